What follows belongs to an exercise in optimizing a design on an open flow for small area and few clock cycles per item; a production flow would make more cautious choices. Function was checked by simulation only, so behaviour that the tests miss may differ from the original. Order is by start time. A run may have started before the one above it ended, and the first run may already hold edits. The series may have gaps, and a smaller design here may also do less where the tests do not look. Power and IR drop assume default switching activity.

==> design.v <==
module gray_vertical_census_bank #(
  parameter int LANES       = 16,
  parameter int PIX_W       = 8,
  parameter int RADIUS      = 8,
  parameter int FRAME_LINES = 480,
  parameter int INFO_W      = 8
) (
  input  logic                     clk,
  input  logic                     reset,
  input  logic [LANES*PIX_W-1:0]   in_pixels,
  input  logic [INFO_W-1:0]        in_info,
  input  logic                     in_valid,
  output logic                     in_ready,
  input  logic                     cfg_mode,
  input  logic [PIX_W-1:0]         cfg_threshold,
  output logic [2*LANES-1:0]       out_bits,
  output logic [INFO_W-1:0]        out_info,
  output logic                     out_border,
  output logic                     out_last,
  output logic                     out_valid,
  input  logic                     out_ready
);
  localparam int N     = 2 * RADIUS + 1;
  localparam int SUM_W = PIX_W + $clog2(N);
  localparam int CMP_W = SUM_W + 2;
  localparam int K_W   = $clog2(FRAME_LINES + 1);
  localparam logic [K_W-1:0]   K_LAST   = K_W'(FRAME_LINES - 1);
  localparam logic [K_W-1:0]   K_BORDER = K_W'(2 * RADIUS);
  localparam logic [CMP_W-1:0] N_C      = CMP_W'(N);
  logic                  en;
  logic                  accept;
  logic [K_W-1:0]        k;
  logic [K_W-1:0]        s1_k;
  logic                  s1_valid;
  logic [INFO_W-1:0]     s1_info;
  logic [PIX_W-1:0]      win [LANES][N];
  logic [SUM_W-1:0]      sum [LANES];
  logic                  mode_l;
  logic [PIX_W-1:0]      thr_l;
  logic [2*LANES-1:0]    bits_next;
  logic                  border_next;
  logic                  last_next;
  logic [CMP_W-1:0]      ts;
  assign en       = !out_valid || out_ready;
  assign in_ready = en;
  assign accept   = in_valid && en;
  always_ff @(posedge clk) begin
    if (reset) begin
      for (int i = 0; i < LANES; i++) begin
        for (int j = 0; j < N; j++) win[i][j] <= '0;
        sum[i] <= '0;
      end
      k        <= '0;
      s1_k     <= '0;
      s1_valid <= 1'b0;
      s1_info  <= '0;
      mode_l   <= 1'b0;
      thr_l    <= '0;
    end else begin
      if (accept) begin
        for (int i = 0; i < LANES; i++) begin
          for (int j = N - 1; j > 0; j--) win[i][j] <= win[i][j-1];
          win[i][0] <= in_pixels[i*PIX_W +: PIX_W];
          sum[i]    <= sum[i] + SUM_W'(in_pixels[i*PIX_W +: PIX_W]) - SUM_W'(win[i][N-1]);
        end
        if (k == '0) begin
          mode_l <= cfg_mode;
          thr_l  <= cfg_threshold;
        end
        k       <= (k == K_LAST) ? '0 : k + 1'b1;
        s1_k    <= k;
        s1_info <= in_info;
      end
      if (en) s1_valid <= accept;
    end
  end
  always_comb begin
    bits_next   = '0;
    border_next = (s1_k < K_BORDER);
    last_next   = (s1_k == K_LAST);
    ts          = mode_l ? CMP_W'(thr_l) : '0;
    for (int i = 0; i < LANES; i++) begin
      if (!border_next) begin
        bits_next[2*i]   = (N_C * CMP_W'(win[i][RADIUS])) > (CMP_W'(sum[i]) + N_C * ts);
        bits_next[2*i+1] = mode_l &&
                           ((N_C * CMP_W'(win[i][RADIUS]) + N_C * ts) < CMP_W'(sum[i]));
      end
    end
  end
  always_ff @(posedge clk) begin
    if (reset) begin
      out_valid  <= 1'b0;
      out_bits   <= '0;
      out_info   <= '0;
      out_border <= 1'b0;
      out_last   <= 1'b0;
    end else if (en) begin
      out_valid  <= s1_valid;
      out_bits   <= bits_next;
      out_info   <= s1_info;
      out_border <= border_next;
      out_last   <= last_next;
    end
  end
endmodule
==> run.sh <==
#!/bin/bash
# synth_recipe.tcl (not shown) runs the flow's synth.tcl, then flattens the netlist and writes it again
# the make line also repeats each setting of config.mk as NAME=value (left out here)
make -C /OpenROAD-flow-scripts/flow DESIGN_CONFIG=/design/flow/config.mk WORK_HOME=/design/flow/orfs CLKGATE_MAP_FILE= SYNTH_SCRIPT=/design/flow/synth_recipe.tcl finish
==> config.mk <==
export PLATFORM = sky130hd
export DESIGN_NAME = gray_vertical_census_bank
export DESIGN_NICKNAME = gray_vertical_census_bank
export VERILOG_FILES = /design/flow/design.v
export SDC_FILE = /design/flow/constraint.sdc
export NUM_CORES = 4
export LEC_CHECK = 0
export CAP_MARGIN = 20
export CORE_MARGIN = 2
export CORE_UTILIZATION = 40
export SLEW_MARGIN = 20
==> constraint.sdc <==
create_clock -name core_clock -period 6.0 [get_ports {clk}]
set_input_delay 1.2000 -clock core_clock [delete_from_list [all_inputs] [get_ports {clk}]]
set_output_delay 1.2000 -clock core_clock [all_outputs]
set_load 0.01 [all_outputs]
==> metrics.md, run 1 <==
| Metric | Value |
|---|---|
| Reg-to-Reg End | `out_bits[16]` |
| Yosys reg bits | `2463` |
| Area post-placement | `133300 um2` |
| Synthesis Warnings | `3` |
| Initial antenna violation count | `14` |
| Crit end category | `flop` |
| Multiplexer share of the synthesized area | `0.1018%` |
| Max cap viols | `0` |
| Util after Layout | `44.99%` |
| Clock power share | `38.7%` |
| CTS Buf Count | `281` |
| Int Power | `31630 uW` |
| Via count | `106.5k` |
| Layout Nets | `17.53k` |
| Seq pwr share | `38.4%` |
| Final hold vios | `0` |
| Comb pwr share | `22.9%` |
| Post-route cell area | `143000 um2` |
| Fill count | `31.76k` |
| Hold Path End | `win[215][0]` |
| Leakage | `0.05465 uW` |
| Routability congestion estimate | `0.8777` |
| RSZ-0062 raised after global routing | `no` |
| Syn_nets | `17.86k` |
| EDFF count, synth | `0` |
| Commonest register cell after synthesis | `dfxtp_1` |
| Post-cts hold buffer count | `0` |
| Peak supply drop | `232.4 uV` |
| Compound-cell area share of the yosys netlist | `18.49%` |
| XOR/XNOR Fraction of Synth Area | `4.491%` |
| Cell total after placement | `20.04k` |
| Synth-to-Final Area Change | `11.91%` |
| Final antenna-violating net count | `0` |
| Fmax | `188.1 MHz` |
| Share of post-route cells with drive strength above 1 | `4.356%` |
| TritonRoute pass-1 iters | `8` |
| Synth async-reset ratio | `0%` |
| Switch Pwr | `14170 uW` |
| Die Span X | `569.2 um` |
| Drt total wl | `327500 um` |
| Clk pin slew, worst setup/hold paths | `60 ps` |
| Final worst path period share | `88.62%` |
| Total global routing overflow | `0` |
| Synthesized instance count | `16.47k` |
| Hold crit path type | `reg2reg` |
| I/O pin cnt | `193` |
| Setup TNS | `0 ps` |
| Crit path max fanout | `28` |
| Starting Density | `40.20%` |
| Number of global-route vias before repair | `97.73k` |
| Netlist cell types | `90` |
| Core region area | `317800 um2` |
| Worst Tran Pin Value | `1003 ps` |
| H-tree Lvls | `5` |
| Slowest stage delay, CP | `500 ps` |
| Routed len/inst | `15.93 um` |
| # rows | `207` |
| Post-CTS Setup Inserts | `0` |
| CP max-delay cell | `mux2i_4` |
| Adder-cell area share of the yosys netlist | `13.15%` |
| Slew headroom | `33.12%` |
| Worst reg2reg startpoint | `mode_l` |
| Clock Skew | `68.61 ps` |
| DIE AREA | `323900 um2` |
| Pin count of the biggest net entering global routing | `222` |
| Register area share after synthesis | `38.59%` |
| DRC Markers | `0` |
| Syn Std Cell Area | `127800 um2` |
| DRT iter0 DRCs | `8334` |
| CTS sink count | `2463` |
| Final Max Slew Viols | `0` |
| Clock latency (worst-skew pair) | `920 ps` |
| DP Wirelength | `220100 um` |
| First-pass GRT wire length | `523300 um` |
| CTS root buffer | `clkbuf_16` |
| CTS tree | `done` |
| CP Data Arrival Time | `6110 ps` |
| PD cells | `320.3 nW/um2` |
| Min Tclk post-route | `5317 ps` |
| I/O Buffers | `192` |
| Hold path start | `win[214][0]` |
| Main combinational cell family by area after synthesis | `simple AND/OR/NAND/NOR gates` |
| Post-CTS Resized | `0` |
| Outcome | `timing/DRC/antenna clean` |
| Final cell count without fillers | `20.56k` |
| Die H | `569.2 um` |
| # setup viols final | `0` |
| Cells along the critical path | `buf_4 -> and3_1 -> ha_1 -> a21o_1 -> a21oi_1 -> inv_1 -> a21oi_1 -> nor2_1 -> mux2i_4 -> buf_12 -> buf_4 -> ha_1 -> a21o_1 -> a21o_1 -> a41oi_1 -> xor2_1 -> ha_1 -> a2111oi_0 -> nand2_1 -> a31oi_1 -> o31ai_1` |
| Sw Ratio | `30.93%` |
| Buf+Inv Stages, Crit Path | `4` |
| Cell family with most CP delay | `compound AO/OA/AOI/OAI gates` |
| Reg-to-reg slack, setup | `680 ps` |
| Worst EP required | `6790 ps` |
| Worst Hold Depth | `2` |
| Via/cell ratio | `5.179` |
| Max Buffers Root-to-Sink | `4` |
| Syn Area/Cell | `7.756 um2` |
| Setup Crit Path Kind | `reg2reg` |
| Startpoint types | `flop` |
| Total track usage | `19.51%` |
| Post-synthesis simple-gate area fraction | `19.95%` |
| R2R cell count | `21` |
synth_stat cells (all sizes together) (15+ instances only):
library cell	number	share of area [%]
fa	145	2.3
buf	131	0.47
o21a	119	0.70
nor2	338	0.99
a211o	16	0.11
inv	789	2.3
o2111ai	46	0.32
xor2	171	1.2
and3	35	0.18
dfxtp	2463	39
or2	20	0.098
a31oi	56	0.27
xnor2	439	3.0
o21bai	37	0.22
ha	1095	11
or4	20	0.12
nor2b	150	0.73
o31a	25	0.17
a211oi	92	0.56
a2111oi	24	0.17
maj3	19	0.15
a221oi	37	0.26
o31ai	59	0.35
nand2b	86	0.42
a21oi	2821	11
o2111a	16	0.14
o211ai	80	0.47
nand3	252	0.99
nand4	94	0.46
nor3	145	0.57
a311oi	21	0.15
a21o	193	1.1
a311o	19	0.15
nor4	25	0.14
and4	15	0.10
or3	69	0.34
o21ai	327	1.3
clkbuf	835	2.5
nand2	4950	15
per-stage QoR:
stage | setup WS [ps] | total power [uW] | hold slack, ps
6_report | 682.6 | 45800 | 400.3
5_1_grt | 241.1 | 48410 | 426.3
4_1_cts | 709.4 | 46290 | 392.6
3_5_place_dp | 771.8 | 28350 | 440.4
3_3_place_gp | 734.6 | 28310 | 436.0
2_1_floorplan | 91.86 | 25810 | 432.1
cell families after synthesis:
kind of cell,Yosys count
AO/OA/AOI/OAI,4116
XOR/XNOR,625
adder cells (fa/ha/maj),1259
buffers and inverters,1755
flip-flops,2463
multiplexers,13
AND/OR/NAND/NOR,6241
worst max-delay path by stage:
stage	end	slack [ps]	from	depth (start not counted)
2_1_floorplan	out_bits[14]	90	mode_l	22
3_3_place_gp	out_bits[28]	730	mode_l	20
3_5_place_dp	out_bits[16]	770	mode_l	21
4_1_cts	out_bits[30]	710	mode_l	20
5_1_grt	out_bits[28]	240	mode_l	20
6_report	out_bits[16]	680	mode_l	21
registers in the layout (all words and copies together), names as in the netlist:
register and count:
win 2176, sum 208, out_bits 32, k 9
s1_k 9, out_info 8, s1_info 8, thr_l 8
mode_l 1, out_border 1, out_last 1, out_valid 1
s1_valid 1
tightest hold or removal path, delay by kind of cell, from the launching register on:
family,cells,cell delay (ps)
compound gates,1,50
simple gates,1,50
flops,1,310
final cells by class:
| class | instances | area [um2] | share of cell area [%] |
|---|---|---|---|
| multi-input combinational | 12250 | 71950 | 50.32 |
| sequential | 2463 | 49320 | 34.49 |
| clock buffer | 385 | 7924 | 5.542 |
| tap | 4180 | 5230 | 3.658 |
| timing repair buffer | 354 | 3839 | 2.685 |
| inverter | 789 | 2963 | 2.072 |
| clock inverter | 124 | 1742 | 1.218 |
| antenna | 8 | 20.02 | 0.01400 |
power groups by stage:
stage	clock network, uW	registers, uW	logic, uW
after floorplan	0	17600	8210
after global placement	0	17900	10400
after detailed placement	0	17900	10400
after CTS	18200	17600	10500
after global routing	18900	17700	11900
final	17700	17600	10500
per-layer routing:
| layer | track usage [%] | part of all wire (%) | vias up | routed length [um] |
|---|---|---|---|---|
| met3 | 1.929 | 3.7 | 429 | 12100 |
| met2 | 31.30 | 45 | 1607 | 146100 |
| li1 | - | - | 54770 | - |
| met1 | 27.47 | 49 | 49650 | 159300 |
| met4 | 6.110 | 3.0 | 0 | 9902 |
| met5 | 0 | 0 | - | 0 |
cells in the final DEF, fill, tap and decap left out, types with 33 or more instances in the layout:
| master | n |
|---|---|
| nor3_1 | 144 |
| nor2b_1 | 149 |
| nand3_1 | 252 |
| o21a_1 | 119 |
| nand4_1 | 94 |
| nand2_1 | 4945 |
| a211oi_1 | 86 |
| xnor2_1 | 438 |
| a21o_1 | 193 |
| buf_4 | 108 |
| o211ai_1 | 80 |
| and3_1 | 33 |
| clkdlybuf4s50_1 | 191 |
| dfxtp_1 | 2459 |
| or3_1 | 68 |
| xor2_1 | 169 |
| a31oi_1 | 56 |
| o21ai_0 | 324 |
| inv_1 | 787 |
| a221oi_1 | 36 |
| buf_12 | 53 |
| nor2_1 | 335 |
| clkbuf_16 | 282 |
| o31ai_1 | 59 |
| fa_1 | 144 |
| o2111ai_1 | 45 |
| clkinv_2 | 47 |
| clkbuf_1 | 55 |
| ha_1 | 1093 |
| a21oi_1 | 2819 |
| clkbuf_8 | 48 |
| o21bai_1 | 37 |
| nand2b_1 | 86 |
Testbench counts, summed over its fixed seeds: cycles 11,536, items 11,520.
==> inputs of run 2 (changes only) <==
==> design.v (replaced) <==
module gray_vertical_census_bank #(
  parameter int LANES       = 16,
  parameter int PIX_W       = 8,
  parameter int RADIUS      = 8,
  parameter int FRAME_LINES = 480,
  parameter int INFO_W      = 8
) (
  input  logic                     clk,
  input  logic                     reset,
  input  logic [LANES*PIX_W-1:0]   in_pixels,
  input  logic [INFO_W-1:0]        in_info,
  input  logic                     in_valid,
  output logic                     in_ready,
  input  logic                     cfg_mode,
  input  logic [PIX_W-1:0]         cfg_threshold,
  output logic [2*LANES-1:0]       out_bits,
  output logic [INFO_W-1:0]        out_info,
  output logic                     out_border,
  output logic                     out_last,
  output logic                     out_valid,
  input  logic                     out_ready
);
  localparam int H = 2 * RADIUS;           
  logic        en, accept;
  logic [8:0]  k;                          
  logic        k_first, k_border, k_last;
  logic        mode_l;
  logic [7:0]  thr_l;
  logic [12:0] t17;                        
  logic [7:0]  win [LANES][H];             
  logic [11:0] sum [LANES];                
  logic [2*LANES-1:0] bits_next;
  assign en       = !out_valid || out_ready;
  assign in_ready = en;
  assign accept   = in_valid && en;
  assign k_first  = (k == 9'd0);
  assign k_border = (k < 9'd16);
  assign k_last   = (k == 9'd479);
  assign t17 = mode_l ? ({1'b0, thr_l, 4'b0} + {5'b0, thr_l}) : 13'd0;
  always_ff @(posedge clk) begin
    if (reset) begin
      k <= '0;
    end else if (accept) begin
      k <= k_last ? 9'd0 : k + 9'd1;
    end
  end
  always_ff @(posedge clk) begin
    if (accept && k_first) begin
      mode_l <= cfg_mode;
      thr_l  <= cfg_threshold;
    end
  end
  always_ff @(posedge clk) begin
    if (accept) begin
      for (int i = 0; i < LANES; i++) begin
        for (int j = H - 1; j > 0; j--) win[i][j] <= win[i][j-1];
        win[i][0] <= in_pixels[i*PIX_W +: PIX_W];
      end
    end
  end
  always_ff @(posedge clk) begin
    for (int i = 0; i < LANES; i++) begin
      sum[i] <= (accept && k_first ? 12'd0 : sum[i])
              + (accept ? {4'd0, in_pixels[i*PIX_W +: PIX_W]} : 12'd0)
              - (accept && !k_border ? {4'd0, win[i][H-1]} : 12'd0);
    end
  end
  always_comb begin
    for (int i = 0; i < LANES; i++) begin
      logic [13:0] s, c17;
      s   = {2'b0, sum[i]} + {6'd0, in_pixels[i*PIX_W +: PIX_W]};
      c17 = {2'b0, win[i][RADIUS-1], 4'b0} + {6'b0, win[i][RADIUS-1]};
      bits_next[2*i]   = !k_border && (c17 > s + {1'b0, t17});
      bits_next[2*i+1] = !k_border && mode_l && (c17 + {1'b0, t17} < s);
    end
  end
  always_ff @(posedge clk) begin
    if (reset) out_valid <= 1'b0;
    else if (en) out_valid <= accept;
  end
  always_ff @(posedge clk) begin
    if (en) begin
      out_bits   <= bits_next;
      out_info   <= in_info;
      out_border <= k_border;
      out_last   <= k_last;
    end
  end
endmodule
==> run 2 against run 1 <==
  * Register-to-register slack worse by 150 ps
  * Non-clock buffer count is 137 higher
  * Synthesized cell count is 46% lower
  * Sequential power is 16% higher
  * Critical endpoint is now out_bits[17]
  * Highest routed layer is now met5
==> metrics.md, run 2 <==
| Metric | Value |
|---|---|
| Seq pwr share | `29.9% (-8.5 points)` |
| Fmax | `182.8 MHz (-2.8%)` |
| DRT iter0 DRCs | `4866 (-42%)` |
| Hold path start | `win[72][2]` |
| Post-CTS Setup Inserts | `0 (unchanged)` |
| Final cell count without fillers | `13.71k (-33%)` |
| Min Tclk post-route | `5470 ps (+152.1 ps)` |
| Biggest regs | `win (2048), sum (192), out_bits (32)` |
| Synth-to-Final Area Change | `14.96%` |
| Max reg flops | `2048 (-5.9%)` |
| Final worst path period share | `91.16% (+2.5 points)` |
| Leakage | `0.05438 uW (-0.50%)` |
| Peak supply drop | `291.3 uV (+25%)` |
| Sw Ratio | `36.77% (+5.8 points)` |
| Clock Skew | `41.06 ps (-27.55 ps)` |
| Layout Nets | `11.13k (-36%)` |
| I/O Buffers | `192 (unchanged)` |
| CTS Buf Count | `239 (-15%)` |
| Crit end category | `flop` |
| Die H | `544.2 um (-4.4%)` |
| Netlist cell types | `87 (-3.3%)` |
| TritonRoute pass-1 iters | `6 (-2)` |
| Startpoint types | `flop` |
| Comb pwr share | `47.6% (+25 points)` |
| Yosys reg bits | `2301 (-6.6%)` |
| Outcome | `timing/DRC/antenna clean` |
| Syn Area/Cell | `13.03 um2 (+68%)` |
| Post-CTS Resized | `0 (unchanged)` |
| Setup TNS | `0 ps (unchanged)` |
| Top-area cell type share of the netlist area | `54.00% (+15 points)` |
| First-pass GRT wire length | `402900 um (-23%)` |
| Int Power | `43210 uW (+37%)` |
| Die Span X | `544.2 um (-4.4%)` |
| EDFF count, synth | `2099 (+2099)` |
| Max cap viols | `0 (unchanged)` |
| Commonest register cell after synthesis | `edfxtp_1` |
| Slew headroom | `27.11% (-6.0 points)` |
| Initial antenna violation count | `17 (+3)` |
| Fill count | `25.49k (-20%)` |
| R2R cell count | `21 (unchanged)` |
| DRC Markers | `0 (unchanged)` |
| Seq. cell area | `67070 um2 (+36%)` |
| CTS sink count | `2301 (-6.6%)` |
| Switch Pwr | `25130 uW (+77%)` |
| DP Wirelength | `184800 um (-16%)` |
| Worst Hold Depth | `0 (-2)` |
| Syn_nets | `10.49k (-41%)` |
| Cell total after placement | `13.26k (-34%)` |
| Clk pin slew, worst setup/hold paths | `60 ps (about the same)` |
| Max Buffers Root-to-Sink | `4 (unchanged)` |
| Multi-input gate area | `46470 um2 (-35%)` |
| Final antenna-violating net count | `0 (unchanged)` |
| Routability congestion estimate | `0.8321 (-5.2%)` |
| Count leader, synth | `edfxtp_1` |
| Setup Crit Path Kind | `reg2reg` |
| # rows | `198 (-4.3%)` |
| Number of global-route vias before repair | `70.71k (-28%)` |
| CTS root buffer | `clkbuf_16` |
| Reg-to-reg slack, setup | `530 ps (-150 ps)` |
| Hold Path End | `win[73][2]` |
| H-tree Lvls | `4 (-1)` |
| Routed len/inst | `19.11 um (+20%)` |
| # setup viols final | `0 (unchanged)` |
| Register area share after synthesis | `57.47% (+19 points)` |
| Drt total wl | `262000 um (-20%)` |
| Share of post-route cells with drive strength above 1 | `7.763% (+3.4 points)` |
| Synthesized instance count | `8955 (-46%)` |
| Total track usage | `17.45% (-2.1 points)` |
| Final hold vios | `0 (unchanged)` |
| Clock power share | `22.5% (-16 points)` |
| Post-cts hold buffer count | `0 (unchanged)` |
| Via count | `70.17k (-34%)` |
| Worst Tran Pin Value | `1093 ps (+90.09 ps)` |
| Pin count of the biggest net entering global routing | `133 (-40%)` |
| RSZ-0062 raised after global routing | `no` |
| CTS tree | `done` |
| Via/cell ratio | `5.118 (-1.2%)` |
| Post-synth top cells | `edfxtp_1 (2099), ha_1 (1190), inv_1 (794)` |
| Register name with the most flops | `win` |
| Total global routing overflow | `0 (unchanged)` |
| Syn Std Cell Area | `116700 um2 (-8.6%)` |
| Synth top area cells | `edfxtp_1 (54%), ha_1 (13%), dfxtp_1 (3.5%), fa_1 (3.3%), xnor2_1 (3.0%)` |
| Most frequent cells in the layout | `edfxtp_1 (2099), ha_1 (1187), inv_1 (789), nand2_1 (575), a21oi_1 (471)` |
| CP Data Arrival Time | `6220 ps (+110 ps)` |
| Area leader, netlist | `edfxtp_1` |
| I/O pin cnt | `193 (unchanged)` |
| PD cells | `509.3 nW/um2 (+59%)` |
| Hold crit path type | `reg2reg` |
| Crit path max fanout | `19 (-32%)` |
| DIE AREA | `296100 um2 (-8.6%)` |
| Reg-to-Reg End | `out_bits[17]` |
| Clock latency (worst-skew pair) | `900 ps (-20 ps)` |
| Commonest non-fill, non-tap cell in the layout | `edfxtp_1` |
| Final Max Slew Viols | `0 (unchanged)` |
| Synthesis Warnings | `3 (unchanged)` |
| Core region area | `290600 um2 (-8.6%)` |
| Worst EP required | `6750 ps (-40 ps)` |
| Starting Density | `40.17% (about the same)` |
| Worst reg2reg startpoint | `thr_l[4]` |
| Synth async-reset ratio | `0% (unchanged)` |
-- run 2: cell count changes after synthesis, moves of 60 or more --
| cell | previous run | this run |
|---|---|---|
| nand2_1 | 4950 | 577 |
| a21oi_1 | 2820 | 473 |
| dfxtp_1 | 2463 | 202 |
| edfxtp_1 | 0 | 2099 |
| clkbuf_1 | 835 | 65 |
| nand3_1 | 252 | 74 |
| and2_1 | 12 | 140 |
| nor2_1 | 338 | 435 |
| xor2_1 | 170 | 266 |
| ha_1 | 1095 | 1190 |
| a21o_1 | 193 | 283 |
| o21ai_0 | 324 | 262 |
| buf_1 | 72 | 12 |
-- run 2: cells by family (layout without fill, tap and decap cells) --
family	Yosys count	after routing	share of synthesized area, %
adders and majority gates	1404	1404	16.25
muxes	27	27	0.2315
AOI/OAI and AO/OA	1721	1721	9.845
and+or+nand+nor	1947	1947	8.274
xor gates and xnor gates	671	671	5.064
buffers and inverters	884	1732	2.874
other	0	7	0
DFF	2301	2301	57.47
-- run 2: power groups by stage --
stage / Sequential [uW] / Clock (uW) / Combinational [uW]
final: 20500 / 15400 / 32500
after global routing: 20700 / 16500 / 37000
after CTS: 20500 / 15900 / 32600
after detailed placement: 20800 / 0 / 32300
after global placement: 20700 / 0 / 31200
after floorplan: 20500 / 0 / 24500
-- run 2: metal layers --
layer	GRT usage, %	routed length (um)	vias to the layer above
li1	-	-	34200
met5	0	13	-
met3	1.940	9147	380
met2	28.48	121000	1195
met4	5.377	7591	2
met1	24.37	124200	34400
-- run 2: stage by stage --
stage / setup WS, ps / total power, uW / utilization [%] / area [um2] / hold slack, ps
3_5_place_dp: -360.4 / 53040 / 43.35 / 126000 / 404.5
5_1_grt: 139.1 / 74100 / 46.17 / 134200 / 394.9
3_3_place_gp: -370.8 / 51930 / 43.35 / 126000 / 400.2
6_report: 530.4 / 68340 / 46.17 / 134200 / 396.3
4_1_cts: 560.9 / 68890 / 46.17 / 134200 / 389.1
2_1_floorplan: -3208 / 44970 / - / 116900 / 400.3
-- run 2: critical path, cell delays in order (launching register included) --
cell and delay [ps]:
edfxtp_1 500, ha_1 230, inv_1 60, fa_1 370
nor2b_1 180, o21ai_0 100, nand2b_1 110, xor2_1 170
and2_4 530, buf_12 270, ha_1 270, o21a_1 120
o22a_1 220, maj3_1 360, a21oi_1 210, xnor2_1 150
ha_1 270, a21o_1 190, a211oi_1 220, o21ai_0 130
nor4b_1 430, buf_4 240
-- run 2: layout make-up --
class                           count  share of cell area, %
Antenna cell                        7                0.01305
Clock buffer                      292                  4.719
Clock inverter                    151                  1.390
Inverter                          798                  2.247
Multi-Input combinational cell   5770                  34.63
Sequential cell                  2301                  49.99
Tap cell                         3900                  3.637
Timing Repair Buffer              491                  3.375
-- run 2: worst max-delay path by stage --
stage | startpoint | end | slack [ps]
finish | thr_l[4] | out_bits[17] | 530
global route | thr_l[4] | out_bits[11] | 140
CTS | thr_l[4] | out_bits[17] | 560
detailed placement | in_pixels[96] | out_bits[24] | -360
global placement | in_pixels[97] | out_bits[24] | -370
floorplan | out_ready | sum[3][11] | -3210
Testbench counts for the RTL of run 2, summed over its fixed seeds: cycles 11,528, items 11,520.
==> inputs of run 3 (changes only) <==
==> design.v (replaced) <==
module gray_vertical_census_bank #(
  parameter int LANES       = 16,
  parameter int PIX_W       = 8,
  parameter int RADIUS      = 8,
  parameter int FRAME_LINES = 480,
  parameter int INFO_W      = 8
) (
  input  logic                     clk,
  input  logic                     reset,
  input  logic [LANES*PIX_W-1:0]   in_pixels,
  input  logic [INFO_W-1:0]        in_info,
  input  logic                     in_valid,
  output logic                     in_ready,
  input  logic                     cfg_mode,
  input  logic [PIX_W-1:0]         cfg_threshold,
  output logic [2*LANES-1:0]       out_bits,
  output logic [INFO_W-1:0]        out_info,
  output logic                     out_border,
  output logic                     out_last,
  output logic                     out_valid,
  input  logic                     out_ready
);
  localparam int N = 2 * RADIUS + 1;       
  logic        en, accept;
  logic [8:0]  k;                          
  logic        k_first, k_border, k_last, k_sub;
  logic        mode_l;
  logic [7:0]  thr_l;
  logic [12:0] t17;
  logic [13:0] lim_lo, lim_hi;             
  logic [7:0]  win [LANES][N];             
  logic [7:0]  llo [LANES];
  logic [3:0]  lhi [LANES];
  logic [1:0]  lq  [LANES];
  logic        s1_valid, s1_border, s1_last;
  logic [7:0]  s1_info;
  logic [2*LANES-1:0] bits_next;
  assign en       = !out_valid || out_ready;
  assign in_ready = en;
  assign accept   = in_valid && en;
  assign k_first  = (k == 9'd0);
  assign k_border = (k < 9'd16);
  assign k_last   = (k == 9'd479);
  assign k_sub    = (k > 9'd16);           
  always_ff @(posedge clk) begin
    if (reset) begin
      k <= '0;
    end else if (accept) begin
      k <= k_last ? 9'd0 : k + 9'd1;
    end
  end
  always_ff @(posedge clk) begin
    if (accept && k_first) begin
      mode_l <= cfg_mode;
      thr_l  <= cfg_threshold;
    end
  end
  assign t17    = mode_l ? ({1'b0, thr_l, 4'b0} + {5'b0, thr_l}) : 13'd0;
  assign lim_lo = 14'd4335 - {1'b0, t17};
  assign lim_hi = 14'd4335 + {1'b0, t17};
  always_ff @(posedge clk) begin
    if (accept) begin
      for (int i = 0; i < LANES; i++) begin
        for (int j = N - 1; j > 1; j--) win[i][j] <= win[i][j-1];
        win[i][1] <= ~win[i][0];
        win[i][0] <= in_pixels[i*PIX_W +: PIX_W];
      end
      s1_info   <= in_info;
      s1_border <= k_border;
      s1_last   <= k_last;
    end
  end
  always_ff @(posedge clk) begin
    if (accept) begin
      for (int i = 0; i < LANES; i++) begin
        logic [7:0] s, cy, z;
        logic [9:0] t;
        logic [8:0] c;
        z = win[i][N-1] | {8{!k_sub}};
        for (int b = 0; b < 8; b++) begin
          s[b]  = llo[i][b] ^ win[i][0][b] ^ z[b];
          cy[b] = (llo[i][b] & win[i][0][b]) | (llo[i][b] & z[b]) | (win[i][0][b] & z[b]);
        end
        c[0] = 1'b1;
        for (int b = 0; b < 8; b++) begin
          logic y;
          y = (b > 0) ? cy[b-1] : 1'b0;
          t[b]   = s[b] ^ y ^ c[b];
          c[b+1] = (s[b] & y) | (s[b] & c[b]) | (y & c[b]);
        end
        t[8] = cy[7] ^ c[8];
        t[9] = cy[7] & c[8];
        llo[i] <= k_first ? 8'd0 : t[7:0];
        lq[i]  <= k_first ? 2'd0 : t[9:8];
        lhi[i] <= k_first ? 4'd0 : lhi[i] + {2'b0, lq[i]} + 4'hf;
      end
    end
  end
  always_comb begin
    for (int i = 0; i < LANES; i++) begin
      logic [13:0] l, a, b, c, s1, c1, s2, c2, p;
      logic [7:0]  nc;
      logic [14:0] gl, gh;
      nc = win[i][RADIUS];                           
      l  = {2'b0, lhi[i] + {2'b0, lq[i]}, llo[i]};
      a  = {6'b0, win[i][0]};
      b  = {2'b0, nc, 4'b0};
      c  = {6'b0, nc};
      for (int j = 0; j < 14; j++) begin
        s1[j] = l[j] ^ a[j] ^ c[j];
        c1[j] = (l[j] & a[j]) | (l[j] & c[j]) | (a[j] & c[j]);
      end
      for (int j = 0; j < 14; j++) begin
        logic y;
        y = (j > 0) ? c1[j-1] : 1'b0;
        s2[j] = s1[j] ^ y ^ b[j];
        c2[j] = (s1[j] & y) | (s1[j] & b[j]) | (y & b[j]);
      end
      p = s2 + {c2[12:0], 1'b0};
      gl[0] = 1'b1;
      gh[0] = 1'b1;
      for (int j = 0; j < 14; j++) begin
        gl[j+1] = (p[j] & !lim_lo[j]) | (p[j] & gl[j]) | (!lim_lo[j] & gl[j]);
        gh[j+1] = (!p[j] & lim_hi[j]) | (!p[j] & gh[j]) | (lim_hi[j] & gh[j]);
      end
      bits_next[2*i]   = !s1_border && !gl[14];
      bits_next[2*i+1] = !s1_border && mode_l && !gh[14];
    end
  end
  always_ff @(posedge clk) begin
    if (reset) begin
      s1_valid  <= 1'b0;
      out_valid <= 1'b0;
    end else if (en) begin
      s1_valid  <= accept;
      out_valid <= s1_valid;
    end
  end
  always_ff @(posedge clk) begin
    if (en) begin
      out_bits   <= bits_next;
      out_info   <= s1_info;
      out_border <= s1_border;
      out_last   <= s1_last;
    end
  end
endmodule
==> run 3 against run 2 <==
  * Sequential share of layout area rose by 11 points
  * Worst setup slack got worse by 290 ps
  * Sequential power rose by 3%
  * Highest routed layer is now met4
  * Die area fell by 10%
  * Critical path type unchanged
  * Via count fell by 25%
==> metrics.md, run 3 <==
| Metric | Value |
|---|---|
| Int Power | `36490 uW (-16%)` |
| Cells along the critical path | `or4_1 -> a21oi_4 -> buf_12 -> buf_12 -> nor2_1 -> fa_1 -> inv_1 -> fa_1 -> fa_1 -> fa_1 -> fa_1 -> fa_1 -> fa_1 -> fa_1 -> ha_1 -> nor2b_1` |
| Final Max Slew Viols | `0 (unchanged)` |
| Clock Skew | `57.17 ps (+16.11 ps)` |
| CP max-delay cell | `or4_1` |
| Setup ws final | `243.1 ps (-287.4 ps)` |
| Via/cell ratio | `5.063 (-1.1%)` |
| Initial antenna violation count | `6 (-11)` |
| RSZ-0062 raised after global routing | `no` |
| Area leader, netlist | `edfxtp_1` |
| Worst slack, placed | `192.8 ps (+553.2 ps)` |
| CTS sink count | `2472 (+7.4%)` |
| GR Util met2 | `23.99% (-4.5 points)` |
| CTS tree | `done` |
| Commonest register cell after synthesis | `edfxtp_1` |
| CP most frequent cell | `fa_1` |
| I/O Buffers | `192 (unchanged)` |
| Power consumption | `52480 uW (-23%)` |
| Clock latency (worst-skew pair) | `860 ps (-40 ps)` |
| Register name with the most flops | `win` |
| Synth-to-Final Area Change | `15.91%` |
| Max cap viols | `0 (unchanged)` |
| Synth top area cells | `edfxtp_1 (71%), fa_1 (9.2%), ha_1 (3.9%), inv_1 (2.7%), nor2_1 (1.4%)` |
| Area post-placement | `111800 um2 (-11%)` |
| Biggest regs | `win (2176), llo (128), lhi (64)` |
| Syn_nets | `7234 (-31%)` |
| I/O pin cnt | `193 (unchanged)` |
| Layer carrying the most global-route usage | `met2` |
| # rows | `187 (-5.6%)` |
| Final cell count without fillers | `10.38k (-24%)` |
| Startpoint types | `flop` |
| Met3 Usage GRT | `2.698% (+0.76 points)` |
| Syn Std Cell Area | `104400 um2 (-11%)` |
| CTS root buffer | `clkbuf_16` |
| Util after Layout | `46.60% (+0.42 points)` |
| Number of global-route vias before repair | `53.03k (-25%)` |
| Via count | `52.55k (-25%)` |
| Max Buffers Root-to-Sink | `4 (unchanged)` |
| DRT iter0 DRCs | `5398 (+11%)` |
| Slew headroom | `15.99% (-11 points)` |
| Register area share after synthesis | `70.99% (+14 points)` |
| Fmax | `173.7 MHz (-5.0%)` |
| Post-CTS Resized | `0 (unchanged)` |
| Clock power share | `32.6% (+10 points)` |
| Max reg flops | `2176 (+6.3%)` |
| Netlist cell types | `88 (+1.1%)` |
| EDFF count, synth | `2461 (+17%)` |
| Die Span X | `514.9 um (-5.4%)` |
| Synthesized instance count | `6275 (-30%)` |
| Syn Area/Cell | `16.64 um2 (+28%)` |
| # setup viols final | `0 (unchanged)` |
| Crit end category | `flop` |
| First-pass GRT wire length | `325700 um (-19%)` |
| Cell total after placement | `9893 (-25%)` |
| Commonest non-fill, non-tap cell in the layout | `edfxtp_1` |
| Final worst path period share | `95.95% (+4.8 points)` |
| Leakage | `0.04487 uW (-17%)` |
| Post-cts hold buffer count | `0 (unchanged)` |
| Met1 usage | `23.77% (-0.60 points)` |
| CTS Buf Count | `273 (+14%)` |
| Drt total wl | `217200 um (-17%)` |
| Layout Nets | `7725 (-31%)` |
| Routability congestion estimate | `0.8553 (+2.8%)` |
| Yosys reg bits | `2472 (+7.4%)` |
| CP Data Arrival Time | `6320 ps (+100 ps)` |
| Top-area cell type share of the netlist area | `70.78% (+17 points)` |
| H-tree Lvls | `5 (+1)` |
| Outcome | `timing/DRC/antenna clean` |
| Setup Crit Path Kind | `reg2reg` |
| Hold crit path type | `reg2reg` |
| Peak supply drop | `254.7 uV (-13%)` |
| Die H | `514.9 um (-5.4%)` |
| Most frequent cells in the layout | `edfxtp_1 (2461), inv_1 (740), fa_1 (481), nor2_1 (379), ha_1 (329)` |
| Starting Density | `40.20% (about the same)` |
| Synth async-reset ratio | `0% (unchanged)` |
| Post-route cell area | `121000 um2 (-9.8%)` |
| Clk pin slew, worst setup/hold paths | `70 ps (about the same)` |
| Seq pwr share | `40.3% (+10 points)` |
| DP Wirelength | `149000 um (-19%)` |
| Core region area | `259700 um2 (-11%)` |
| Comb pwr share | `27.1% (-21 points)` |
| DIE AREA | `265100 um2 (-10%)` |
| Total track usage | `16.26% (-1.2 points)` |
| Final hold vios | `0 (unchanged)` |
| DRC Markers | `0 (unchanged)` |
| Post-CTS Setup Inserts | `0 (unchanged)` |
| Pin count of the biggest net entering global routing | `140 (+5.3%)` |
| Crit path max fanout | `17 (-2)` |
| Total global routing overflow | `0 (unchanged)` |
| Post-synth top cells | `edfxtp_1 (2461), inv_1 (741), fa_1 (481)` |
| Min Tclk post-route | `5757 ps (+287.4 ps)` |
| Worst Tran Pin Value | `1260 ps (+166.8 ps)` |
| Routed len/inst | `20.93 um (+9.5%)` |
| Switch Pwr | `15990 uW (-36%)` |
| Worst EP required | `6560 ps (-190 ps)` |
| Sw Ratio | `30.47% (-6.3 points)` |
| Final antenna-violating net count | `0 (unchanged)` |
| Share of post-route cells with drive strength above 1 | `9.285% (+1.5 points)` |
| Count leader, synth | `edfxtp_1` |
| PD cells | `433.6 nW/um2 (-15%)` |
| TritonRoute pass-1 iters | `6 (unchanged)` |
| Synthesis Warnings | `5 (+2)` |
| Slowest stage delay, CP | `640 ps (+110 ps)` |
run 3: cell type report:
cell class,instances,area (um2)
multi-input cells,2929,27090
inverters,744,2823
clock buffers,307,7000
flip-flops and latches,2472,74120
well taps,3402,4257
diodes,9,22.52
repair buffers,346,3528
clock inverters,170,2180
fillers,22010,138700
run 3: power by group through the flow:
stage	Sequential, uW	Combinational (uW)	Clock [uW]
6_report	21200	14200	17100
5_1_grt	21300	15900	18200
4_1_cts	21200	14200	17600
3_3_place_gp	21500	13700	0
3_5_place_dp	21500	14100	0
2_1_floorplan	21400	10300	0
run 3: final timing paths:
kind	start	endpoint	slack, ps	cells past startpoint
setup reg to reg	k[5]	lq[13][0]	240	16
hold reg to reg	win[62][6]	win[63][6]	370	0
hold / removal	win[62][6]	win[63][6]	370	0
setup / recovery	k[5]	lq[13][0]	240	16
run 3: cells by family (layout without fill, tap and decap cells):
logic type	count (synthesis)	after routing	share of synthesized area [%]
fa+ha+maj	915	915	14.20
buf+inv	874	1567	3.196
simple gates	944	944	4.219
other cells	0	9	0
mux	3	3	0.03116
compound gates	846	846	5.474
flops	2472	2472	70.99
xor+xnor	221	221	1.889
run 3: critical path: cells and delay by family (launching register included):
family,cells,cell delay [ps]
adder cells (fa/ha/maj),9,3560
AND/OR/NAND/NOR,3,840
buffers and inverters,3,460
flip-flops,1,350
AO/OA/AOI/OAI,1,230
run 3: per-stage QoR:
stage,TNS [ps],hold slack [ps]
final,0,374.6
after global placement,0,400.5
after detailed placement,0,404.5
after floorplan,-3843750,400.3
after CTS,0,372.4
after global routing,0,380.0
run 3: layer usage:
metal,part of all wire (%),up-vias,wire length (um)
met1,46,26660,100300
met5,0,-,0
li1,-,23790,-
met3,5.6,482,12100
met4,4.5,0,9771
met2,44,1622,95000
Testbench counts for the RTL of run 3, summed over its fixed seeds: cycles 11,536, items 11,520.
==> inputs of run 4 (changes only) <==
--- a/config.mk
+++ b/config.mk
@@ -7,5 +7,8 @@
 export LEC_CHECK = 0
 export CAP_MARGIN = 20
 export CORE_MARGIN = 2
-export CORE_UTILIZATION = 40
+export CORE_UTILIZATION = 60
+export CTS_BUF_LIST = sky130_fd_sc_hd__clkbuf_16
+export CTS_CLUSTER_DIAMETER = 60
+export CTS_CLUSTER_SIZE = 30
 export SLEW_MARGIN = 20
==> run 4 against run 3 <==
  * Still clean
  * Register-to-register slack got worse by 50 ps
  * Power fell by 9.8%
  * Non-clock buffer count fell by 2
  * Clock skew fell by 18 ps
  * Sequential share of layout area rose by 2.6 points
  * Sequential power barely moved
  * First-iteration DRC count fell by 11%
  * Critical endpoint is now lq[6][0]
  * Highest routed layer is now met5
==> metrics.md, run 4 <==
| Metric | Value |
|---|---|
| Outcome | `timing/DRC/antenna clean` |
| Final hold vios | `0 (unchanged)` |
| Clock power share | `25.4% (-7.2 points)` |
| # rows | `153 (-18%)` |
| Routability congestion estimate | `0.8793 (+2.8%)` |
| Yosys reg bits | `2472 (unchanged)` |
| Fmax | `172.3 MHz (-0.80%)` |
| Worst EP required | `6530 ps (-30 ps)` |
| RSZ-0062 raised after global routing | `no` |
| Post-CTS Resized | `0 (unchanged)` |
| PD cells | `408.2 nW/um2 (-5.9%)` |
| Hold crit path type | `reg2reg` |
| CTS sink count | `2472 (unchanged)` |
| # setup viols final | `0 (unchanged)` |
| Count leader, synth | `edfxtp_1` |
| Util after Layout | `66.89% (+20 points)` |
| Register area share after synthesis | `70.99% (unchanged)` |
| I/O Buffers | `192 (unchanged)` |
| CP Launch Point | `k[5]` |
| Die Span X | `421.2 um (-18%)` |
| DRC Markers | `0 (unchanged)` |
| Area post-placement | `110300 um2 (-1.4%)` |
| Post-cts hold buffer count | `0 (unchanged)` |
| Final Max Slew Viols | `0 (unchanged)` |
| Share of post-route cells with drive strength above 1 | `7.508% (-1.8 points)` |
| Synth async-reset ratio | `0% (unchanged)` |
| Layout Nets | `7605 (-1.6%)` |
| Die H | `421.2 um (-18%)` |
| Via count | `51.44k (-2.1%)` |
| CP most frequent cell | `fa_1` |
| Starting Density | `60.20% (+20 points)` |
| EDFF count, synth | `2461 (unchanged)` |
| Top-area cell type share of the netlist area | `70.78% (unchanged)` |
| Slowest stage delay, CP | `640 ps (about the same)` |
| Final worst path period share | `96.73% (+0.78 points)` |
| Buf+Inv Stages, Crit Path | `2 (-1)` |
| Worst Tran Pin Value | `1236 ps (-24.36 ps)` |
| Leakage | `0.04314 uW (-3.9%)` |
| Synth-to-Final Area Change | `11.10%` |
| Slew headroom | `17.21% (+1.2 points)` |
| CP max-delay cell | `or4_1` |
| DRT iter0 DRCs | `4778 (-11%)` |
| H-tree Lvls | `4 (-1)` |
| Synth top area cells | `edfxtp_1 (71%), fa_1 (9.2%), ha_1 (3.9%), inv_1 (2.7%), nor2_1 (1.4%)` |
| Register name with the most flops | `win` |
| DIE AREA | `177400 um2 (-33%)` |
| Commonest register cell after synthesis | `edfxtp_1` |
| Peak supply drop | `314.8 uV (+24%)` |
| Post-synth top cells | `edfxtp_1 (2461), inv_1 (741), fa_1 (481)` |
| Int Power | `32020 uW (-12%)` |
| Max reg flops | `2176 (unchanged)` |
| Most frequent cells in the layout | `edfxtp_1 (2461), inv_1 (747), fa_1 (481), nor2_1 (378), ha_1 (329)` |
| Min Tclk post-route | `5804 ps (+46.65 ps)` |
| CTS tree | `done` |
| Commonest non-fill, non-tap cell in the layout | `edfxtp_1` |
| Initial antenna violation count | `7 (+1)` |
| Total global routing overflow | `0 (unchanged)` |
| Cells along the critical path | `or4_1 -> a21oi_4 -> buf_12 -> nor2_1 -> fa_1 -> inv_1 -> fa_1 -> fa_1 -> fa_1 -> fa_1 -> fa_1 -> fa_1 -> fa_1 -> ha_1 -> nor2b_1` |
| Final antenna-violating net count | `0 (unchanged)` |
| Post-route cell area | `116000 um2 (-4.1%)` |
| Syn_nets | `7234 (unchanged)` |
| Netlist cell types | `88 (unchanged)` |
| Core region area | `173400 um2 (-33%)` |
| Max cap viols | `0 (unchanged)` |
| Routed len/inst | `22.71 um (+8.5%)` |
| Seq pwr share | `44.6% (+4.3 points)` |
| DP Wirelength | `141800 um (-4.8%)` |
| Clk pin slew, worst setup/hold paths | `90 ps (+20 ps)` |
| Setup Crit Path Kind | `reg2reg` |
| Crit path max fanout | `47 (+30)` |
| Cell family with most CP delay | `adder cells` |
| Crit end category | `flop` |
| Comb pwr share | `30.0% (+2.9 points)` |
| Synthesized instance count | `6275 (unchanged)` |
| Clock latency (worst-skew pair) | `840 ps (-20 ps)` |
| Startpoint types | `flop` |
| Sw Ratio | `32.36% (+1.9 points)` |
| I/O pin cnt | `193 (unchanged)` |
| Pin count of the biggest net entering global routing | `204 (+46%)` |
| Total track usage | `23.58% (+7.3 points)` |
| Clock Skew | `39.39 ps (-17.79 ps)` |
| Via/cell ratio | `5.649 (+12%)` |
| CP Data Arrival Time | `6330 ps (about the same)` |
| TritonRoute pass-1 iters | `8 (+2)` |
| Worst reg2reg startpoint | `k[5]` |
| Syn Area/Cell | `16.64 um2 (unchanged)` |
| Biggest regs | `win (2176), llo (128), lhi (64)` |
| Hold path start | `win[225][3]` |
| Drt total wl | `206800 um (-4.8%)` |
| CTS Buf Count | `155 (-43%)` |
| CTS root buffer | `clkbuf_16` |
| Post-CTS Setup Inserts | `0 (unchanged)` |
| Switch Pwr | `15320 uW (-4.2%)` |
| Number of global-route vias before repair | `50.73k (-4.3%)` |
| First-pass GRT wire length | `311800 um (-4.3%)` |
| Max Buffers Root-to-Sink | `3 (-1)` |
| Synthesis Warnings | `5 (unchanged)` |
| Syn Std Cell Area | `104400 um2 (unchanged)` |
| Area leader, netlist | `edfxtp_1` |
==> run 4: worst register-to-register path, delay by kind of cell, from the launching register on <==
| kind | cells | cell delay, ps |
|---|---|---|
| adders and majority gates | 9 | 3550 |
| and+or+nand+nor | 3 | 970 |
| AOI/OAI and AO/OA | 1 | 240 |
| buffers and inverters | 2 | 370 |
| DFF | 1 | 360 |
==> run 4: through the flow <==
step                power (uW)  TNS (ps)  std cells  setup slack, ps  hold slack [ps]
floorplan                31690  -3843750       6275            -1866            400.3
global route             50060         0       9104            9.481            385.4
global placement         35190         0       8813            307.2            400.1
detailed placement       35550         0       8814            196.7            404.5
finish                   47350         0       9106            196.4            385.8
CTS                      47700         0       9104            181.0            379.9
==> run 4: path summary, 6_finish.rpt <==
| kind | slack, ps | cells past startpoint | to |
|---|---|---|---|
| worst max-delay path | 200 | 15 | lq[6][0] |
| worst min register to register | 390 | 0 | win[226][3] |
| worst max register to register | 200 | 15 | lq[6][0] |
| worst min-delay path | 390 | 0 | win[226][3] |
==> run 4: kinds of logic after synthesis <==
logic type	count (synthesis)	synth area share, %
adder cells (fa/ha/maj)	915	14.20
multiplexers	3	0.03116
AND/OR/NAND/NOR	944	4.219
flip-flops	2472	70.99
XOR/XNOR	221	1.889
buffers and inverters	874	3.196
AO/OA/AOI/OAI	846	5.474
==> run 4: cell type report <==
type,count,area [um2]
diodes,2,5.005
clock buffers,167,4179
clock inverters,123,1560
fillers,11910,57430
inverters,744,2823
multi-input cells,2929,27080
flip-flops and latches,2472,74120
well taps,2325,2909
repair buffers,344,3326
==> run 4: power groups by stage <==
stage	logic (uW)	clock network (uW)	registers [uW]
floorplan	10300	0	21400
global placement	13700	0	21500
detailed placement	14000	0	21500
CTS	14200	12400	21100
global route	15800	13000	21300
finish	14200	12000	21100
==> run 4: routing by layer <==
metal | vias up | part of all wire, % | global-route usage, %
li1 | 23470 | - | -
met1 | 26260 | 45 | 35.18
met2 | 1365 | 46 | 36.35
met3 | 342 | 5.2 | 3.362
met4 | 6 | 3.4 | 7.951
met5 | - | 0.021 | 0
==> inputs of run 5 (changes only) <==
--- a/design.v
+++ b/design.v
@@ -22,8 +22,8 @@
 );
   localparam int N = 2 * RADIUS + 1;       
   logic        en, accept;
-  logic [8:0]  k;                          
-  logic        k_first, k_border, k_last, k_sub;
+  logic [8:0]  k, k_next;                  
+  logic        k_first, k_border, k_last;  
   logic        mode_l;
   logic [7:0]  thr_l;
   logic [12:0] t17;
@@ -38,15 +38,18 @@
   assign en       = !out_valid || out_ready;
   assign in_ready = en;
   assign accept   = in_valid && en;
-  assign k_first  = (k == 9'd0);
-  assign k_border = (k < 9'd16);
-  assign k_last   = (k == 9'd479);
-  assign k_sub    = (k > 9'd16);           
+  assign k_next = k_last ? 9'd0 : k + 9'd1;
   always_ff @(posedge clk) begin
     if (reset) begin
-      k <= '0;
+      k        <= '0;
+      k_first  <= 1'b1;
+      k_border <= 1'b1;
+      k_last   <= 1'b0;
     end else if (accept) begin
-      k <= k_last ? 9'd0 : k + 9'd1;
+      k        <= k_next;
+      k_first  <= (k_next == 9'd0);
+      k_border <= (k_next < 9'd16);
+      k_last   <= (k_next == 9'd479);
     end
   end
   always_ff @(posedge clk) begin
@@ -61,7 +64,8 @@
   always_ff @(posedge clk) begin
     if (accept) begin
       for (int i = 0; i < LANES; i++) begin
-        for (int j = N - 1; j > 1; j--) win[i][j] <= win[i][j-1];
+        win[i][N-1] <= win[i][N-2] | {8{k_border}};
+        for (int j = N - 2; j > 1; j--) win[i][j] <= win[i][j-1];
         win[i][1] <= ~win[i][0];
         win[i][0] <= in_pixels[i*PIX_W +: PIX_W];
       end
@@ -76,17 +80,15 @@
         logic [7:0] s, cy, z;
         logic [9:0] t;
         logic [8:0] c;
-        z = win[i][N-1] | {8{!k_sub}};
+        z = win[i][N-1];
         for (int b = 0; b < 8; b++) begin
-          s[b]  = llo[i][b] ^ win[i][0][b] ^ z[b];
-          cy[b] = (llo[i][b] & win[i][0][b]) | (llo[i][b] & z[b]) | (win[i][0][b] & z[b]);
+          {cy[b], s[b]} = 2'(llo[i][b]) + 2'(win[i][0][b]) + 2'(z[b]);
         end
         c[0] = 1'b1;
         for (int b = 0; b < 8; b++) begin
           logic y;
           y = (b > 0) ? cy[b-1] : 1'b0;
-          t[b]   = s[b] ^ y ^ c[b];
-          c[b+1] = (s[b] & y) | (s[b] & c[b]) | (y & c[b]);
+          {c[b+1], t[b]} = 2'(s[b]) + 2'(y) + 2'(c[b]);
         end
         t[8] = cy[7] ^ c[8];
         t[9] = cy[7] & c[8];
@@ -107,14 +109,12 @@
       b  = {2'b0, nc, 4'b0};
       c  = {6'b0, nc};
       for (int j = 0; j < 14; j++) begin
-        s1[j] = l[j] ^ a[j] ^ c[j];
-        c1[j] = (l[j] & a[j]) | (l[j] & c[j]) | (a[j] & c[j]);
+        {c1[j], s1[j]} = 2'(l[j]) + 2'(a[j]) + 2'(c[j]);
       end
       for (int j = 0; j < 14; j++) begin
         logic y;
         y = (j > 0) ? c1[j-1] : 1'b0;
-        s2[j] = s1[j] ^ y ^ b[j];
-        c2[j] = (s1[j] & y) | (s1[j] & b[j]) | (y & b[j]);
+        {c2[j], s2[j]} = 2'(s1[j]) + 2'(y) + 2'(b[j]);
       end
       p = s2 + {c2[12:0], 1'b0};
       gl[0] = 1'b1;
==> run 5 against run 4 <==
  * Cell area decreased by 0.15%
  * Via count increased by 0.77%
  * Fmax grew 16%
  * Final cell count shrank 2.4%
  * Sequential cell count up 3
  * Utilization fell by 0.10 points
  * Register-to-register slack improved by 800 ps
  * Power down 0.69%
  * Critical path depth rose by 2
  * Clock power about the same
  * Clock-buffer cell count fell by 9
  * Die area grew 0.12%
  * Critical endpoint is now out_bits[16]
==> metrics.md, run 5 <==
| Metric | Value |
|---|---|
| Outcome | `timing/DRC/antenna clean` |
| I/O pin cnt | `193 (unchanged)` |
| RSZ-0062 raised after global routing | `no` |
| DIE AREA | `177600 um2 (+0.12%)` |
| DP Wirelength | `143200 um (+0.99%)` |
| CTS Buf Count | `155 (unchanged)` |
| Buf+Inv Stages, Crit Path | `2 (unchanged)` |
| Clock Skew | `36.65 ps (-2.739 ps)` |
| Total track usage | `23.56% (about the same)` |
| CP Data Arrival Time | `5610 ps (-720 ps)` |
| Main combinational cell family by area after synthesis | `adder cells` |
| PD cells | `406.0 nW/um2 (-0.54%)` |
| Top-area cell type share of the netlist area | `70.69% (-0.087 points)` |
| Syn Area/Cell | `17.18 um2 (+3.2%)` |
| Clk pin slew, worst setup/hold paths | `110 ps (+20 ps)` |
| Final cell count without fillers | `8884 (-2.4%)` |
| Util after Layout | `66.78% (-0.10 points)` |
| Final worst path period share | `83.43% (-13 points)` |
| # setup viols final | `0 (unchanged)` |
| Crit path max fanout | `4 (-91%)` |
| Via count | `51.84k (+0.77%)` |
| Startpoint types | `flop` |
| First-pass GRT wire length | `311800 um (about the same)` |
| Netlist cell types | `106 (+20%)` |
| Commonest non-fill, non-tap cell in the layout | `edfxtp_1` |
| I/O Buffers | `192 (unchanged)` |
| Max reg flops | `2176 (unchanged)` |
| CP max-delay cell | `fa_1` |
| Slowest stage delay, CP | `500 ps (-140 ps)` |
| Max cap viols | `0 (unchanged)` |
| Routability congestion estimate | `0.9023 (+2.6%)` |
| Share of post-route cells with drive strength above 1 | `9.788% (+2.3 points)` |
| Routed len/inst | `23.35 um (+2.8%)` |
| Starting Density | `60.27% (+0.074 points)` |
| Total global routing overflow | `0 (unchanged)` |
| Synth top area cells | `edfxtp_1 (71%), fa_1 (9.2%), ha_1 (3.9%), inv_1 (1.4%), xnor2_1 (1.1%)` |
| CTS tree | `done` |
| Worst EP required | `6610 ps (+80 ps)` |
| Max Buffers Root-to-Sink | `3 (unchanged)` |
| Ant. Diodes | `0 (-2)` |
| Compound-cell area share of the yosys netlist | `6.341% (+0.87 points)` |
| Syn Std Cell Area | `104500 um2 (+0.12%)` |
| Hold crit path type | `reg2reg` |
| DRT iter0 DRCs | `4879 (+2.1%)` |
| Synth async-reset ratio | `0% (unchanged)` |
| Final antenna-violating net count | `0 (unchanged)` |
| Die Span X | `421.4 um (about the same)` |
| Seq. cell area | `74190 um2 (about the same)` |
| Fmax | `199.8 MHz (+16%)` |
| Via/cell ratio | `5.835 (+3.3%)` |
| Core region area | `173400 um2 (unchanged)` |
| Cells along the critical path | `inv_1 -> fa_1 -> inv_1 -> ha_1 -> ha_1 -> fa_1 -> a21o_1 -> a21o_1 -> a211oi_1 -> o21ai_0 -> and3_1 -> o21a_1 -> nor2_1 -> xnor2_1 -> maj3_1 -> maj3_1 -> a311oi_1` |
| Register name with the most flops | `win` |
| Synthesis Warnings | `5 (unchanged)` |
| Post-synthesis simple-gate area fraction | `5.004% (+0.78 points)` |
| Peak supply drop | `261.5 uV (-17%)` |
| Slew headroom | `24.36% (+7.1 points)` |
| Synthesized instance count | `6085 (-3.0%)` |
| # rows | `153 (unchanged)` |
| Layout Nets | `7389 (-2.8%)` |
| Worst Tran Pin Value | `1129 ps (-106.6 ps)` |
| Post-cts hold buffer count | `0 (unchanged)` |
| Number of global-route vias before repair | `50.66k (-0.13%)` |
| DRC Markers | `0 (unchanged)` |
| Crit end category | `flop` |
| EDFF count, synth | `2461 (unchanged)` |
| Initial antenna violation count | `5 (-2)` |
| Leakage | `0.04142 uW (-4.0%)` |
| Register area share after synthesis | `70.96% (about the same)` |
| XOR/XNOR Fraction of Synth Area | `1.804% (-0.085 points)` |
| Cell total after placement | `8599 (-2.4%)` |
| Setup Crit Path Kind | `reg2reg` |
| Min Tclk post-route | `5006 ps (-797.7 ps)` |
| Die H | `421.4 um (about the same)` |
| TritonRoute pass-1 iters | `6 (-2)` |
| Final Max Slew Viols | `0 (unchanged)` |
| Adder-cell area share of the yosys netlist | `13.85% (-0.35 points)` |
| Synth-to-Final Area Change | `10.80%` |
| Clock latency (worst-skew pair) | `840 ps (about the same)` |
| Commonest register cell after synthesis | `edfxtp_1` |
| Biggest regs | `win (2176), llo (128), lhi (64)` |
| Post-CTS Resized | `0 (unchanged)` |
| CTS sink count | `2475 (+0.12%)` |
| Final hold vios | `0 (unchanged)` |
| Pin count of the biggest net entering global routing | `199 (-2.5%)` |
| Cell family with most CP delay | `adder cells` |
| Yosys reg bits | `2475 (+0.12%)` |
| Most frequent cells in the layout | `edfxtp_1 (2461), fa_1 (481), inv_1 (384), ha_1 (328), nor2_1 (285)` |
| Area leader, netlist | `edfxtp_1` |
| Count leader, synth | `edfxtp_1` |
| Drt total wl | `207500 um (+0.33%)` |
| Multi-input gate area | `28390 um2 (+4.8%)` |
| CTS root buffer | `clkbuf_16` |
| Post-CTS Setup Inserts | `0 (unchanged)` |
| Fill count | `11.90k (-0.13%)` |
| H-tree Lvls | `4 (unchanged)` |
| Syn_nets | `7043 (-2.6%)` |
| Post-synth top cells | `edfxtp_1 (2461), fa_1 (481), inv_1 (382)` |
| Multiplexer share of the synthesized area | `0.05625% (+0.025 points)` |
-- run 5: cell count changes after synthesis, moves of 10 or more --
| cell | previous run | this run |
|---|---|---|
| a211o_1 | 6 | 17 |
| a21oi_1 | 198 | 180 |
| buf_2 | 15 | 42 |
| clkbuf_1 | 99 | 76 |
| inv_1 | 741 | 382 |
| maj3_1 | 80 | 52 |
| nand2_1 | 195 | 227 |
| nor2_1 | 379 | 286 |
| nor3_1 | 54 | 67 |
| o211ai_1 | 32 | 42 |
| o21bai_1 | 43 | 31 |
| or2_2 | 8 | 142 |
| xnor2_1 | 154 | 130 |
| xor2_1 | 63 | 79 |
-- run 5: report_power, final --
group	internal [uW]	switching (uW)
registers	20600	745
clock network	5620	6360
logic	5630	8110
total	31800	15200
-- run 5: worst paths after layout --
path	cells past startpoint	slack, ps	to	startpoint
setup reg to reg	17	990	out_bits[16]	win[144][2]
setup / recovery	17	990	out_bits[16]	win[144][2]
hold / removal	0	390	win[56][2]	win[55][2]
hold reg to reg	0	390	win[56][2]	win[55][2]
-- run 5: metrics by stage --
step,hold slack [ps],area (um2),setup WS (ps),TNS [ps],total power (uW)
2_1_floorplan,400.3,104600,-1595,-3757230,31370
3_3_place_gp,400.0,110100,1062,0,34890
3_5_place_dp,404.5,110100,1044,0,35270
4_1_cts,394.4,115800,967.3,0,47340
5_1_grt,394.3,115800,736.7,0,49620
6_report,392.8,115800,994.1,0,47020
-- run 5: layout make-up --
cell class	instances	area share, %
repair buffers	332	2.718
clock buffers	158	3.414
well taps	2325	2.512
clock inverters	127	1.529
flip-flops and latches	2475	64.05
multi-input cells	3083	24.51
inverters	384	1.270
-- run 5: kinds of logic after synthesis --
group           after synthesis
mux                           5
xor+xnor                    212
simple gates               1051
fa+ha+maj                   881
flops                      2475
buf+inv                     527
compound gates              934
-- run 5: metal layers --
| metal | track usage [%] | wire [um] |
|---|---|---|
| met5 | 0 | 31 |
| met4 | 10.60 | 9956 |
| met2 | 34.63 | 92380 |
| met1 | 35.42 | 93470 |
| met3 | 3.607 | 11630 |
Testbench counts for the RTL of run 5, summed over its fixed seeds: cycles 11,536, items 11,520.
==> inputs of run 6 (changes only) <==
--- a/design.v
+++ b/design.v
@@ -116,7 +116,39 @@
         y = (j > 0) ? c1[j-1] : 1'b0;
         {c2[j], s2[j]} = 2'(s1[j]) + 2'(y) + 2'(b[j]);
       end
-      p = s2 + {c2[12:0], 1'b0};
+      begin
+        logic [13:0] e, g, h, g1, h1, g2, h2, g3;
+        logic [13:0] cr;
+        e = {c2[12:0], 1'b0};
+        for (int j = 0; j < 14; j++) {g[j], h[j]} = 2'(s2[j]) + 2'(e[j]);
+        g1 = g; h1 = h;
+        for (int j = 1; j < 14; j += 2) begin
+          g1[j] = g[j] | (h[j] & g[j-1]);
+          h1[j] = h[j] & h[j-1];
+        end
+        g2 = g1; h2 = h1;
+        for (int j = 3; j < 14; j += 4) begin
+          g2[j] = g1[j] | (h1[j] & g1[j-2]);
+          h2[j] = h1[j] & h1[j-2];
+        end
+        g3 = g2;
+        g3[7] = g2[7] | (h2[7] & g2[3]);
+        cr[0]  = 1'b0;
+        cr[1]  = g[0];
+        cr[2]  = g1[1];
+        cr[4]  = g2[3];
+        cr[8]  = g3[7];
+        cr[3]  = g[2]   | (h[2]   & cr[2]);
+        cr[6]  = g1[5]  | (h1[5]  & cr[4]);
+        cr[5]  = g[4]   | (h[4]   & cr[4]);
+        cr[7]  = g[6]   | (h[6]   & cr[6]);
+        cr[12] = g2[11] | (h2[11] & cr[8]);
+        cr[10] = g1[9]  | (h1[9]  & cr[8]);
+        cr[9]  = g[8]   | (h[8]   & cr[8]);
+        cr[11] = g[10]  | (h[10]  & cr[10]);
+        cr[13] = g[12]  | (h[12]  & cr[12]);
+        p = h ^ cr;
+      end
       gl[0] = 1'b1;
       gh[0] = 1'b1;
       for (int j = 0; j < 14; j++) begin
--- a/config.mk
+++ b/config.mk
@@ -7,8 +7,8 @@
 export LEC_CHECK = 0
 export CAP_MARGIN = 20
 export CORE_MARGIN = 2
-export CORE_UTILIZATION = 60
+export CORE_UTILIZATION = 70
 export CTS_BUF_LIST = sky130_fd_sc_hd__clkbuf_16
-export CTS_CLUSTER_DIAMETER = 60
-export CTS_CLUSTER_SIZE = 30
+export CTS_CLUSTER_DIAMETER = 70
+export CTS_CLUSTER_SIZE = 36
 export SLEW_MARGIN = 20
==> run 6 against run 5 <==
  * Power fell by 6.9%
  * Sequential cell count did not move
  * Sequential share of layout area rose by 1.9 points
  * Combinational power fell by 16%
  * Clock-buffer cell count fell by 18
  * Utilization rose by 11 points
  * Area after synthesis fell by 2.0%
  * Fmax fell by 1.7%
  * Via count fell by 5.7%
  * Largest cell class unchanged
  * Clock power fell by 9%
  * Final cell count fell by 10%
  * First-iteration DRC count rose by 2.6%
==> metrics.md, run 6 <==
| Metric | Value |
|---|---|
| Count leader, synth | `edfxtp_1` |
| Starting Density | `70.46% (+10 points)` |
| PD cells | `389.2 nW/um2 (-4.1%)` |
| Cell family with most CP delay | `adder cells` |
| CTS root buffer | `clkbuf_16` |
| Register area share after synthesis | `72.41% (+1.5 points)` |
| Post-synthesis simple-gate area fraction | `4.045% (-0.96 points)` |
| Synth top area cells | `edfxtp_1 (72%), fa_1 (11%), ha_1 (4.0%), inv_1 (1.5%), nor2b_1 (0.98%)` |
| Commonest register cell after synthesis | `edfxtp_1` |
| Final antenna-violating net count | `0 (unchanged)` |
| Final Max Slew Viols | `0 (unchanged)` |
| Area leader, netlist | `edfxtp_1` |
| Setup TNS | `0 ps (unchanged)` |
| Pin count of the biggest net entering global routing | `214 (+7.5%)` |
| CTS Buf Count | `133 (-14%)` |
| DIE AREA | `149400 um2 (-16%)` |
| First-pass GRT wire length | `296100 um (-5.0%)` |
| Slowest stage delay, CP | `530 ps (+30 ps)` |
| XOR/XNOR Fraction of Synth Area | `1.343% (-0.46 points)` |
| # rows | `140 (-8.5%)` |
| Routed len/inst | `24.85 um (+6.4%)` |
| Startpoint types | `flop` |
| Netlist cell types | `85 (-20%)` |
| Fmax | `196.4 MHz (-1.7%)` |
| Leakage | `0.04049 uW (-2.2%)` |
| Via/cell ratio | `6.128 (+5.0%)` |
| # setup viols final | `0 (unchanged)` |
| Cell total after placement | `7737 (-10%)` |
| Commonest non-fill, non-tap cell in the layout | `edfxtp_1` |
| Drt total wl | `198300 um (-4.4%)` |
| Routability congestion estimate | `0.8567 (-5.1%)` |
| Reg-to-Reg End | `out_bits[31]` |
| CP max-delay cell | `fa_1` |
| Outcome | `timing/DRC/antenna clean` |
| Crit end category | `flop` |
| Worst Tran Pin Value | `1141 ps (+11.57 ps)` |
| Setup Crit Path Kind | `reg2reg` |
| Multiplexer share of the synthesized area | `0.04030% (-0.016 points)` |
| Top-area cell type share of the netlist area | `72.14% (+1.4 points)` |
| Hold crit path type | `reg2reg` |
| Most frequent cells in the layout | `edfxtp_1 (2461), fa_1 (545), inv_1 (403), ha_1 (328), nor2_1 (212)` |
| Synth async-reset ratio | `0% (unchanged)` |
| CTS sink count | `2475 (unchanged)` |
| Synth-to-Final Area Change | `9.755%` |
| Area post-placement | `107400 um2 (-2.4%)` |
| RSZ-0062 raised after global routing | `no` |
| Clock latency (worst-skew pair) | `800 ps (-40 ps)` |
| DP Wirelength | `129700 um (-9.4%)` |
| DRT iter0 DRCs | `5008 (+2.6%)` |
| Syn Area/Cell | `18.13 um2 (+5.5%)` |
| Biggest regs | `win (2176), llo (128), lhi (64)` |
| Crit path max fanout | `6 (+2)` |
| Yosys reg bits | `2475 (unchanged)` |
| Worst EP required | `6520 ps (-90 ps)` |
| EDFF count, synth | `2461 (unchanged)` |
| Adder-cell area share of the yosys netlist | `15.65% (+1.8 points)` |
| Post-CTS Setup Inserts | `0 (unchanged)` |
| Syn Std Cell Area | `102400 um2 (-2.0%)` |
| Clock Skew | `42.49 ps (+5.837 ps)` |
| Final hold vios | `0 (unchanged)` |
| Cells along the critical path | `inv_1 -> fa_1 -> inv_1 -> ha_1 -> ha_1 -> fa_1 -> a21o_1 -> a21oi_1 -> o21bai_1 -> a21oi_1 -> nor2b_1 -> o21ai_0 -> nand2b_1 -> fa_1 -> xnor2_1 -> a21oi_1 -> nor2_1 -> a31oi_1 -> maj3_1 -> and3_1` |
| TritonRoute pass-1 iters | `8 (+2)` |
| Max cap viols | `0 (unchanged)` |
| CP Launch Point | `win[255][2]` |
| Post-route cell area | `112400 um2 (-2.9%)` |
| Main combinational cell family by area after synthesis | `adder cells` |
| Synthesis Warnings | `5 (unchanged)` |
| Via count | `48.88k (-5.7%)` |
| Share of post-route cells with drive strength above 1 | `8.632% (-1.2 points)` |
| Hold path start | `win[154][6]` |
| Synthesized instance count | `5650 (-7.1%)` |
| CP Data Arrival Time | `5620 ps (about the same)` |
| Peak supply drop | `359.4 uV (+37%)` |
| Buf+Inv Stages, Crit Path | `2 (unchanged)` |
| Post-cts hold buffer count | `0 (unchanged)` |
| Die Span X | `386.6 um (-8.3%)` |
| Total global routing overflow | `0 (unchanged)` |
| Layout Nets | `6978 (-5.6%)` |
| Post-synth top cells | `edfxtp_1 (2461), fa_1 (545), inv_1 (399)` |
| Min Tclk post-route | `5093 ps (+87.00 ps)` |
| R2R cell count | `20 (+3)` |
| Critical Path Sink | `out_bits[31]` |
| Max reg flops | `2176 (unchanged)` |
| Crit path depth | `20 (+3)` |
| DRC Markers | `0 (unchanged)` |
| Core region area | `145400 um2 (-16%)` |
| Register name with the most flops | `win` |
| Final cell count without fillers | `7977 (-10%)` |
| Number of global-route vias before repair | `48.67k (-3.9%)` |
| Total track usage | `27.02% (+3.5 points)` |
| Initial antenna violation count | `9 (+4)` |
| Syn_nets | `6672 (-5.3%)` |
| I/O pin cnt | `193 (unchanged)` |
| Final worst path period share | `84.88% (+1.4 points)` |
| Max Buffers Root-to-Sink | `3 (unchanged)` |
| Die H | `386.6 um (-8.3%)` |
| Reg-to-reg slack, setup | `910 ps (-90 ps)` |
| CTS tree | `done` |
| Compound-cell area share of the yosys netlist | `4.539% (-1.8 points)` |
| Worst reg2reg startpoint | `win[255][2]` |
| H-tree Lvls | `4 (unchanged)` |
| Clk pin slew, worst setup/hold paths | `110 ps (about the same)` |
| Post-CTS Resized | `0 (unchanged)` |
| Slew headroom | `23.87% (-0.48 points)` |
| I/O Buffers | `192 (unchanged)` |
[run 6: cell count changes after synthesis, sizes merged, moves of 29 or more]
cell and delta:
o211ai -29, maj3 +29, nor2 -72, buf -36, a21oi -43, nand2 -48
xnor2 -40, fa +64
[run 6: how the worst min path moves through the flow]
stage                  end  slack (ps)  depth (start not counted)
3_3_place_gp   win[231][3]         400                          0
2_1_floorplan  out_info[0]         400                          0
4_1_cts        win[155][6]         370                          0
6_report       win[155][6]         380                          0
5_1_grt        win[155][6]         370                          0
3_5_place_dp   out_info[0]         400                          0
[run 6: logic make-up (layout without fill, tap and decap cells)]
family | count (synthesis) | count (layout)
simple gates | 830 | 830
other cells | 0 | 1
xor+xnor | 154 | 154
compound gates | 681 | 681
flops | 2475 | 2475
buf+inv | 532 | 941
fa+ha+maj | 974 | 974
mux | 4 | 4
[run 6: routing by layer]
layer | global-route usage [%] | share of wire [%] | wire length (um)
met5 | 0 | 0.0035 | 7
met4 | 8.292 | 3.0 | 5911
met3 | 5.158 | 8.3 | 16470
met2 | 40.84 | 46 | 91280
met1 | 41.03 | 43 | 84590
[run 6: power by group]
group	internal, uW	switching (uW)	leakage [uW]
Combinational	5030	6510	0.0141
Sequential	20600	779	0.0240
Clock	4930	5950	0.00237
Total	30500	13200	0.0405
[run 6: worst reg2reg max path: cells and delay by family, from the launching register on]
| family | cells | cell delay (ps) |
|---|---|---|
| AOI/OAI and AO/OA | 7 | 1100 |
| and+or+nand+nor | 4 | 520 |
| xor gates and xnor gates | 1 | 460 |
| DFF | 1 | 400 |
| adders and majority gates | 6 | 2230 |
| buffers and inverters | 2 | 130 |
[run 6: final cells by class]
type	instances	area (um2)
multi-input combinational	2643	26410
fill	8027	32950
inverter	400	1531
tap	1917	2399
sequential	2475	74190
antenna	1	2.502
clock inverter	98	1463
clock buffer	140	3503
timing repair buffer	303	2938
[run 6: per-stage QoR]
stage	total power (uW)	hold WS, ps	utilization, %	setup WS (ps)
after floorplan	29870	400.3	-	-1553
after global routing	46050	373.9	77.33	539.8
final	43760	378.5	77.34	907.1
after CTS	44030	368.4	77.32	892.4
after detailed placement	33070	404.5	73.90	962.9
after global placement	32620	400.3	73.89	1001
Testbench counts for the RTL of run 6, summed over its fixed seeds: cycles 11,536, items 11,520.
==> inputs of run 7 (changes only) <==
--- a/design.v
+++ b/design.v
@@ -111,11 +111,12 @@
       for (int j = 0; j < 14; j++) begin
         {c1[j], s1[j]} = 2'(l[j]) + 2'(a[j]) + 2'(c[j]);
       end
-      for (int j = 0; j < 14; j++) begin
-        logic y;
-        y = (j > 0) ? c1[j-1] : 1'b0;
-        {c2[j], s2[j]} = 2'(s1[j]) + 2'(y) + 2'(b[j]);
+      for (int j = 0; j < 4; j++) begin
+        s2[j] = s1[j];
+        c2[j] = (j < 3) ? c1[j] : 1'b0;
       end
+      for (int j = 4; j < 14; j++)
+        {c2[j], s2[j]} = 2'(s1[j]) + 2'(c1[j-1]) + 2'(b[j]);
       begin
         logic [13:0] e, g, h, g1, h1, g2, h2, g3;
         logic [13:0] cr;
==> flow/run.sh (new file) <==
#!/bin/bash
# The standard layout, with two changes:
#  - the port buffers are the smallest buffer (buf_1) instead of the default pick;
#  - clock tree synthesis inserts no dummy loads.
# Everything else (synthesis, floorplan, power grid, placement, routing) is
# the standard flow; its output goes to standard.log in this folder.
set -e
export BUFFER_PORTS_ARGS="-buffer_cell sky130_fd_sc_hd__buf_1"
export CTS_ARGS="-sink_clustering_enable -repair_clock_nets -sink_clustering_size 30 -sink_clustering_max_diameter 60 -buf_list sky130_fd_sc_hd__clkbuf_16 -dont_use_dummy_load"
bash standard.sh > standard.log 2>&1
==> standard.sh (new file) <==
#!/bin/bash
# synth_recipe.tcl (not shown) runs the flow's synth.tcl, then flattens the netlist and writes it again
# the make line also repeats each setting of config.mk as NAME=value (left out here)
make -C /OpenROAD-flow-scripts/flow DESIGN_CONFIG=/design/flow/config.mk WORK_HOME=/design/flow/orfs CLKGATE_MAP_FILE= SYNTH_SCRIPT=/design/flow/synth_recipe.tcl "${@:-finish}"
--- a/config.mk
+++ b/config.mk
@@ -7,8 +7,8 @@
 export LEC_CHECK = 0
 export CAP_MARGIN = 20
 export CORE_MARGIN = 2
-export CORE_UTILIZATION = 70
+export CORE_UTILIZATION = 60
 export CTS_BUF_LIST = sky130_fd_sc_hd__clkbuf_16
-export CTS_CLUSTER_DIAMETER = 70
-export CTS_CLUSTER_SIZE = 36
+export CTS_CLUSTER_DIAMETER = 60
+export CTS_CLUSTER_SIZE = 30
 export SLEW_MARGIN = 20
removed: run.sh
==> run 7 against run 6 <==
  * Still clean
  * Fmax increased by 0.72%
  * Global-route usage is 4.2 points lower
  * Clock power fell by 12%
  * Clock-buffer cell count grew 14
  * Die area increased by 16%
  * Non-clock buffer count is 6 lower
  * Sequential share of layout area rose by 1.2 points
  * Worst hold slack got worse by 28 ps
  * Critical path depth down 3
  * Power decreased by 2.0%
  * Via count decreased by 2.9%
  * Register-to-register slack improved by 40 ps
  * Critical path type unchanged
==> metrics.md, run 7 <==
| Metric | Value |
|---|---|
| Clock latency (worst-skew pair) | `840 ps (+40 ps)` |
| Slew headroom | `22.65% (-1.2 points)` |
| CP Launch Point | `win[68][5]` |
| Die Span X | `417.2 um (+7.9%)` |
| Commonest non-fill, non-tap cell in the layout | `edfxtp_1` |
| Worst Hold Depth | `0 (unchanged)` |
| Area leader, netlist | `edfxtp_1` |
| Hold path start | `win[175][2]` |
| TritonRoute pass-1 iters | `6 (-2)` |
| Max Buffers Root-to-Sink | `3 (unchanged)` |
| Number of global-route vias before repair | `47.18k (-3.1%)` |
| Top-area cell type share of the netlist area | `72.16% (about the same)` |
| Outcome | `timing/DRC/antenna clean` |
| Hold Path End | `win[176][2]` |
| Fmax | `197.8 MHz (+0.72%)` |
| Worst reg2reg startpoint | `win[68][5]` |
| I/O Buffers | `192 (unchanged)` |
| Most frequent cells in the layout | `edfxtp_1 (2461), fa_1 (529), inv_1 (338), ha_1 (312), nor2_1 (202)` |
| Area post-placement | `106600 um2 (-0.81%)` |
| EDFF count, synth | `2461 (unchanged)` |
| Synthesis Warnings | `5 (unchanged)` |
| Core region area | `169500 um2 (+17%)` |
| # setup viols final | `0 (unchanged)` |
| DP Wirelength | `131900 um (+1.7%)` |
| CTS tree | `done` |
| Post-CTS Setup Inserts | `0 (unchanged)` |
| Clock Skew | `84.53 ps (+42.05 ps)` |
| Worst EP required | `6620 ps (+100 ps)` |
| # rows | `151 (+7.9%)` |
| Final worst path period share | `84.28% (-0.60 points)` |
| Final antenna-violating net count | `0 (unchanged)` |
| CTS root buffer | `clkbuf_16` |
| Syn_nets | `6607 (-0.97%)` |
| Yosys reg bits | `2475 (unchanged)` |
| Synth async-reset ratio | `0% (unchanged)` |
| First-pass GRT wire length | `293100 um (-1.0%)` |
| Total global routing overflow | `0 (unchanged)` |
| H-tree Lvls | `4 (unchanged)` |
| Worst Tran Pin Value | `1157 ps (+15.91 ps)` |
| Initial antenna violation count | `7 (-2)` |
| I/O pin cnt | `193 (unchanged)` |
| CTS Buf Count | `154 (+16%)` |
| Post-CTS Resized | `0 (unchanged)` |
| Max cap viols | `0 (unchanged)` |
| Final Max Slew Viols | `0 (unchanged)` |
| Max reg flops | `2176 (unchanged)` |
| Post-synth top cells | `edfxtp_1 (2461), fa_1 (529), inv_1 (339)` |
| PD cells | `388.3 nW/um2 (-0.23%)` |
| Startpoint types | `flop` |
| Post-route cell area | `110400 um2 (-1.8%)` |
| Via count | `47.45k (-2.9%)` |
| Via/cell ratio | `5.823 (-5.0%)` |
| Drt total wl | `193700 um (-2.3%)` |
| R2R cell count | `17 (-15%)` |
| Commonest register cell after synthesis | `edfxtp_1` |
| Count leader, synth | `edfxtp_1` |
| Final hold vios | `0 (unchanged)` |
| Die H | `417.2 um (+7.9%)` |
| Setup Crit Path Kind | `reg2reg` |
| Netlist cell types | `90 (+5.9%)` |
| CTS sink count | `2475 (unchanged)` |
| Min Tclk post-route | `5057 ps (-36.25 ps)` |
| Register area share after synthesis | `72.43% (about the same)` |
| DRC Markers | `0 (unchanged)` |
| Clk pin slew, worst setup/hold paths | `100 ps (about the same)` |
| CP Data Arrival Time | `5670 ps (+50 ps)` |
| Leakage | `0.03913 uW (-3.4%)` |
| Starting Density | `60.43% (-10 points)` |
| Crit path max fanout | `6 (unchanged)` |
| Pin count of the biggest net entering global routing | `182 (-15%)` |
| Layout Nets | `6921 (-0.82%)` |
| Syn Area/Cell | `18.23 um2 (+0.56%)` |
| Hold crit path type | `reg2reg` |
| DRT iter0 DRCs | `4604 (-8.1%)` |
| DIE AREA | `174000 um2 (+16%)` |
| Total track usage | `22.78% (-4.2 points)` |
| Crit end category | `flop` |
| Register name with the most flops | `win` |
| Post-cts hold buffer count | `0 (unchanged)` |
| Biggest regs | `win (2176), llo (128), lhi (64)` |
| Synth-to-Final Area Change | `7.820%` |
| Setup TNS | `0 ps (unchanged)` |
| Syn Std Cell Area | `102400 um2 (about the same)` |
| Synth top area cells | `edfxtp_1 (72%), fa_1 (10%), ha_1 (3.8%), inv_1 (1.2%), nor2b_1 (1.0%)` |
| RSZ-0062 raised after global routing | `no` |
| Peak supply drop | `327.8 uV (-8.8%)` |
| Share of post-route cells with drive strength above 1 | `7.877% (-0.76 points)` |
| Reg-to-Reg End | `out_bits[8]` |
| Routed len/inst | `23.77 um (-4.3%)` |
| Reg-to-reg slack, setup | `940 ps (+40 ps)` |
| Routability congestion estimate | `0.9212 (+7.5%)` |
| Synthesized instance count | `5617 (-0.58%)` |
## run 7: cell types whose count changed after synthesis, moves of 16 or more
cell / previous run / this run
a21oi_1: 140 / 111
a31oi_1: 23 / 48
buf_2: 11 / 31
fa_1: 545 / 529
ha_1: 328 / 312
inv_1: 399 / 339
maj3_2: 4 / 24
nand2_1: 181 / 151
o21ai_0: 126 / 107
## run 7: logic make-up after synthesis
group	synth area share (%)
xor gates and xnor gates	1.497
AOI/OAI and AO/OA	4.851
adders and majority gates	15.24
and+or+nand+nor	4.138
buffers and inverters	1.815
muxes	0.03176
DFF	72.43
## run 7: area by class of cell
cell class / instances / area (um2)
Antenna cell: 1 / 2.502
Clock buffer: 154 / 3854
Fill cell: 11550 / 59050
Inverter: 340 / 1306
Multi-Input combinational cell: 2663 / 26490
Sequential cell: 2475 / 74190
Tap cell: 2218 / 2775
Timing Repair Buffer: 297 / 1809
## run 7: worst max-delay path: stages (launching register included)
cell	delay [ps]
edfxtp_1	520
fa_1	600
fa_1	420
ha_1	340
a31oi_1	250
o21bai_1	100
a21oi_1	250
nor2b_1	70
o21ai_0	160
nand2b_1	120
fa_1	640
nor4_1	340
nor3_1	80
a32oi_1	320
o2111ai_1	160
a31o_2	250
o21ai_0	70
a22o_1	160
## run 7: how the worst max path moves through the flow
| stage | to | slack (ps) |
|---|---|---|
| 2_1_floorplan | lhi[0][0] | -1550 |
| 3_3_place_gp | out_bits[10] | 1150 |
| 3_5_place_dp | out_bits[20] | 1060 |
| 4_1_cts | out_bits[8] | 930 |
| 6_report | out_bits[8] | 940 |
| 5_1_grt | out_bits[8] | 380 |
## run 7: per-layer routing
metal	share of wire, %	up-vias	track usage [%]
met5	0	-	0
met4	3.4	0	7.756
met3	5.3	306	3.512
met2	46	1272	34.40
met1	46	24470	34.48
li1	-	21400	-
## run 7: report_power, final
| part | internal, uW | switching [uW] | total [uW] |
|---|---|---|---|
| Combinational | 4940 | 7040 | 12000 |
| Clock | 4540 | 5060 | 9600 |
| Sequential | 20600 | 740 | 21300 |
## run 7: through the flow
stage / total power [uW] / std cells / util (%) / hold slack, ps / setup slack, ps
after floorplan: 29980 / 5617 / - / 400.3 / -1553
after global placement: 33330 / 7993 / 62.88 / 400.2 / 1146
after detailed placement: 33600 / 7993 / 62.88 / 404.5 / 1056
after CTS: 43300 / 8147 / 65.16 / 349.7 / 931.6
after global routing: 45320 / 8147 / 65.16 / 358.1 / 377.8
final: 42880 / 8148 / 65.16 / 350.4 / 943.3
Testbench counts for the RTL of run 7, summed over its fixed seeds: cycles 11,536, items 11,520.
==> inputs of run 8 (changes only) <==
--- a/flow/run.sh
+++ b/flow/run.sh
@@ -6,5 +6,5 @@
 # the standard flow; its output goes to standard.log in this folder.
 set -e
 export BUFFER_PORTS_ARGS="-buffer_cell sky130_fd_sc_hd__buf_1"
-export CTS_ARGS="-sink_clustering_enable -repair_clock_nets -sink_clustering_size 30 -sink_clustering_max_diameter 60 -buf_list sky130_fd_sc_hd__clkbuf_16 -dont_use_dummy_load"
+export CTS_ARGS="-sink_clustering_enable -repair_clock_nets -sink_clustering_size 33 -sink_clustering_max_diameter 65 -buf_list sky130_fd_sc_hd__clkbuf_16 -dont_use_dummy_load"
 bash standard.sh > standard.log 2>&1
--- a/config.mk
+++ b/config.mk
@@ -7,8 +7,8 @@
 export LEC_CHECK = 0
 export CAP_MARGIN = 20
 export CORE_MARGIN = 2
-export CORE_UTILIZATION = 60
+export CORE_UTILIZATION = 70
 export CTS_BUF_LIST = sky130_fd_sc_hd__clkbuf_16
-export CTS_CLUSTER_DIAMETER = 60
-export CTS_CLUSTER_SIZE = 30
+export CTS_CLUSTER_DIAMETER = 65
+export CTS_CLUSTER_SIZE = 33
 export SLEW_MARGIN = 20
==> run 8 against run 7 <==
  * Still clean
  * Clock power decreased by 8.9%
  * Fmax shrank 3.3%
  * Sequential power about the same
  * Cell area is 0.97% lower
  * Final cell count down 4.0%
  * Sequential cell count stayed put
==> metrics.md, run 8 <==
| Metric | Value |
|---|---|
| Peak supply drop | `370.8 uV (+13%)` |
| CTS Buf Count | `131 (-15%)` |
| Post-cts hold buffer count | `0 (unchanged)` |
| Initial antenna violation count | `6 (-1)` |
| Syn_nets | `6607 (unchanged)` |
| Die H | `386.5 um (-7.3%)` |
| Setup Crit Path Kind | `reg2reg` |
| Register area share after synthesis | `72.43% (unchanged)` |
| Die Span X | `386.5 um (-7.3%)` |
| Synth top area cells | `edfxtp_1 (72%), fa_1 (10%), ha_1 (3.8%), inv_1 (1.2%), nor2b_1 (1.0%)` |
| Post-synth top cells | `edfxtp_1 (2461), fa_1 (529), inv_1 (339)` |
| Worst Hold Depth | `0 (unchanged)` |
| Register name with the most flops | `win` |
| Worst slack, placed | `933.7 ps (-122.0 ps)` |
| Min Tclk post-route | `5228 ps (+171.1 ps)` |
| First-pass GRT wire length | `296200 um (+1.1%)` |
| Routability congestion estimate | `0.9192 (-0.22%)` |
| Hold Path End | `win[129][5]` |
| PD cells | `385.9 nW/um2 (-0.63%)` |
| Synthesized instance count | `5617 (unchanged)` |
| Count leader, synth | `edfxtp_1` |
| CTS root buffer | `clkbuf_16` |
| DRC Markers | `0 (unchanged)` |
| Netlist cell types | `90 (unchanged)` |
| Worst EP required | `6570 ps (-50 ps)` |
| Max Buffers Root-to-Sink | `3 (unchanged)` |
| Area leader, netlist | `edfxtp_1` |
| Area post-placement | `106100 um2 (-0.48%)` |
| Most frequent cells in the layout | `edfxtp_1 (2461), fa_1 (529), inv_1 (338), ha_1 (312), nor2_1 (202)` |
| Reg-to-Reg End | `out_bits[8]` |
| Startpoint types | `flop` |
| Final worst path period share | `87.13% (+2.9 points)` |
| Hold path start | `win[128][5]` |
| Total track usage | `26.81% (+4.0 points)` |
| CP Launch Point | `win[68][5]` |
| Commonest register cell after synthesis | `edfxtp_1` |
| Syn Std Cell Area | `102400 um2 (unchanged)` |
| I/O pin cnt | `193 (unchanged)` |
| Synth-to-Final Area Change | `6.769%` |
| H-tree Lvls | `4 (unchanged)` |
| Final hold vios | `0 (unchanged)` |
| Layout Nets | `6896 (-0.36%)` |
| Drt total wl | `196500 um (+1.4%)` |
| Fmax | `191.3 MHz (-3.3%)` |
| Final Max Slew Viols | `0 (unchanged)` |
| Number of global-route vias before repair | `48.37k (+2.5%)` |
| DIE AREA | `149400 um2 (-14%)` |
| CTS sink count | `2475 (unchanged)` |
| # rows | `140 (-7.3%)` |
| Post-CTS Resized | `0 (unchanged)` |
| Slew headroom | `25.57% (+2.9 points)` |
| EDFF count, synth | `2461 (unchanged)` |
| Max reg flops | `2176 (unchanged)` |
| Hold crit path type | `reg2reg` |
| Post-route cell area | `109400 um2 (-0.97%)` |
| Worst Tran Pin Value | `1117 ps (-40.09 ps)` |
| Synthesis Warnings | `5 (unchanged)` |
| I/O Buffers | `192 (unchanged)` |
| Via/cell ratio | `6.208 (+6.6%)` |
| Via count | `48.58k (+2.4%)` |
| Setup TNS | `0 ps (unchanged)` |
| Outcome | `timing/DRC/antenna clean` |
| Yosys reg bits | `2475 (unchanged)` |
| Worst reg2reg startpoint | `win[68][5]` |
| Final antenna-violating net count | `0 (unchanged)` |
| Core region area | `145400 um2 (-14%)` |
| Clock latency (worst-skew pair) | `790 ps (-50 ps)` |
| Pin count of the biggest net entering global routing | `218 (+20%)` |
| Max cap viols | `0 (unchanged)` |
| CP Data Arrival Time | `5800 ps (+130 ps)` |
| Power consumption | `42200 uW (-1.6%)` |
| Share of post-route cells with drive strength above 1 | `7.503% (-0.37 points)` |
| Clock Skew | `92.53 ps (+7.995 ps)` |
| Crit end category | `flop` |
| Synth async-reset ratio | `0% (unchanged)` |
| CTS tree | `done` |
| Hold slack | `366.6 ps (+16.19 ps)` |
| # setup viols final | `0 (unchanged)` |
| Syn Area/Cell | `18.23 um2 (unchanged)` |
| Top-area cell type share of the netlist area | `72.16% (unchanged)` |
| Clk pin slew, worst setup/hold paths | `110 ps (about the same)` |
| DP Wirelength | `129800 um (-1.6%)` |
| RSZ-0062 raised after global routing | `no` |
| Crit path max fanout | `6 (unchanged)` |
| Post-CTS Setup Inserts | `0 (unchanged)` |
| Commonest non-fill, non-tap cell in the layout | `edfxtp_1` |
| TritonRoute pass-1 iters | `7 (+1)` |
| Setup ws final | `772.2 ps (-171.1 ps)` |
| Fill count | `8217 (-29%)` |
| Biggest regs | `win (2176), llo (128), lhi (64)` |
| Leakage | `0.03880 uW (-0.83%)` |
| Reg-to-reg slack, setup | `770 ps (-170 ps)` |
| DRT iter0 DRCs | `4997 (+8.5%)` |
| R2R cell count | `17 (unchanged)` |
| Total global routing overflow | `0 (unchanged)` |
| Routed len/inst | `25.11 um (+5.6%)` |
| Starting Density | `70.44% (+10 points)` |
[run 8: cell counts after synthesis]
Identical to the previous run, type by type.
[run 8: logic make-up after synthesis]
group           count (synthesis)  share of synthesized area, %
compound gates                711                         4.851
xor+xnor                      170                         1.497
fa+ha+maj                     949                         15.24
buf+inv                       479                         1.815
flops                        2475                         72.43
mux                             3                       0.03176
simple gates                  830                         4.138
[run 8: routing by layer]
layer	global-route usage (%)	share of wire [%]	wire, um
met1	41.59	44	86870
met2	41.02	46	90680
met3	3.551	6.6	13060
met4	7.686	3.0	5887
met5	0	0.0061	12
[run 8: worst max-delay path, cell delays in order, from the launching register on]
cell and delay (ps):
edfxtp_1 510, fa_1 600, fa_1 440, ha_1 360, a31oi_1 250, o21bai_1 100
a21oi_1 250, nor2b_1 80, o21ai_0 200, nand2b_1 130, fa_1 660, nor4_1 340
nor3_1 100, a32oi_1 360, o2111ai_1 160, a31o_2 250, o21ai_0 70, a22o_1 160
[run 8: stage by stage]
stage,util [%],instances
final,75.21,7825
after global routing,75.20,7821
after floorplan,-,5617
after detailed placement,72.95,7690
after CTS,75.20,7821
after global placement,72.95,7690
[run 8: final cells by class]
cell class	instances	area (um2)	share of cell area, %
sequential	2475	74190	67.85
inverter	340	1306	1.195
tap	1917	2399	2.193
timing repair buffer	295	1682	1.538
multi-input combinational	2663	26490	24.22
antenna	4	10.01	0.009154
clock buffer	131	3278	2.998
[run 8: report_power, final]
group          total, uW  switching (uW)  internal, uW
combinational      12100            7140          4980
sequential         21300             749         20600
clock               8750            4860          3890
[run 8: worst max-delay path by stage]
stage	end	slack, ps	depth (start not counted)
after global placement	out_bits[14]	1150	13
after global routing	out_bits[8]	440	17
after floorplan	lhi[0][0]	-1550	4
after CTS	out_bits[8]	790	16
final	out_bits[8]	770	17
after detailed placement	out_bits[8]	930	16
==> inputs of run 9 (changes only) <==
--- a/design.v
+++ b/design.v
@@ -29,9 +29,7 @@
   logic [12:0] t17;
   logic [13:0] lim_lo, lim_hi;             
   logic [7:0]  win [LANES][N];             
-  logic [7:0]  llo [LANES];
-  logic [3:0]  lhi [LANES];
-  logic [1:0]  lq  [LANES];
+  logic [11:0] lsum [LANES];               
   logic        s1_valid, s1_border, s1_last;
   logic [7:0]  s1_info;
   logic [2*LANES-1:0] bits_next;
@@ -77,24 +75,20 @@
   always_ff @(posedge clk) begin
     if (accept) begin
       for (int i = 0; i < LANES; i++) begin
-        logic [7:0] s, cy, z;
-        logic [9:0] t;
-        logic [8:0] c;
-        z = win[i][N-1];
-        for (int b = 0; b < 8; b++) begin
-          {cy[b], s[b]} = 2'(llo[i][b]) + 2'(win[i][0][b]) + 2'(z[b]);
+        logic [11:0] s, cy, z, t;
+        logic [12:0] c;
+        z = {4'hf, win[i][N-1]};
+        for (int b = 0; b < 12; b++) begin
+          if (b < 8) {cy[b], s[b]} = 2'(lsum[i][b]) + 2'(win[i][0][b]) + 2'(z[b]);
+          else       {cy[b], s[b]} = {lsum[i][b], !lsum[i][b]};
         end
         c[0] = 1'b1;
-        for (int b = 0; b < 8; b++) begin
+        for (int b = 0; b < 12; b++) begin
           logic y;
           y = (b > 0) ? cy[b-1] : 1'b0;
           {c[b+1], t[b]} = 2'(s[b]) + 2'(y) + 2'(c[b]);
         end
-        t[8] = cy[7] ^ c[8];
-        t[9] = cy[7] & c[8];
-        llo[i] <= k_first ? 8'd0 : t[7:0];
-        lq[i]  <= k_first ? 2'd0 : t[9:8];
-        lhi[i] <= k_first ? 4'd0 : lhi[i] + {2'b0, lq[i]} + 4'hf;
+        lsum[i] <= k_first ? 12'd0 : t;
       end
     end
   end
@@ -104,7 +98,7 @@
       logic [7:0]  nc;
       logic [14:0] gl, gh;
       nc = win[i][RADIUS];                           
-      l  = {2'b0, lhi[i] + {2'b0, lq[i]}, llo[i]};
+      l  = {2'b0, lsum[i]};
       a  = {6'b0, win[i][0]};
       b  = {2'b0, nc, 4'b0};
       c  = {6'b0, nc};
==> run 9 against run 8 <==
  * Register-to-register slack got worse by 580 ps
  * Synthesized cell count decreased by 1.0%
  * Die area decreased by 1.3%
==> metrics.md, run 9 <==
| Metric | Value |
|---|---|
| Register area share after synthesis | `72.43% (about the same)` |
| Biggest regs | `win (2176), lsum (192), out_bits (32)` |
| Commonest register cell after synthesis | `edfxtp_1` |
| Sw Ratio | `29.79% (-0.43 points)` |
| Util after Layout | `75.44% (+0.23 points)` |
| DRC Markers | `0 (unchanged)` |
| Clock power share | `21.1% (+0.4 points)` |
| Share of post-route cells with drive strength above 1 | `8.027% (+0.52 points)` |
| I/O pin cnt | `193 (unchanged)` |
| Die H | `384.0 um (-0.64%)` |
| H-tree Lvls | `4 (unchanged)` |
| Commonest non-fill, non-tap cell in the layout | `edfxtp_1` |
| Post-synth top cells | `edfxtp_1 (2429), fa_1 (561), inv_1 (425)` |
| Initial antenna violation count | `14 (+8)` |
| PD cells | `379.4 nW/um2 (-1.7%)` |
| Syn Area/Cell | `18.19 um2 (-0.26%)` |
| Clk pin slew, worst setup/hold paths | `110 ps (about the same)` |
| Worst Tran Pin Value | `1150 ps (+33.78 ps)` |
| Most frequent cells in the layout | `edfxtp_1 (2429), fa_1 (540), inv_1 (424), ha_1 (248), buf_1 (192)` |
| Top-area cell type share of the netlist area | `72.15% (about the same)` |
| Worst slack, placed | `20.15 ps (-913.5 ps)` |
| CTS root buffer | `clkbuf_16` |
| Total track usage | `27.53% (+0.72 points)` |
| Buf+Inv Stages, Crit Path | `2 (+2)` |
| Final cell count without fillers | `7774 (-0.65%)` |
| DIE AREA | `147500 um2 (-1.3%)` |
| Min Tclk post-route | `5810 ps (+581.9 ps)` |
| Final antenna-violating net count | `0 (unchanged)` |
| Peak supply drop | `353.1 uV (-4.8%)` |
| Area post-placement | `104700 um2 (-1.3%)` |
| Synth top area cells | `edfxtp_1 (72%), fa_1 (11%), ha_1 (3.1%), inv_1 (1.6%), nor2b_1 (1.0%)` |
| Final worst path period share | `96.83% (+9.7 points)` |
| Total global routing overflow | `0 (unchanged)` |
| TritonRoute pass-1 iters | `6 (-1)` |
| CTS Buf Count | `131 (unchanged)` |
| Syn Std Cell Area | `101100 um2 (-1.3%)` |
| Leakage | `0.03853 uW (-0.69%)` |
| Yosys reg bits | `2443 (-1.3%)` |
| Syn_nets | `6517 (-1.4%)` |
| Final Max Slew Viols | `0 (unchanged)` |
| Comb pwr share | `27.6% (-1.1 points)` |
| CTS sink count | `2443 (-1.3%)` |
| DP Wirelength | `134600 um (+3.7%)` |
| CP max-delay cell | `fa_1` |
| Clock Skew | `108.1 ps (+15.55 ps)` |
| Synth-to-Final Area Change | `7.066%` |
| Pin count of the biggest net entering global routing | `201 (-7.8%)` |
| Setup ws final | `190.3 ps (-581.9 ps)` |
| Switch Pwr | `12240 uW (-4.0%)` |
| Crit path max fanout | `3 (-3)` |
| Cells along the critical path | `fa_1 -> fa_1 -> fa_1 -> fa_1 -> fa_1 -> fa_1 -> fa_1 -> fa_1 -> fa_1 -> inv_1 -> fa_1 -> inv_1 -> fa_1 -> xnor2_2 -> xnor2_1 -> nor2_1` |
| Setup TNS | `0 ps (unchanged)` |
| Setup Crit Path Kind | `reg2reg` |
| Via/cell ratio | `6.206 (about the same)` |
| Max reg flops | `2176 (unchanged)` |
| Int Power | `28830 uW (-2.1%)` |
| Routability congestion estimate | `0.9072 (-1.3%)` |
| Synthesized instance count | `5559 (-1.0%)` |
| Startpoint types | `flop` |
| Core region area | `143500 um2 (-1.3%)` |
| First-pass GRT wire length | `295100 um (-0.36%)` |
| Via count | `48.25k (-0.68%)` |
| Outcome | `timing/DRC/antenna clean` |
| Register name with the most flops | `win` |
| Synthesis Warnings | `3 (-2)` |
| Die Span X | `384.0 um (-0.64%)` |
| Area leader, netlist | `edfxtp_1` |
| EDFF count, synth | `2429 (-1.3%)` |
| Max Buffers Root-to-Sink | `3 (unchanged)` |
| Max cap viols | `0 (unchanged)` |
| Post-route cell area | `108200 um2 (-1.0%)` |
| CP Data Arrival Time | `6260 ps (+460 ps)` |
| I/O Buffers | `192 (unchanged)` |
| DRT iter0 DRCs | `5737 (+15%)` |
| Slowest stage delay, CP | `540 ps (-120 ps)` |
| Final hold vios | `0 (unchanged)` |
| Drt total wl | `198700 um (+1.1%)` |
| CP most frequent cell | `fa_1` |
| Layout Nets | `6828 (-0.99%)` |
| CTS tree | `done` |
| Worst EP required | `6450 ps (-120 ps)` |
| Netlist cell types | `93 (+3.3%)` |
| Count leader, synth | `edfxtp_1` |
| Hold crit path type | `reg2reg` |
| Starting Density | `70.46% (about the same)` |
| Cell total after placement | `7621 (-0.90%)` |
| Seq pwr share | `51.2% (+0.7 points)` |
| Crit end category | `flop` |
| # rows | `139 (-0.71%)` |
| Routed len/inst | `25.56 um (+1.8%)` |
| Number of global-route vias before repair | `47.33k (-2.1%)` |
| Fmax | `172.1 MHz (-10%)` |
| Cell family with most CP delay | `adder cells` |
| Synth async-reset ratio | `0% (unchanged)` |
| # setup viols final | `0 (unchanged)` |
| Clock latency (worst-skew pair) | `800 ps (about the same)` |
| Slew headroom | `23.31% (-2.3 points)` |
-- run 9: power groups by stage --
stage	Clock, uW	Combinational, uW	Sequential (uW)
final	8690	11300	21000
after global routing	9390	12500	21200
after CTS	8900	11200	21100
after detailed placement	0	11000	21400
after global placement	0	10600	21300
after floorplan	0	7840	21300
-- run 9: cell type report --
type | count | area (um2)
tap | 1903 | 2381
clock buffer | 131 | 3278
inverter | 427 | 1633
fill | 8088 | 35240
timing repair buffer | 317 | 1822
multi-input combinational | 2550 | 25890
sequential | 2443 | 73230
antenna | 3 | 7.507
-- run 9: timing repair --
action,4_1_cts,5_1_grt
endpoints found under the setup margin,1,14
hold buffers,0,0
setup buffers,1,18
gates resized for setup,1,30
pin swaps,0,13
-- run 9: cells by family (layout without fill, tap and decap cells) --
family	after synthesis	count (layout)	synth area share (%)
compound gates	745	745	5.210
xor+xnor	146	146	1.314
fa+ha+maj	870	870	14.79
buf+inv	566	875	2.186
flops	2443	2443	72.43
mux	6	6	0.06559
other cells	0	3	0
simple gates	783	783	4.006
-- run 9: final timing paths --
kind | from | to | slack (ps) | depth (start not counted)
max reg2reg | win[153][0] | lsum[9][11] | 190 | 16
min reg2reg | win[71][4] | win[72][4] | 370 | 0
max | win[153][0] | lsum[9][11] | 190 | 16
min | win[71][4] | win[72][4] | 370 | 0
-- run 9: layer usage --
| metal | track usage (%) | wire, um |
|---|---|---|
| met4 | 8.417 | 6421 |
| met3 | 4.987 | 17020 |
| met5 | 0 | 46 |
| met2 | 40.59 | 89210 |
| met1 | 43.05 | 86020 |
-- run 9: metrics by stage --
step	power [uW]	hold WS, ps
after detailed placement	32420	404.5
after global placement	31960	400.2
after global routing	43060	359.4
after floorplan	29090	400.3
after CTS	41130	368.1
final	41070	368.9
Testbench counts for the RTL of run 9, summed over its fixed seeds: cycles 11,536, items 11,520.
==> inputs of run 10 (changes only) <==
--- a/config.mk
+++ b/config.mk
@@ -5,10 +5,10 @@
 export SDC_FILE = /design/flow/constraint.sdc
 export NUM_CORES = 4
 export LEC_CHECK = 0
-export CAP_MARGIN = 20
+export CAP_MARGIN = 5
 export CORE_MARGIN = 2
 export CORE_UTILIZATION = 70
 export CTS_BUF_LIST = sky130_fd_sc_hd__clkbuf_16
 export CTS_CLUSTER_DIAMETER = 65
 export CTS_CLUSTER_SIZE = 33
-export SLEW_MARGIN = 20
+export SLEW_MARGIN = 5
==> run 10 against run 9 <==
  * Fmax is the same
  * Cell area unchanged
  * Critical endpoint unchanged
  * Critical path type unchanged
  * Synthesized cell count did not move
  * Still clean
  * Via count stayed put
  * Highest routed layer unchanged
==> metrics.md, run 10 <==
| Metric | Value |
|---|---|
| Outcome | `timing/DRC/antenna clean` |
| Met2 WL | `89210 um (unchanged)` |
| Fill count | `8088 (unchanged)` |
| Register area share after synthesis | `72.43% (unchanged)` |
| Total global routing overflow | `0 (unchanged)` |
| DRT iter0 DRCs | `5737 (unchanged)` |
| Top-area cell type share of the netlist area | `72.15% (unchanged)` |
| Seq. cell area | `73230 um2 (unchanged)` |
| Pin count of the biggest net entering global routing | `201 (unchanged)` |
| Worst reg2reg startpoint | `win[153][0]` |
| # setup viols final | `0 (unchanged)` |
| Netlist cell types | `93 (unchanged)` |
| Share of post-route cells with drive strength above 1 | `8.027% (unchanged)` |
| PD cells | `379.4 nW/um2 (unchanged)` |
| Routed len/inst | `25.56 um (unchanged)` |
| Max cap viols | `0 (unchanged)` |
| Post-synth top cells | `edfxtp_1 (2429), fa_1 (561), inv_1 (425)` |
| Syn_nets | `6517 (unchanged)` |
| First-pass GRT wire length | `295100 um (unchanged)` |
| I/O Buffers | `192 (unchanged)` |
| Power consumption | `41070 uW (unchanged)` |
| Synth top area cells | `edfxtp_1 (72%), fa_1 (11%), ha_1 (3.1%), inv_1 (1.6%), nor2b_1 (1.0%)` |
| TritonRoute pass-1 iters | `6 (unchanged)` |
| Crit end category | `flop` |
| DIE AREA | `147500 um2 (unchanged)` |
| Clk pin slew, worst setup/hold paths | `110 ps (about the same)` |
| Clock latency (worst-skew pair) | `800 ps (about the same)` |
| Setup ws final | `190.3 ps (unchanged)` |
| Fmax | `172.1 MHz (unchanged)` |
| CP Launch Point | `win[153][0]` |
| Startpoint types | `flop` |
| Final worst path period share | `96.83% (unchanged)` |
| Syn Area/Cell | `18.19 um2 (unchanged)` |
| Met1 Routed Length | `86020 um (unchanged)` |
| Final antenna-violating net count | `0 (unchanged)` |
| Die H | `384.0 um (unchanged)` |
| Number of global-route vias before repair | `47.33k (unchanged)` |
| CTS sink count | `2443 (unchanged)` |
| Slew headroom | `23.31% (unchanged)` |
| EDFF count, synth | `2429 (unchanged)` |
| Via count | `48.25k (unchanged)` |
| Drt total wl | `198700 um (unchanged)` |
| Via/cell ratio | `6.206 (unchanged)` |
| Max Buffers Root-to-Sink | `3 (unchanged)` |
| DRC Markers | `0 (unchanged)` |
| CTS root buffer | `clkbuf_16` |
| Leakage | `0.03853 uW (unchanged)` |
| Crit path max fanout | `3 (unchanged)` |
| Area leader, netlist | `edfxtp_1` |
| Highest Signal Layer | `met5` |
| Final Max Slew Viols | `0 (unchanged)` |
| Detail Route met3 WL | `17020 um (unchanged)` |
| Max reg flops | `2176 (unchanged)` |
| Hold path start | `win[71][4]` |
| Util after Layout | `75.44% (unchanged)` |
| Most frequent cells in the layout | `edfxtp_1 (2429), fa_1 (540), inv_1 (424), ha_1 (248), buf_1 (192)` |
| Peak supply drop | `353.1 uV (unchanged)` |
| Synthesis Warnings | `3 (unchanged)` |
| CTS tree | `done` |
| Synth-to-Final Area Change | `7.066% (unchanged)` |
| Final hold vios | `0 (unchanged)` |
| DP Wirelength | `134600 um (unchanged)` |
| H-tree Lvls | `4 (unchanged)` |
| Hold slack | `368.9 ps (unchanged)` |
| CP Data Arrival Time | `6260 ps (about the same)` |
| Worst Tran Pin Value | `1150 ps (unchanged)` |
| Layout Nets | `6828 (unchanged)` |
| Final cell count without fillers | `7774 (unchanged)` |
| Post-cts hold buffer count | `0 (unchanged)` |
| I/O pin cnt | `193 (unchanged)` |
| # rows | `139 (unchanged)` |
| Starting Density | `70.46% (unchanged)` |
| Biggest regs | `win (2176), lsum (192), out_bits (32)` |
| Register name with the most flops | `win` |
| Multi-input gate area | `25890 um2 (unchanged)` |
| CTS Buf Count | `131 (unchanged)` |
| Hold crit path type | `reg2reg` |
| Total track usage | `27.53% (unchanged)` |
| Core region area | `143500 um2 (unchanged)` |
| Worst slack, placed | `20.15 ps (unchanged)` |
| Clock Skew | `108.1 ps (unchanged)` |
| Synthesized instance count | `5559 (unchanged)` |
| Initial antenna violation count | `14 (unchanged)` |
| Min Tclk post-route | `5810 ps (unchanged)` |
| Cell total after placement | `7621 (unchanged)` |
| Commonest register cell after synthesis | `edfxtp_1` |
| Synth async-reset ratio | `0% (unchanged)` |
| Commonest non-fill, non-tap cell in the layout | `edfxtp_1` |
| Routability congestion estimate | `0.9072 (unchanged)` |
| Die Span X | `384.0 um (unchanged)` |
| Count leader, synth | `edfxtp_1` |
| Setup Crit Path Kind | `reg2reg` |
| Syn Std Cell Area | `101100 um2 (unchanged)` |
| Worst EP required | `6450 ps (about the same)` |
| Yosys reg bits | `2443 (unchanged)` |
## run 10: kinds of logic after synthesis
logic type	count (synthesis)	share of synthesized area, %
flip-flops	2443	72.43
adder cells (fa/ha/maj)	870	14.79
AND/OR/NAND/NOR	783	4.006
AO/OA/AOI/OAI	745	5.210
buffers and inverters	566	2.186
XOR/XNOR	146	1.314
multiplexers	6	0.06559
## run 10: stage by stage
stage	setup TNS [ps]	instance area [um2]
after floorplan	-3549380	101200
after global placement	0	104700
after detailed placement	0	104700
after CTS	0	108000
after global routing	-85.20	108200
final	0	108200
## run 10: layout make-up
type,count,share of cell area (%)
Antenna cell,3,0.006936
Tap cell,1903,2.200
Timing Repair Buffer,317,1.683
Inverter,427,1.509
Clock buffer,131,3.029
Sequential cell,2443,67.65
Multi-Input combinational cell,2550,23.92
## run 10: path summary, 6_finish.rpt
| check | slack, ps | end | cells after the start |
|---|---|---|---|
| setup / recovery | 190 | lsum[9][11] | 16 |
| hold / removal | 370 | win[72][4] | 0 |
| setup reg to reg | 190 | lsum[9][11] | 16 |
| hold reg to reg | 370 | win[72][4] | 0 |
## run 10: critical path, cell delays in order (launching register included)
cell	delay (ps)
edfxtp_1	440
fa_1	540
fa_1	480
fa_1	430
fa_1	430
fa_1	430
fa_1	440
fa_1	430
fa_1	440
fa_1	400
inv_1	80
fa_1	160
inv_1	50
fa_1	410
xnor2_2	160
xnor2_1	150
nor2_1	50
## run 10: routing by layer
| layer | vias to the layer above | GRT usage, % |
|---|---|---|
| met3 | 371 | 4.987 |
| met1 | 24690 | 43.05 |
| li1 | 21050 | - |
| met4 | 8 | 8.417 |
| met2 | 2129 | 40.59 |
| met5 | - | 0 |
## run 10: power by group
part           internal (uW)  switching [uW]
Clock                   3890            4800
Sequential             20300             757
Combinational           4650            6680
Total                  28800           12200
## run 10: timing repair
action / CTS / global route
pin swaps: 0 / 13
setup buffers: 1 / 18
gates resized for setup: 1 / 30
endpoints found under the setup margin: 1 / 14
==> inputs of run 11 (changes only) <==
--- a/flow/run.sh
+++ b/flow/run.sh
@@ -6,5 +6,5 @@
 # the standard flow; its output goes to standard.log in this folder.
 set -e
 export BUFFER_PORTS_ARGS="-buffer_cell sky130_fd_sc_hd__buf_1"
-export CTS_ARGS="-sink_clustering_enable -repair_clock_nets -sink_clustering_size 33 -sink_clustering_max_diameter 65 -buf_list sky130_fd_sc_hd__clkbuf_16 -dont_use_dummy_load"
+export CTS_ARGS="-sink_clustering_enable -repair_clock_nets -sink_clustering_size 36 -sink_clustering_max_diameter 70 -buf_list sky130_fd_sc_hd__clkbuf_16 -dont_use_dummy_load"
 bash standard.sh > standard.log 2>&1
==> config.mk (replaced) <==
export PLATFORM = sky130hd
export DESIGN_NAME = gray_vertical_census_bank
export DESIGN_NICKNAME = gray_vertical_census_bank
export VERILOG_FILES = /design/flow/design.v
export SDC_FILE = /design/flow/constraint.sdc
export NUM_CORES = 4
export LEC_CHECK = 0
export CAP_MARGIN = 20
export CORE_MARGIN = 2
export CORE_UTILIZATION = 70
export CTS_BUF_LIST = sky130_fd_sc_hd__clkbuf_16
export CTS_CLUSTER_DIAMETER = 70
export CTS_CLUSTER_SIZE = 36
export SLEW_MARGIN = 20
==> run 11 against run 10 <==
  * Still clean on timing, DRC and antenna
  * Die area is the same
  * Sequential share of layout area grew 0.18 points
  * Synthesized cell count is the same
  * Register-to-register slack is essentially flat
  * Largest cell class unchanged
==> metrics.md, run 11 <==
| Metric | Value |
|---|---|
| Outcome | `timing/DRC/antenna clean` |
| Main combinational cell family by area after synthesis | `adder cells` |
| Multiplexer share of the synthesized area | `0.06559% (unchanged)` |
| Register name with the most flops | `win` |
| DRT iter0 DRCs | `5788 (+0.89%)` |
| Commonest register cell after synthesis | `edfxtp_1` |
| Core region area | `143500 um2 (unchanged)` |
| Buf+Inv Stages, Crit Path | `2 (unchanged)` |
| Starting Density | `70.46% (unchanged)` |
| CTS tree | `done` |
| Final antenna-violating net count | `0 (unchanged)` |
| Switch Pwr | `12130 uW (-0.88%)` |
| CTS sink count | `2443 (unchanged)` |
| Synth-to-Final Area Change | `6.784%` |
| Seq pwr share | `51.9% (+0.7 points)` |
| Biggest regs | `win (2176), lsum (192), out_bits (32)` |
| Final Max Slew Viols | `0 (unchanged)` |
| Peak supply drop | `359.4 uV (+1.8%)` |
| Max cap viols | `0 (unchanged)` |
| Max reg flops | `2176 (unchanged)` |
| # setup viols final | `0 (unchanged)` |
| Post-cts hold buffer count | `0 (unchanged)` |
| Fill count | `8109 (+0.26%)` |
| CP most frequent cell | `fa_1` |
| Worst EP required | `6470 ps (+20 ps)` |
| EDFF count, synth | `2429 (unchanged)` |
| Final worst path period share | `96.62% (-0.20 points)` |
| Setup Crit Path Kind | `reg2reg` |
| CTS Buf Count | `119 (-9.2%)` |
| Commonest non-fill, non-tap cell in the layout | `edfxtp_1` |
| Compound-cell area share of the yosys netlist | `5.210% (unchanged)` |
| Die H | `384.0 um (unchanged)` |
| Via/cell ratio | `6.212 (about the same)` |
| DRC Markers | `0 (unchanged)` |
| CTS root buffer | `clkbuf_16` |
| Fmax | `172.5 MHz (+0.21%)` |
| Synth async-reset ratio | `0% (unchanged)` |
| Max Buffers Root-to-Sink | `3 (unchanged)` |
| Netlist cell types | `93 (unchanged)` |
| Area post-placement | `104700 um2 (unchanged)` |
| Routability congestion estimate | `0.9072 (unchanged)` |
| Clock latency (worst-skew pair) | `770 ps (-30 ps)` |
| Synthesis Warnings | `3 (unchanged)` |
| Synth top area cells | `edfxtp_1 (72%), fa_1 (11%), ha_1 (3.1%), inv_1 (1.6%), nor2b_1 (1.0%)` |
| Syn_nets | `6517 (unchanged)` |
| Sw Ratio | `29.90% (+0.10 points)` |
| First-pass GRT wire length | `295500 um (+0.11%)` |
| Clock Skew | `91.62 ps (-16.46 ps)` |
| Syn Area/Cell | `18.19 um2 (unchanged)` |
| Crit end category | `flop` |
| XOR/XNOR Fraction of Synth Area | `1.314% (unchanged)` |
| TritonRoute pass-1 iters | `8 (+2)` |
| Startpoint types | `flop` |
| Final hold vios | `0 (unchanged)` |
| Hold crit path type | `reg2reg` |
| Pin count of the biggest net entering global routing | `201 (unchanged)` |
| CP max-delay cell | `fa_1` |
| Total track usage | `27.43% (-0.10 points)` |
| Drt total wl | `198700 um (about the same)` |
| Initial antenna violation count | `13 (-1)` |
| Yosys reg bits | `2443 (unchanged)` |
| Routed len/inst | `25.59 um (+0.12%)` |
| Post-synth top cells | `edfxtp_1 (2429), fa_1 (561), inv_1 (425)` |
| Slew headroom | `17.06% (-6.3 points)` |
| Layout Nets | `6818 (-0.15%)` |
| Die Span X | `384.0 um (unchanged)` |
| Adder-cell area share of the yosys netlist | `14.79% (unchanged)` |
| Most frequent cells in the layout | `edfxtp_1 (2429), fa_1 (538), inv_1 (424), ha_1 (248), buf_1 (192)` |
| Count leader, synth | `edfxtp_1` |
| Slowest stage delay, CP | `540 ps (about the same)` |
| Worst Tran Pin Value | `1244 ps (+93.83 ps)` |
| Setup TNS | `0 ps (unchanged)` |
| H-tree Lvls | `3 (-1)` |
| Syn Std Cell Area | `101100 um2 (unchanged)` |
| Int Power | `28440 uW (-1.4%)` |
| Clk pin slew, worst setup/hold paths | `120 ps (about the same)` |
| Crit path max fanout | `2 (-1)` |
| Register area share after synthesis | `72.43% (unchanged)` |
| Min Tclk post-route | `5797 ps (-12.28 ps)` |
| Leakage | `0.03839 uW (-0.36%)` |
| PD cells | `375.8 nW/um2 (-0.96%)` |
| Comb pwr share | `27.8% (+0.2 points)` |
| Area leader, netlist | `edfxtp_1` |
| I/O pin cnt | `193 (unchanged)` |
| CP Data Arrival Time | `6270 ps (about the same)` |
| Share of post-route cells with drive strength above 1 | `7.904% (-0.12 points)` |
| Cells along the critical path | `fa_1 -> fa_2 -> fa_1 -> fa_1 -> fa_1 -> fa_1 -> fa_1 -> fa_2 -> fa_1 -> inv_1 -> fa_1 -> inv_1 -> fa_1 -> xnor2_2 -> xnor2_1 -> nor2_1` |
| Cell family with most CP delay | `adder cells` |
| Synthesized instance count | `5559 (unchanged)` |
| Post-synthesis simple-gate area fraction | `4.006% (unchanged)` |
| Total global routing overflow | `0 (unchanged)` |
| Top-area cell type share of the netlist area | `72.15% (unchanged)` |
| Clock power share | `20.3% (-0.8 points)` |
| Via count | `48.22k (-0.058%)` |
| Number of global-route vias before repair | `47.26k (-0.14%)` |
| DIE AREA | `147500 um2 (unchanged)` |
| DP Wirelength | `134600 um (unchanged)` |
| I/O Buffers | `192 (unchanged)` |
| # rows | `139 (unchanged)` |
| Post-route cell area | `108000 um2 (-0.26%)` |
run 11: cell counts after synthesis:
Identical to the previous run, type by type.
run 11: power groups by stage:
| stage | clock network (uW) | registers [uW] | logic [uW] |
|---|---|---|---|
| final | 8230 | 21000 | 11300 |
| after global routing | 8910 | 21200 | 12500 |
| after detailed placement | 0 | 21400 | 11000 |
| after CTS | 8440 | 21100 | 11100 |
| after global placement | 0 | 21300 | 10600 |
| after floorplan | 0 | 21300 | 7840 |
run 11: final timing paths:
check | startpoint | endpoint | slack [ps] | cells after the start
max | win[68][0] | lsum[4][11] | 200 | 16
min reg2reg | win[163][7] | win[164][7] | 360 | 0
max reg2reg | win[68][0] | lsum[4][11] | 200 | 16
min | win[163][7] | win[164][7] | 360 | 0
run 11: per-layer routing:
layer / share of wire [%] / track usage (%) / up-vias
li1: - / - / 21020
met2: 45 / 40.62 / 2104
met4: 3.2 / 8.243 / 6
met5: 0.019 / 0 / -
met1: 43 / 43.16 / 24720
met3: 8.5 / 4.459 / 371
run 11: area by class of cell:
type	count	area, um2	share of cell area [%]
repair buffers	319	1837	1.701
flip-flops and latches	2443	73230	67.83
diodes	1	2.502	0.002318
clock buffers	119	2978	2.758
multi-input cells	2550	25890	23.99
well taps	1903	2381	2.206
inverters	427	1633	1.513
run 11: cell families after synthesis:
logic type / Yosys count
flip-flops: 2443
AND/OR/NAND/NOR: 783
buffers and inverters: 566
multiplexers: 6
adder cells (fa/ha/maj): 870
AO/OA/AOI/OAI: 745
XOR/XNOR: 146
run 11: what timing repair did:
| item | CTS | global route |
|---|---|---|
| setup buffers | 2 | 19 |
| setup endpoints to repair | 2 | 16 |
| pin swaps | 0 | 14 |
| cloned | 0 | 0 |
| gates resized for setup | 1 | 32 |
run 11: per-stage QoR:
stage / hold WS (ps) / total power, uW / utilization [%] / setup slack [ps] / instances
floorplan: 400.3 / 29090 / - / -1489 / 5559
global route: 350.8 / 42560 / 75.24 / -42.87 / 7762
finish: 358.9 / 40570 / 75.24 / 202.6 / 7762
CTS: 361.6 / 40640 / 75.05 / 23.08 / 7742
global placement: 400.2 / 31960 / 72.96 / 251.5 / 7621
detailed placement: 404.5 / 32420 / 72.96 / 20.15 / 7621

[afterwards: timing with drivers on the ports]
No port has a modelled driver above. Below, the same layouts with a new extraction and two added sets of constraints. Step 1: set_driving_cell puts a clkbuf_16 on clk and a buf_2 on each other input, an assumption about the parent block. Step 2, shift: input delay + t, output delay - t, t = (earliest + latest rising clock arrival at the registers) / 2. This alone moves slack from input paths to output paths. Slacks: no drivers / after step 1 / after step 2; pairs: no drivers / after step 1.
run | shift t [ns] | setup slack, ns | worst setup path after step 2 | worst register clock-pin slew, ns | worst slew at a driven data input, ns
run 1 | 0.984 | 0.683 / 0.683 / 0.683 | register to register | 0.07 / 0.07 | 0.21
run 2 | 0.983 | 0.530 / 0.530 / -0.302 | input to register | 0.07 / 0.07 | 0.19
run 3 | 0.929 | 0.243 / 0.243 / 0.243 | register to register | 0.07 / 0.07 | 0.05
run 4 | 0.905 | 0.196 / 0.196 / 0.196 | register to register | 0.10 / 0.10 | 0.05
run 5 | 0.910 | 0.994 / 0.994 / 0.994 | register to register | 0.11 / 0.11 | 0.04
run 6 | 0.868 | 0.907 / 0.907 / 0.907 | register to register | 0.12 / 0.12 | 0.05
run 7 | 0.875 | 0.943 / 0.943 / 0.943 | register to register | 0.10 / 0.10 | 0.19
run 8 | 0.829 | 0.772 / 0.772 / 0.772 | register to register | 0.11 / 0.11 | 0.09
run 9 | 0.837 | 0.190 / 0.190 / 0.190 | register to register | 0.11 / 0.11 | 0.11
run 10 | 0.837 | 0.190 / 0.190 / 0.190 | register to register | 0.11 / 0.11 | 0.11
run 11 | 0.824 | 0.203 / 0.203 / 0.203 | register to register | 0.12 / 0.12 | 0.11
Met with ideal ports but missed after step 2: setup timing in run 2. The setup slack of run 2, which loses most, moves by 0.000 ns with the drivers and by -0.832 ns with both steps.
